Source: an optimization exercise on an open RTL-to-GDS flow (aim: small area). Production flows keep margins and buffers that such runs may drop. The RTL was checked by simulation tests, not by an equivalence proof against the original design. Runs are listed by start time; runs that overlapped did not see each other's results, and the first one shown may already differ from the original design. Not every run is shown, and edits may drop behaviour that the tests do not exercise. Power and IR drop assume default switching activity.

$ cat design.v
module id_pipe_stage #(
  parameter int XLEN   = 32,
  parameter int NREGS  = 32,
  parameter int CTRL_W = 24,
  localparam int AW    = $clog2(NREGS)
) (
  input  logic              clk,
  input  logic              rst_n,
  input  logic              in_valid,
  output logic              in_ready,
  input  logic [XLEN-1:0]   in_pc,
  input  logic [31:0]       in_inst,
  input  logic [CTRL_W-1:0] in_ctrl,
  input  logic              in_mem_read,
  input  logic              in_reg_write,
  input  logic              flush,
  input  logic              out_ready,
  output logic              out_valid,
  output logic [XLEN-1:0]   out_pc,
  output logic [XLEN-1:0]   out_rs1_data,
  output logic [XLEN-1:0]   out_rs2_data,
  output logic [AW-1:0]     out_rs1_adr,
  output logic [AW-1:0]     out_rs2_adr,
  output logic [AW-1:0]     out_rd_adr,
  output logic [2:0]        out_funct3,
  output logic [6:0]        out_funct7,
  output logic [CTRL_W-1:0] out_ctrl,
  output logic              out_mem_read,
  output logic              out_reg_write,
  input  logic              wb_we,
  input  logic [AW-1:0]     wb_adr,
  input  logic [XLEN-1:0]   wb_data,
  output logic [15:0]       stall_cnt
);
  logic [AW-1:0]     dec_rs1;
  logic [AW-1:0]     dec_rs2;
  logic [AW-1:0]     dec_rd;
  logic              unused_inst_bits;
  logic [XLEN-1:0]   rf_q [NREGS];
  logic [XLEN-1:0]   rf_d [NREGS];
  logic              wb_wr_en;
  logic [XLEN-1:0]   rs1_rd_data;
  logic [XLEN-1:0]   rs2_rd_data;
  logic              advance;
  logic              hazard;
  logic              take;
  logic              out_valid_q,     out_valid_d;
  logic [XLEN-1:0]   out_pc_q,        out_pc_d;
  logic [XLEN-1:0]   out_rs1_data_q,  out_rs1_data_d;
  logic [XLEN-1:0]   out_rs2_data_q,  out_rs2_data_d;
  logic [AW-1:0]     out_rs1_adr_q,   out_rs1_adr_d;
  logic [AW-1:0]     out_rs2_adr_q,   out_rs2_adr_d;
  logic [AW-1:0]     out_rd_adr_q,    out_rd_adr_d;
  logic [2:0]        out_funct3_q,    out_funct3_d;
  logic [6:0]        out_funct7_q,    out_funct7_d;
  logic [CTRL_W-1:0] out_ctrl_q,      out_ctrl_d;
  logic              out_mem_read_q,  out_mem_read_d;
  logic              out_reg_write_q, out_reg_write_d;
  logic [15:0]       stall_cnt_q,     stall_cnt_d;
  assign dec_rs1 = in_inst[15 +: AW];
  assign dec_rs2 = in_inst[20 +: AW];
  assign dec_rd  = in_inst[7 +: AW];
  assign unused_inst_bits = ^in_inst;
  assign wb_wr_en = wb_we & (wb_adr != '0);
  always_comb begin
    for (int i = 0; i < NREGS; i++) begin
      rf_d[i] = rf_q[i];
    end
    if (wb_wr_en) begin
      rf_d[wb_adr] = wb_data;
    end
  end
  always_comb begin
    rs1_rd_data = rf_q[dec_rs1];
    rs2_rd_data = rf_q[dec_rs2];
  end
  assign advance  = ~out_valid_q | out_ready;
  assign hazard   = out_valid_q & out_mem_read_q & (out_rd_adr_q != '0) & in_valid &
                    ((dec_rs1 == out_rd_adr_q) | (dec_rs2 == out_rd_adr_q));
  assign in_ready = advance & ~hazard;
  assign take     = advance & in_valid & ~hazard;
  always_comb begin
    out_valid_d     = out_valid_q;
    out_pc_d        = out_pc_q;
    out_rs1_data_d  = out_rs1_data_q;
    out_rs2_data_d  = out_rs2_data_q;
    out_rs1_adr_d   = out_rs1_adr_q;
    out_rs2_adr_d   = out_rs2_adr_q;
    out_rd_adr_d    = out_rd_adr_q;
    out_funct3_d    = out_funct3_q;
    out_funct7_d    = out_funct7_q;
    out_ctrl_d      = out_ctrl_q;
    out_mem_read_d  = out_mem_read_q;
    out_reg_write_d = out_reg_write_q;
    if (flush || (advance && !take)) begin
      out_valid_d     = 1'b0;
      out_ctrl_d      = '0;
      out_mem_read_d  = 1'b0;
      out_reg_write_d = 1'b0;
    end else if (take) begin
      out_valid_d     = 1'b1;
      out_pc_d        = in_pc;
      out_rs1_data_d  = rs1_rd_data;
      out_rs2_data_d  = rs2_rd_data;
      out_rs1_adr_d   = dec_rs1;
      out_rs2_adr_d   = dec_rs2;
      out_rd_adr_d    = dec_rd;
      out_funct3_d    = in_inst[14:12];
      out_funct7_d    = in_inst[31:25];
      out_ctrl_d      = in_ctrl;
      out_mem_read_d  = in_mem_read;
      out_reg_write_d = in_reg_write;
    end else begin
      if (wb_wr_en && (wb_adr == out_rs1_adr_q)) begin
        out_rs1_data_d = wb_data;
      end
      if (wb_wr_en && (wb_adr == out_rs2_adr_q)) begin
        out_rs2_data_d = wb_data;
      end
    end
  end
  always_comb begin
    stall_cnt_d = stall_cnt_q;
    if (in_valid && !in_ready && !flush && (stall_cnt_q != 16'hFFFF)) begin
      stall_cnt_d = stall_cnt_q + 16'd1;
    end
  end
  always_ff @(posedge clk or negedge rst_n) begin
    if (!rst_n) begin
      out_valid_q     <= 1'b0;
      out_pc_q        <= '0;
      out_rs1_data_q  <= '0;
      out_rs2_data_q  <= '0;
      out_rs1_adr_q   <= '0;
      out_rs2_adr_q   <= '0;
      out_rd_adr_q    <= '0;
      out_funct3_q    <= '0;
      out_funct7_q    <= '0;
      out_ctrl_q      <= '0;
      out_mem_read_q  <= 1'b0;
      out_reg_write_q <= 1'b0;
      stall_cnt_q     <= '0;
    end else begin
      out_valid_q     <= out_valid_d;
      out_pc_q        <= out_pc_d;
      out_rs1_data_q  <= out_rs1_data_d;
      out_rs2_data_q  <= out_rs2_data_d;
      out_rs1_adr_q   <= out_rs1_adr_d;
      out_rs2_adr_q   <= out_rs2_adr_d;
      out_rd_adr_q    <= out_rd_adr_d;
      out_funct3_q    <= out_funct3_d;
      out_funct7_q    <= out_funct7_d;
      out_ctrl_q      <= out_ctrl_d;
      out_mem_read_q  <= out_mem_read_d;
      out_reg_write_q <= out_reg_write_d;
      stall_cnt_q     <= stall_cnt_d;
    end
  end
  always_ff @(posedge clk or negedge rst_n) begin
    if (!rst_n) begin
      for (int i = 0; i < NREGS; i++) begin
        rf_q[i] <= '0;
      end
    end else begin
      for (int i = 0; i < NREGS; i++) begin
        rf_q[i] <= rf_d[i];
      end
    end
  end
  assign out_valid     = out_valid_q;
  assign out_pc        = out_pc_q;
  assign out_rs1_data  = out_rs1_data_q;
  assign out_rs2_data  = out_rs2_data_q;
  assign out_rs1_adr   = out_rs1_adr_q;
  assign out_rs2_adr   = out_rs2_adr_q;
  assign out_rd_adr    = out_rd_adr_q;
  assign out_funct3    = out_funct3_q;
  assign out_funct7    = out_funct7_q;
  assign out_ctrl      = out_ctrl_q;
  assign out_mem_read  = out_mem_read_q;
  assign out_reg_write = out_reg_write_q;
  assign stall_cnt     = stall_cnt_q;
endmodule
$ cat run.sh
#!/bin/bash
# synth_recipe.tcl (not shown) runs the flow's synth.tcl, then flattens the netlist and writes it again
# the make line also repeats each setting of config.mk as NAME=value (left out here)
make -C /OpenROAD-flow-scripts/flow DESIGN_CONFIG=/design/flow/config.mk WORK_HOME=/design/flow/orfs CLKGATE_MAP_FILE= SYNTH_SCRIPT=/design/flow/synth_recipe.tcl finish
$ cat config.mk
export PLATFORM = sky130hd
export DESIGN_NAME = id_pipe_stage
export DESIGN_NICKNAME = id_pipe_stage
export VERILOG_FILES = /design/flow/design.v
export SDC_FILE = /design/flow/constraint.sdc
export NUM_CORES = 4
export LEC_CHECK = 0
export CAP_MARGIN = 20
export CORE_MARGIN = 2
export CORE_UTILIZATION = 40
export SLEW_MARGIN = 20
$ cat constraint.sdc
create_clock -name core_clock -period 8.0 [get_ports {clk}]
set_input_delay 1.6000 -clock core_clock [delete_from_list [all_inputs] [get_ports {clk}]]
set_output_delay 1.6000 -clock core_clock [all_outputs]
set_load 0.01 [all_outputs]
==> out/results.ini, run 1 <==
[status]
status=finished clean

[pwr]
share_clk_of_total_power_pct=38.0
switching_fraction_of_total_power_pct=29.90
power.density_cell_area_nw_per_um2=252.5
static-leakage-power_uw=0.03038
combPwrFrac_pct=16.1
power.internal_uw=12410
switching_power_uw=5292
max-vdd-ir-drop_mv=0.2517
share_seq_of_total_power_pct=45.9

[critical_path]
critPathRequiredTime_ns=6.40
worst_r2r_path_depth=8
delay_of_the_slowest_cell_on_the_worst_path_ns=0.59
crit_type=input pin to output port
crit_chain=buf_2 > buf_4 > xor2_1 > nor2_1 > a22o_1 > and2_1 > a21oi_1 > clkdlybuf4s50_1
ff2ff_setup_slack_ns=4.36
cp_data_arrival_time_ns=4.17
critical_path.startpoint_type=input pin
timing.critical_path.fanout_max=16
crit_path_top_delay_cell=clkdlybuf4s50_1
cp.buffers_inverters=3
setup.worst_path.end_class=output port
critical_path.reg2reg.startpoint=out_rd_adr_q[1]$_DFFE_PN0P_
cell_count_along_the_critical_path=8
cpLargestDelayFamily=buffers and inverters
crit-reg2reg-capture=out_rs2_data_q[14]$_DFFE_PN0P_

[floorplan]
die_width_um=390.6
chipHeight_um=390.6
initial_core_util_pct=40.39
design.core.area_um2=148000
design.die.area_um2=152600
floorplan.io_pins=298
rows=141

[placed_design]
dp_worst_setup_slack_ns=2.286
port_buffers=290
globalplace.congestion=1.037
detailedPlacementHpwl_mm=195.5

[sta]
report.final.hold_viol_count=0
final_max_slew_viol_count=0
tns_ns=0
setup-violations-final=0
maxSlewHeadroom_pct=5.397
fin_crit_share_pct=72.15
worst_slew_pin_slew_ns=1.418
grt_setup_unrepaired=false
timing.clock.skew_ns=0.03577
post-route-min-period_ns=5.772
clock.fmax_ghz=0.1733
hold_slack_ns=0.3967
final_setup_slack_of_the_worst_path_ns=2.228

[synthesis]
synth_enable_flop_cells=0
post_synthesis_adder_cell_area_fraction_pct=0.02093
netlist_top_cells_area=dfrtp_1 50%, mux2_2 19%, a22oi_1 6.6%
netlist_instances=5215
synth.top_cell.area_share_pct=49.73
post_syn_area_um2=59780
syn-mean-instance-area_um2=11.46
synthXorXnorAreaFrac_pct=0.4981
synth_seq_area_share_pct=49.73
yosys-mux-area-fraction_pct=21.31
synth.yosys.warnings=3
synth_seq_cells=1188
synth_cell_types=87
synth.net_count=5349
combinational_family_with_the_most_area_after_synthesis=multiplexers
synth_most_common_cell=dfrtp_1
synthTopCellsByCount=1188 x dfrtp_1, 1023 x mux2_2, 523 x a22oi_1, 295 x clkbuf_1, 266 x nand2_1
yosys.area_share.simple_pct=10.05
synth-compound-area-share_pct=14.31
synth_largest_area_cell=dfrtp_1
asyncSetResetFlopFracSynth_pct=100.0
ys_dominant_reg_cell=dfrtp_1

[cells_and_area]
final_layout_size_suffix_gt1_share_pct=30.31
filler_cell_count=13365
flow.area_growth_from_synthesis_pct=17.26
nets=5466

[grt]
pin_count_of_the_biggest_net_entering_global_routing=169
initial_antenna_violation_count=58
grtUsageTotal_pct=42.01
globalRouteOverflowTotal=0
number_of_global_route_vias_before_repair=52146
grt_pass1_wl_mm=442.5

[min_path]
worst_hold_path.num_cells=0
hold_path.startpoint=rf_q[0][15]$_DFFE_PN0P_
timing.hold.worst_endpoint=rf_q[0][15]$_DFFE_PN0P_
timing.hold.worst.class=flip-flop to flip-flop

[drt]
detailroute.wirelength.met2_mm=126.0
wl_met1_mm=115.1
detailed_route_vias_per_instance=7.586
drt_first_pass_iters=12
drt_first_iter_violations=11502
drc=0
route.vias.total=56396
antenna_violating_nets_post_route=0
wl_per_cell_um=44.20
routed_wirelength_mm=328.5
routed.top_layer=met5
wl_met3_mm=53.51

[clocking]
path_clk_slew_ns=0.06
clock-root-buffer=clkbuf_16
worstSkewPairLatency_ns=0.82
cts_hold_buffers=0
tritoncts=done
number_of_buffers_inserted_to_repair_setup_after_cts=0
cts_inserted_buffers=137
post_cts_resized=0
cts.path.max_buffers=3
number_of_clock_sinks_seen_by_cts=1188
cts-htree-levels=4

[job]
max_cap_viol_count=0

==> power by group through the flow <==
| stage | logic, uW | clock network [uW] | registers, uW |
|---|---|---|---|
| CTS | 2750 | 6710 | 8040 |
| finish | 2860 | 6720 | 8130 |
| global placement | 2680 | 0 | 8100 |
| detailed placement | 2740 | 0 | 8130 |
| global route | 2960 | 6950 | 8200 |
| floorplan | 1610 | 0 | 7820 |
==> cells by family (layout without fill, tap and decap cells) <==
family / Yosys count / after routing
buf+inv: 543 / 771
fa+ha+maj: 1 / 1
other cells: 0 / 61
simple gates: 1135 / 1135
compound gates: 1171 / 1171
flops: 1188 / 1188
xor+xnor: 34 / 34
mux: 1143 / 1143
==> worst reg2reg max path, delay by kind of cell (launching register included) <==
family | cells | cell delay [ns]
flops | 1 | 0.47
simple gates | 1 | 0.31
buf+inv | 1 | 0.75
xor+xnor | 1 | 0.20
compound gates | 5 | 1.84
==> layer usage <==
metal | track usage (%) | vias to the layer above
met5 | 0.03190 | -
met4 | 32.59 | 32
met3 | 21.22 | 2192
met2 | 55.59 | 6155
met1 | 51.21 | 27992
li1 | - | 20025
==> per-stage QoR <==
stage / total power, uW / instances / util [%] / instance area (um2)
after global routing: 18100 / 7388 / 47.28 / 69980
after global placement: 10780 / 7110 / 43.88 / 64950
after detailed placement: 10870 / 7113 / 43.92 / 65010
final: 17700 / 7434 / 47.36 / 70100
after floorplan: 9434 / 5215 / - / 59780
after CTS: 17500 / 7363 / 47.14 / 69770
==> worst max path at each step <==
stage | startpoint | to | slack (ns)
after floorplan | in_inst[23] | in_ready | 3.68
after detailed placement | in_inst[16] | out_rs1_data_q[28]$_DFFE_PN0P_ | 2.29
after global placement | in_inst[16] | out_rs1_data_q[28]$_DFFE_PN0P_ | 2.28
after global routing | in_inst[19] | in_ready | 2.26
final | in_inst[23] | in_ready | 2.23
after CTS | in_inst[23] | in_ready | 2.37
==> placed cells by master (no fill, tap or decap), types with 28 or more instances in the layout <==
master,netlist,layout
a2111oi_0,49,48
a21oi_1,80,80
a22o_1,96,96
a22oi_1,523,523
a32oi_1,36,36
and3_1,166,164
buf_4,25,215
clkbuf_16,0,145
clkbuf_8,0,34
clkdlybuf4s50_1,0,265
dfrtp_1,1188,1188
diode_2,0,61
mux2_2,1023,1023
mux2i_1,113,113
nand2_1,266,250
nand3_1,141,140
nand4_1,137,137
nor2_1,149,86
nor2_4,2,64
nor3_1,54,52
nor4_1,45,44
o211ai_1,28,28
o21a_1,33,33
o21ai_0,147,147
==> area by class of cell <==
| cell class | instances | area [um2] | area share, % |
|---|---|---|---|
| flip-flops and latches | 1188 | 29730 | 42.41 |
| multi-input cells | 3484 | 28270 | 40.33 |
| repair buffers | 515 | 4748 | 6.774 |
| clock buffers | 203 | 4187 | 5.973 |
| well taps | 1930 | 2415 | 3.445 |
| clock inverters | 47 | 574.3 | 0.8193 |
| diodes | 61 | 152.6 | 0.2178 |
| inverters | 6 | 22.52 | 0.03213 |
==> registers in the layout, indices dropped and copies added, names as in the netlist <==
name             count
out_rs2_adr_q        5
out_rs1_adr_q        5
out_reg_write_q      1
stall_cnt_q         16
out_rd_adr_q         5
out_valid_q          1
rf_q              1024
out_mem_read_q       1
out_rs1_data_q      32
out_rs2_data_q      32
out_funct7_q         7
out_ctrl_q          24
out_pc_q            32
out_funct3_q         3
==> inputs of run 2 (changes only) <==
==> design.v (replaced) <==
module id_pipe_stage #(
  parameter int XLEN   = 32,
  parameter int NREGS  = 32,
  parameter int CTRL_W = 24,
  localparam int AW    = $clog2(NREGS)
) (
  input  logic              clk,
  input  logic              rst_n,
  input  logic              in_valid,
  output logic              in_ready,
  input  logic [XLEN-1:0]   in_pc,
  input  logic [31:0]       in_inst,
  input  logic [CTRL_W-1:0] in_ctrl,
  input  logic              in_mem_read,
  input  logic              in_reg_write,
  input  logic              flush,
  input  logic              out_ready,
  output logic              out_valid,
  output logic [XLEN-1:0]   out_pc,
  output logic [XLEN-1:0]   out_rs1_data,
  output logic [XLEN-1:0]   out_rs2_data,
  output logic [AW-1:0]     out_rs1_adr,
  output logic [AW-1:0]     out_rs2_adr,
  output logic [AW-1:0]     out_rd_adr,
  output logic [2:0]        out_funct3,
  output logic [6:0]        out_funct7,
  output logic [CTRL_W-1:0] out_ctrl,
  output logic              out_mem_read,
  output logic              out_reg_write,
  input  logic              wb_we,
  input  logic [AW-1:0]     wb_adr,
  input  logic [XLEN-1:0]   wb_data,
  output logic [15:0]       stall_cnt
);
  logic [AW-1:0]     dec_rs1, dec_rs2;
  logic [XLEN-1:0]   rf_n [NREGS];
  logic [NREGS-1:0]  rf_ok;
  logic [NREGS-1:0]  wr_sel;
  logic [NREGS-1:0]  rd1_sel, rd2_sel;
  logic [XLEN-1:0]   rs1_rd_data, rs2_rd_data;
  logic              advance, hazard, take;
  logic              v_q;
  logic [XLEN-1:0]   pc_q, d1_q, d2_q;
  logic [AW-1:0]     a1_q, a2_q, ard_q;
  logic [2:0]        f3_q;
  logic [6:0]        f7_q;
  logic [CTRL_W-1:0] ctrl_q;
  logic              mr_q, rw_q;
  logic [15:0]       stall_cnt_q;
  assign dec_rs1 = in_inst[15 +: AW];
  assign dec_rs2 = in_inst[20 +: AW];
  always_comb begin
    for (int i = 0; i < NREGS; i++) begin
      wr_sel[i]  = (i != 0) && wb_we && (wb_adr == AW'(i));
      rd1_sel[i] = (i != 0) && rf_ok[i] && (dec_rs1 == AW'(i));
      rd2_sel[i] = (i != 0) && rf_ok[i] && (dec_rs2 == AW'(i));
    end
  end
  always_comb begin
    rs1_rd_data = '0;
    rs2_rd_data = '0;
    for (int i = 1; i < NREGS; i++) begin
      rs1_rd_data = rs1_rd_data | ({XLEN{rd1_sel[i]}} & ~rf_n[i]);
      rs2_rd_data = rs2_rd_data | ({XLEN{rd2_sel[i]}} & ~rf_n[i]);
    end
  end
  always_ff @(posedge clk) begin
    for (int i = 1; i < NREGS; i++) begin
      if (wr_sel[i]) rf_n[i] <= ~wb_data;
    end
  end
  always_ff @(posedge clk or negedge rst_n) begin
    if (!rst_n) rf_ok <= '0;
    else        rf_ok <= rf_ok | wr_sel;
  end
  assign advance  = ~v_q | out_ready;
  assign hazard   = v_q & mr_q & (ard_q != '0) & in_valid &
                    ((dec_rs1 == ard_q) | (dec_rs2 == ard_q));
  assign in_ready = advance & ~hazard;
  assign take     = advance & in_valid & ~hazard;
  always_ff @(posedge clk or negedge rst_n) begin
    if (!rst_n) v_q <= 1'b0;
    else        v_q <= ~flush & (take | (v_q & ~out_ready));
  end
  always_ff @(posedge clk) begin
    if (advance) begin
      pc_q   <= in_pc;
      d1_q   <= rs1_rd_data;
      d2_q   <= rs2_rd_data;
      a1_q   <= dec_rs1;
      a2_q   <= dec_rs2;
      ard_q  <= in_inst[7 +: AW];
      f3_q   <= in_inst[14:12];
      f7_q   <= in_inst[31:25];
      ctrl_q <= in_ctrl;
      mr_q   <= in_mem_read;
      rw_q   <= in_reg_write;
    end else begin
      if (wb_we && (wb_adr != '0) && (wb_adr == a1_q)) d1_q <= wb_data;
      if (wb_we && (wb_adr != '0) && (wb_adr == a2_q)) d2_q <= wb_data;
    end
  end
  always_ff @(posedge clk or negedge rst_n) begin
    if (!rst_n) begin
      stall_cnt_q <= '0;
    end else if (in_valid && !in_ready && !flush && (stall_cnt_q != 16'hFFFF)) begin
      stall_cnt_q <= stall_cnt_q + 16'd1;
    end
  end
  assign out_valid     = v_q;
  assign out_pc        = pc_q;
  assign out_rs1_data  = d1_q;
  assign out_rs2_data  = d2_q;
  assign out_rs1_adr   = a1_q;
  assign out_rs2_adr   = a2_q;
  assign out_rd_adr    = ard_q;
  assign out_funct3    = f3_q;
  assign out_funct7    = f7_q;
  assign out_ctrl      = ctrl_q & {CTRL_W{v_q}};
  assign out_mem_read  = mr_q & v_q;
  assign out_reg_write = rw_q & v_q;
  assign stall_cnt     = stall_cnt_q;
endmodule
==> flow/run.sh (new file) <==
#!/bin/bash
# Own layout flow: the standard synthesis, then the register-file datapath (write decode,
# read select and operand muxes) rebuilt from the same registers by flow/remap.py, then the standard flow's
# standard layout with smaller port buffers and a clock tree of mid-size clock buffers.
set -euo pipefail
R=orfs/results/sky130hd/id_pipe_stage/base
bash standard.sh synth > synth.log 2>&1
cp $R/1_2_yosys.v std_1_2_yosys.v
python3 flow/remap.py std_1_2_yosys.v remapped.v > remap.log 2>&1
cp remapped.v $R/1_2_yosys.v
rm -f $R/1_synth.odb
bash standard.sh \
  BUFFER_PORTS_ARGS="-buffer_cell sky130_fd_sc_hd__buf_1" \
  CTS_ARGS="-sink_clustering_enable -repair_clock_nets -buf_list {sky130_fd_sc_hd__clkbuf_4 sky130_fd_sc_hd__clkbuf_8} -sink_clustering_size 18 -sink_clustering_max_diameter 45 -dont_use_dummy_load" \
  finish > layout.log 2>&1
==> flow/remap.py (new file) <==
#!/usr/bin/env python3
"""Rebuild the register-file datapath of id_pipe_stage's synthesized netlist by hand.

Reads the standard synthesis netlist (Yosys write_verilog of sky130hd cells), keeps every
register instance (same instance names, cell types and Q nets), and replaces the logic that
drives the D and DE pins of the register file (rf_n) and the operand registers (d1_q, d2_q)
with a fixed, area-lean structure:

  - write: wr_sel[i] = wb_we & (wb_adr == i) from a 2+3 bit predecode; D = ~wb_data.
  - read:  seln[i] = ~(advance & rf_ok[i] & (rs == i)); each operand bit is the OR over i of
           (~rf_n[i] & ~seln[i]) and (wb_data & fwd), built as o22ai pairs, nor4 and nand4.
           DE = advance | fwd.  (The register file is stored inverted, so ~rf_n is the value.)

The rest of the logic (interlock, payload enables, stall counter, rf_ok) is kept as synthesized;
cells left without loads are removed.

usage: remap.py IN.v OUT.v
"""
import re
import sys

OUT_PINS = {"X", "Y", "Q", "Q_N", "SUM", "COUT", "COUT_N", "HI", "LO", "GCLK"}
P = "sky130_fd_sc_hd__"

src = open(sys.argv[1]).read()

modm = re.search(r"^module\s+(\w+)\s*\((.*?)\);", src, re.S | re.M)
top = modm.group(1)
body_start = modm.end()
endm = src.rindex("endmodule")
body = src[body_start:endm]

inst_re = re.compile(r"^\s*(" + P + r"\w+)\s+(\\\S+\s|\S+)\s*\((.*?)\);\s*$", re.S | re.M)
pin_re = re.compile(r"\.(\w+)\(\s*(.*?)\s*\)(?=\s*,|\s*$)", re.S)

cells = []  # dicts: type, name, pins (ordered list of (pin, net))
for mm in inst_re.finditer(body):
    pins = [(p, n.strip()) for p, n in pin_re.findall(mm.group(3))]
    cells.append({"type": mm.group(1), "name": mm.group(2).strip(), "pins": pins})

decls = []
assigns = []
for line in body.split(";"):
    s = line.strip()
    if re.match(r"^(input|output|wire|reg)\b", s):
        decls.append(s + " ;")
    elif s.startswith("assign "):
        assigns.append(s + " ;")

n_inst_text = len(re.findall(r"^\s*" + P, body, re.M))
assert n_inst_text == len(cells), (n_inst_text, len(cells))


def norm(n):
    """Net name as a key: escaped identifiers lose the backslash and trailing space."""
    n = n.strip()
    return n[1:].strip() if n.startswith("\\") else n


def esc(n):
    """Net name for writing: escape it if it is not a plain identifier or bit select."""
    if re.match(r"^[A-Za-z_][A-Za-z0-9_$]*(\[\d+\])?$", n):
        return n
    return "\\" + n + " "


def is_ff(c):
    return re.search(r"__(edfxtp|dfxtp|dfrtp|dfstp|dfrbp|dfxbp|dfbbp|dfbbn|dfrtn|edfxbp|sdf)", c["type"]) is not None


ffs = [c for c in cells if is_ff(c)]
ff_by_q = {}
for c in ffs:
    q = dict(c["pins"])["Q"]
    ff_by_q[norm(q)] = c

XLEN = 32
NREGS = 32

# ---------------------------------------------------------------- new logic
new_cells = []
new_wires = []
cnt = [0]


def wire(prefix):
    cnt[0] += 1
    w = f"hm_{prefix}_{cnt[0]}"
    new_wires.append(w)
    return w


def cell(ctype, pins, out="Y", prefix="n"):
    o = wire(prefix)
    cnt[0] += 1
    new_cells.append({"type": P + ctype, "name": f"hm_c{cnt[0]}_{ctype}", "pins": list(pins.items()) + [(out, o)]})
    return o


def inv(a):
    return cell("inv_1", {"A": a})


# register nets
def q(name):
    c = ff_by_q.get(name)
    assert c is not None, name
    return dict(c["pins"])["Q"]


rf = [[None] * XLEN for _ in range(NREGS)]
for i in range(1, NREGS):
    for b in range(XLEN):
        rf[i][b] = q(f"rf_n[{i}][{b}]")
ok = [None] + [q(f"rf_ok[{i}]") for i in range(1, NREGS)]

# port nets
wb_adr = [f"wb_adr[{k}]" for k in range(5)]
wb_data = [f"wb_data[{k}]" for k in range(XLEN)]
rs = {1: [f"in_inst[{15 + k}]" for k in range(5)], 2: [f"in_inst[{20 + k}]" for k in range(5)]}
a_q = {1: [f"out_rs1_adr[{k}]" for k in range(5)], 2: [f"out_rs2_adr[{k}]" for k in range(5)]}
for p in (1, 2):
    for k in range(5):
        assert norm(a_q[p][k]) in ff_by_q, a_q[p][k]
assert "out_valid" in ff_by_q

# shared inverted write data (the register file stores ~wb_data)
wn = [cell("inv_2", {"A": wb_data[b]}) for b in range(XLEN)]

# advance = ~out_valid | out_ready ; advn = ~advance
ready_n = inv("out_ready")
adv = cell("nand2_2", {"A": "out_valid", "B": ready_n})
advn = inv(adv)

# write decode
wa_n = [inv(wb_adr[k]) for k in range(5)]


def lit(bits, bits_n, k, val):
    """Net that is 1 when bit k differs from val (for nor-based decode)."""
    return bits_n[k] if (val >> k) & 1 else bits[k]


we_n = inv("wb_we")
# low 2 bits with wb_we folded in: lo[k] = we & adr[1:0]==k, as nor3 of "differs" literals
wlo = [cell("nor3_1", {"A": we_n, "B": lit(wb_adr, wa_n, 0, k), "C": lit(wb_adr, wa_n, 1, k)}) for k in range(4)]
whi = []
for m in range(8):
    whi.append(cell("nor3_1", {"A": lit(wb_adr, wa_n, 2, m << 2), "B": lit(wb_adr, wa_n, 3, m << 2), "C": lit(wb_adr, wa_n, 4, m << 2)}))
wsel = [None] * NREGS
for i in range(1, NREGS):
    wsel[i] = cell("and2_4", {"A": wlo[i & 3], "B": whi[i >> 2]}, out="X")

# hook the register file's D and DE
for i in range(1, NREGS):
    for b in range(XLEN):
        c = ff_by_q[norm(rf[i][b])]
        assert c["type"] == P + "edfxtp_1", c["type"]
        pins = dict(c["pins"])
        pins["D"] = wn[b]
        pins["DE"] = wsel[i]
        c["pins"] = [(k, pins[k]) for k, _ in c["pins"]]

# rf_ok[i] <= rf_ok[i] | wr_sel[i]
for i in range(1, NREGS):
    c = ff_by_q[f"rf_ok[{i}]"]
    assert c["type"] == P + "dfrtp_1", c["type"]
    pins = dict(c["pins"])
    pins["D"] = cell("or2_1", {"A": ok[i], "B": wsel[i]}, out="X")
    c["pins"] = [(k, pins[k]) for k, _ in c["pins"]]

# live writeback: wb_we & wb_adr != 0
wb_z_lo = cell("nor3_1", {"A": wb_adr[0], "B": wb_adr[1], "C": wb_adr[2]})
wb_z_hi = cell("nor2_1", {"A": wb_adr[3], "B": wb_adr[4]})
wb_nz = cell("nand2_1", {"A": wb_z_lo, "B": wb_z_hi})
wlive_n = cell("nand2_1", {"A": "wb_we", "B": wb_nz})

for p in (1, 2):
    r = rs[p]
    rn = [inv(r[k]) for k in range(5)]
    # predecode: lo lines carry advance
    rlo = [cell("and3_2", {"A": adv, "B": lit(rn, r, 0, k), "C": lit(rn, r, 1, k)}, out="X") for k in range(4)]
    rhi = [cell("nor3_1", {"A": lit(r, rn, 2, m << 2), "B": lit(r, rn, 3, m << 2), "C": lit(r, rn, 4, m << 2)}) for m in range(8)]
    seln = [None] * NREGS
    for i in range(1, NREGS):
        sel = cell("and3_1", {"A": rlo[i & 3], "B": rhi[i >> 2], "C": ok[i]}, out="X")
        seln[i] = cell("inv_4", {"A": sel})
    # fwd = ~advance & wb_we & wb_adr != 0 & wb_adr == a_q
    eq = [cell("xnor2_1", {"A": wb_adr[k], "B": a_q[p][k]}) for k in range(5)]
    e1 = cell("nand3_1", {"A": eq[0], "B": eq[1], "C": eq[2]})
    e2 = cell("nand3_1", {"A": eq[3], "B": eq[4], "C": advn})
    # fwd = ~e1 & ~e2 & ~wlive_n
    fwd = cell("nor3_1", {"A": e1, "B": e2, "C": wlive_n})
    de = cell("or2_4", {"A": adv, "B": fwd}, out="X")
    for b in range(XLEN):
        pos = []
        for i in range(1, NREGS - 1, 2):
            pos.append(cell("o22ai_1", {"A1": rf[i][b], "A2": seln[i], "B1": rf[i + 1][b], "B2": seln[i + 1]}))
        pos.append(cell("o22ai_1", {"A1": rf[NREGS - 1][b], "A2": seln[NREGS - 1], "B1": wn[b], "B2": adv}))
        assert len(pos) == 16
        negs = [cell("nor4_1", {"A": pos[4 * g], "B": pos[4 * g + 1], "C": pos[4 * g + 2], "D": pos[4 * g + 3]}) for g in range(4)]
        d = cell("nand4_1", {"A": negs[0], "B": negs[1], "C": negs[2], "D": negs[3]})
        c = ff_by_q[f"out_rs{p}_data[{b}]"]
        assert c["type"] == P + "edfxtp_1", c["type"]
        pins = dict(c["pins"])
        pins["D"] = d
        pins["DE"] = de
        c["pins"] = [(k, pins[k]) for k, _ in c["pins"]]

# ---------------------------------------------------------------- dead logic removal
allc = cells + new_cells
readers = {}


def add_read(n):
    readers[n] = readers.get(n, 0) + 1


port_outs = set()
for d in decls:
    mm = re.match(r"output\s+(\[(\d+):(\d+)\]\s+)?(\S+)\s*;", d)
    if mm:
        nm = mm.group(4)
        if mm.group(1):
            for k in range(int(mm.group(3)), int(mm.group(2)) + 1):
                port_outs.add(f"{nm}[{k}]")
        port_outs.add(nm)
assign_text = " ".join(a.split("=", 1)[1] for a in assigns)


def used_by_assign(n):
    base = n.split("[")[0]
    return re.search(r"(?<![\w$\\])\\?" + re.escape(base) + r"\b", assign_text) is not None


def outs_of(c):
    return [norm(n) for p, n in c["pins"] if p in OUT_PINS]


def ins_of(c):
    return [norm(n) for p, n in c["pins"] if p not in OUT_PINS]


alive = set(range(len(allc)))
changed = True
while changed:
    changed = False
    readers = {}
    for k in alive:
        for n in ins_of(allc[k]):
            add_read(n)
    for k in list(alive):
        c = allc[k]
        if is_ff(c):
            continue
        os_ = outs_of(c)
        if any(readers.get(n) or n in port_outs or used_by_assign(n) for n in os_):
            continue
        alive.discard(k)
        changed = True

kept = [allc[k] for k in sorted(alive)]
removed = len(allc) - len(kept)


def fmt_net(n):
    n = n.strip()
    if n.startswith("\\"):
        return n if n.endswith(" ") else n + " "
    return n


out = [f"module {top}({modm.group(2)});"]
out += ["  " + d for d in decls]
out += [f"  wire {w};" for w in new_wires]
for c in kept:
    pins = ",\n".join(f"    .{p}({fmt_net(n)})" for p, n in c["pins"])
    name = c["name"]
    if name.startswith("\\") and not name.endswith(" "):
        name += " "
    out.append(f"  {c['type']} {name} (\n{pins}\n  );")
out += ["  " + a for a in assigns]
out.append("endmodule")
open(sys.argv[2], "w").write("\n".join(out) + "\n")

area = {}
lib = open("/OpenROAD-flow-scripts/flow/platforms/sky130hd/lib/sky130_fd_sc_hd__tt_025C_1v80.lib").read() if len(sys.argv) > 3 else None
print(f"cells in: {len(cells)}  new: {len(new_cells)}  removed: {removed}  out: {len(kept)}", file=sys.stderr)
==> standard.sh (new file) <==
#!/bin/bash
# synth_recipe.tcl (not shown) runs the flow's synth.tcl, then flattens the netlist and writes it again
# the make line also repeats each setting of config.mk as NAME=value (left out here)
make -C /OpenROAD-flow-scripts/flow DESIGN_CONFIG=/design/flow/config.mk WORK_HOME=/design/flow/orfs CLKGATE_MAP_FILE= SYNTH_SCRIPT=/design/flow/synth_recipe.tcl "${@:-finish}"
--- a/config.mk
+++ b/config.mk
@@ -9,3 +9,7 @@
 export CORE_MARGIN = 2
-export CORE_UTILIZATION = 40
+export CORE_UTILIZATION = 60
+export CTS_BUF_LIST = sky130_fd_sc_hd__clkbuf_4 sky130_fd_sc_hd__clkbuf_8
+export CTS_CLUSTER_DIAMETER = 45
+export CTS_CLUSTER_SIZE = 18
+export PLACE_DENSITY = 0.72
 export SLEW_MARGIN = 20
removed: run.sh
==> run 2 against run 1 <==
Against the previous run:
- still clean
- clock-buffer cell count is 84 lower
- die area is 48% lower
- area after synthesis is 22% lower
- global-route usage is 4.7 points lower
- fmax is 20% higher
- combinational power is 77% lower
- wire length is 54% lower
- power is 38% lower
- sequential power is 13% lower
- cell area is 28% lower
- critical path depth is 2 higher
- register-to-register slack worse by 1.1 ns
- largest cell class unchanged
- largest power group unchanged
- highest routed layer unchanged
==> out/results.ini, run 2 <==
[critical_path]
crit_type=input pin to flip-flop  ; was input pin to output port
cp_data_arrival_time_ns=5.23  ; was 4.17 ns
crit-reg2reg-capture=d1_q[15]$_DFFE_PP_  ; was out_rs2_data_q[14]$_DFFE_PN0P_
critical_path.reg2reg.startpoint=v_q$_DFF_PN0_  ; was out_rd_adr_q[1]$_DFFE_PN0P_
ff2ff_setup_slack_ns=3.22  ; was 4.36 ns
setup.worst_path.end_class=flip-flop  ; was output port
timing.critical_path.fanout_max=44  ; was 16
critical_path.startpoint_type=input pin  ; unchanged
critPathRequiredTime_ns=8.44  ; was 6.40 ns
worst_r2r_path_depth=8  ; unchanged

[drt]
detailed_route_vias_per_instance=7.861  ; was 7.586
wl_per_cell_um=34.60  ; was 44.20 um
antenna_violating_nets_post_route=0  ; unchanged
drt_first_pass_iters=12  ; unchanged
route.vias.total=34477  ; was 56396
routed_wirelength_mm=151.8  ; was 328.5 mm
drt_first_iter_violations=6124  ; was 11502
drc=0  ; unchanged

[sta]
tns_ns=0  ; unchanged
post-route-min-period_ns=4.795  ; was 5.772 ns
fin_crit_share_pct=59.94  ; was 72.15%
grt_setup_unrepaired=false  ; unchanged
worst_slew_pin_slew_ns=1.032  ; was 1.418 ns
clock.fmax_ghz=0.2085  ; was 0.1733 GHz
setup-violations-final=0  ; unchanged
final_max_slew_viol_count=0  ; unchanged
timing.clock.skew_ns=0.09248  ; was 0.03577 ns
final_setup_slack_of_the_worst_path_ns=3.205  ; was 2.228 ns
report.final.hold_viol_count=0  ; unchanged
maxSlewHeadroom_pct=31.23  ; was 5.397%

[grt]
globalRouteOverflowTotal=0  ; unchanged
initial_antenna_violation_count=8  ; was 58
grt_pass1_wl_mm=213.0  ; was 442.5 mm
pin_count_of_the_biggest_net_entering_global_routing=85  ; was 169
grtUsageTotal_pct=37.32  ; was 42.01%
number_of_global_route_vias_before_repair=33737  ; was 52146

[cells_and_area]
final-instance-count-excl-fill=4386  ; was 7434
largest_register_ffs=992  ; was 1024
utilization_pct=65.36  ; was 47.36%
final_design_area_no_fill_um2=50380  ; was 70100 um2
layout.cells.most_common_list=1139 x edfxtp_1, 1024 x o22ai_1, 289 x buf_1, 257 x nor4_1, 119 x clkbuf_8  ; was 1188 x dfrtp_1, 1023 x mux2_2, 523 x a22oi_1, 265 x clkdlybuf4s50_1, 250 x nand2_1
top_register=rf_n  ; was rf_q
nets=3479  ; was 5466
final_layout_size_suffix_gt1_share_pct=7.837  ; was 30.31%
flow.area_growth_from_synthesis_pct=8.495  ; was 17.26%
final_common_cell=edfxtp_1  ; was dfrtp_1

[placed_design]
dp_worst_setup_slack_ns=2.779  ; was 2.286 ns
globalplace.congestion=0.8491  ; was 1.037
port_buffers=290  ; unchanged
post_dp_cell_area_um2=48740  ; was 65010 um2
numPlacedInstances=4264  ; was 7113
detailedPlacementHpwl_mm=79.61  ; was 195.5 mm

[floorplan]
rows=102  ; was 141
design.die.area_um2=79640  ; was 152600 um2
design.core.area_um2=77080  ; was 148000 um2
initial_core_util_pct=60.24  ; was 40.39%
die_width_um=282.2  ; was 390.6 um
chipHeight_um=282.2  ; was 390.6 um
floorplan.io_pins=298  ; unchanged

[synthesis]
synth.yosys.warnings=2  ; was 3
post_syn_area_um2=46440  ; was 59780 um2
syn-mean-instance-area_um2=15.74  ; was 11.46 um2
synth.net_count=3085  ; was 5349
netlist_instances=2951  ; was 5215

[clocking]
cts.path.max_buffers=3  ; unchanged
number_of_buffers_inserted_to_repair_setup_after_cts=0  ; unchanged
cts_hold_buffers=0  ; unchanged
tritoncts=done  ; unchanged
cts-htree-levels=3  ; was 4
cts_inserted_buffers=119  ; was 137
number_of_clock_sinks_seen_by_cts=1187  ; was 1188
worstSkewPairLatency_ns=0.78  ; was 0.82 ns
post_cts_resized=0  ; unchanged
clock-root-buffer=clkbuf_8  ; was clkbuf_16
path_clk_slew_ns=0.09  ; was 0.06 ns

[pwr]
switching_power_uw=2436  ; was 5292 uW
power.density_cell_area_nw_per_um2=217.1  ; was 252.5 nW/um2
static-leakage-power_uw=0.01561  ; was 0.03038 uW
switching_fraction_of_total_power_pct=22.27  ; was 29.90%
share_seq_of_total_power_pct=65.0  ; was 45.9%
combPwrFrac_pct=5.9  ; was 16.1%
share_clk_of_total_power_pct=29.1  ; was 38.0%
power.internal_uw=8503  ; was 12410 uW
max-vdd-ir-drop_mv=0.1731  ; was 0.2517 mV

[min_path]
hold_path.startpoint=rf_ok[19]$_DFF_PN0_  ; was rf_q[0][15]$_DFFE_PN0P_
timing.hold.worst_endpoint=rf_ok[19]$_DFF_PN0_  ; was rf_q[0][15]$_DFFE_PN0P_
worst_hold_path.num_cells=1  ; was 0
timing.hold.worst.class=flip-flop to flip-flop  ; unchanged

[job]
max_cap_viol_count=0  ; unchanged

[status]
status=finished clean  ; unchanged

[run 2: per-layer routing]
layer  track usage [%]  vias to the layer above  part of all wire, %
met5                 0                        -                0.032
met4             20.73                        6                  6.0
met3             11.60                      783                   17
met2             56.85                     3631                   45
met1             48.21                    16468                   33
li1                  -                    13589                    -
[run 2: final cells by class]
| class | count | area (um2) |
|---|---|---|
| flip-flops and latches | 1187 | 35400 |
| repair buffers | 293 | 1112 |
| multi-input cells | 1630 | 10340 |
| fillers | 5425 | 26700 |
| diodes | 3 | 7.507 |
| clock buffers | 119 | 1638 |
| well taps | 1040 | 1301 |
| inverters | 114 | 584.3 |
[run 2: worst max path at each step]
stage / startpoint / to / slack [ns] / depth (start not counted)
4_1_cts: v_q$_DFF_PN0_ / d1_q[9]$_DFFE_PP_ / 3.56 / 8
6_report: out_ready / d1_q[15]$_DFFE_PP_ / 3.20 / 10
2_1_floorplan: out_ready / a1_q[0]$_DFFE_PN_ / 3.33 / 5
3_5_place_dp: out_ready / d1_q[9]$_DFFE_PP_ / 2.78 / 10
5_1_grt: v_q$_DFF_PN0_ / d2_q[12]$_DFFE_PP_ / 3.24 / 8
3_3_place_gp: out_ready / d2_q[9]$_DFFE_PP_ / 2.84 / 10
[run 2: stage by stage]
stage	hold WS [ns]	power (uW)
finish	0.4813	10940
global route	0.5019	11220
CTS	0.4761	10930
detailed placement	0.4650	7867
global placement	0.4547	7833
floorplan	0.4417	7560
[run 2: power groups by stage]
| stage | clock [uW] | sequential (uW) | combinational (uW) |
|---|---|---|---|
| 5_1_grt | 3410 | 7130 | 677 |
| 3_3_place_gp | 0 | 7230 | 603 |
| 6_report | 3180 | 7110 | 645 |
| 3_5_place_dp | 0 | 7240 | 623 |
| 2_1_floorplan | 0 | 7260 | 297 |
| 4_1_cts | 3190 | 7110 | 625 |
[run 2: worst max-delay path, cell delays in order]
cell and delay (ns):
buf_1 0.10, inv_1 0.07, nand2_2 0.47, buf_4 0.55
and3_2 0.36, and3_1 0.21, inv_4 0.49, o22ai_1 0.15
nor4_1 0.79, nand4_1 0.31
==> inputs of run 3 (changes only) <==
==> flow/run.sh (replaced) <==
#!/bin/bash
# Own layout flow: the standard synthesis, then the register-file datapath (write decode,
# read select and operand muxes) rebuilt from the same registers by flow/remap.py, then the standard flow's
# standard layout with smaller port buffers and a clock tree of small clock buffers in
# small sink clusters, without dummy loads.
set -euo pipefail
R=orfs/results/sky130hd/id_pipe_stage/base
bash standard.sh synth > synth.log 2>&1
cp $R/1_2_yosys.v std_1_2_yosys.v
python3 flow/remap.py std_1_2_yosys.v remapped.v > remap.log 2>&1
cp remapped.v $R/1_2_yosys.v
rm -f $R/1_synth.odb
bash standard.sh \
  BUFFER_PORTS_ARGS="-buffer_cell sky130_fd_sc_hd__buf_1" \
  CTS_ARGS="-sink_clustering_enable -repair_clock_nets -buf_list {sky130_fd_sc_hd__clkbuf_4} -sink_clustering_size 9 -sink_clustering_max_diameter 40 -dont_use_dummy_load" \
  finish > layout.log 2>&1
--- a/flow/remap.py
+++ b/flow/remap.py
@@ -9,5 +9,7 @@
   - write: wr_sel[i] = wb_we & (wb_adr == i) from a 2+3 bit predecode; D = ~wb_data.
-  - read:  seln[i] = ~(advance & rf_ok[i] & (rs == i)); each operand bit is the OR over i of
-           (~rf_n[i] & ~seln[i]) and (wb_data & fwd), built as o22ai pairs, nor4 and nand4.
-           DE = advance | fwd.  (The register file is stored inverted, so ~rf_n is the value.)
+  - read:  seln[i] = ~(advance & rf_ok[i] & (rs == i)); each operand bit's D is the OR over i of
+           (~rf_n[i] & ~seln[i]) and (wb_data & ~advance), i.e. advance ? read : wb_data, built
+           as o22ai pairs, nor4 and nand4; DE = advance | fwd, as the standard synthesis has them.
+           (The register file is stored inverted, so ~rf_n is the value.)
+  - high-fanout selects and write data get sized drivers (and2_4, inv_4, inv_2, or2_4).
 
--- a/config.mk
+++ b/config.mk
@@ -10,5 +10,5 @@
 export CORE_UTILIZATION = 60
-export CTS_BUF_LIST = sky130_fd_sc_hd__clkbuf_4 sky130_fd_sc_hd__clkbuf_8
-export CTS_CLUSTER_DIAMETER = 45
-export CTS_CLUSTER_SIZE = 18
+export CTS_BUF_LIST = sky130_fd_sc_hd__clkbuf_4
+export CTS_CLUSTER_DIAMETER = 40
+export CTS_CLUSTER_SIZE = 9
 export PLACE_DENSITY = 0.72
==> run 3 against run 2 <==
Against the previous run:
- fmax is 1.9% lower
- combinational power barely moved
- via count up 0.80%
- register-to-register slack got worse by 0.11 ns
- critical path type is now flip-flop to flip-flop
- die area is the same
- global-route usage is 0.41 points higher
- cell area fell by 0.79%
- clock-buffer cell count up 45
- still clean on timing, DRC and antenna
- largest cell class unchanged
- core utilization fell by 0.52 points
- non-clock buffer count unchanged
- critical path depth fell by 2
==> out/results.ini, run 3 <==
[cells_and_area]
largest_register_ffs=992  ; unchanged
utilization_pct=64.84  ; was 65.36%
top_register=rf_n  ; unchanged
final_layout_size_suffix_gt1_share_pct=9.061  ; was 7.837%
final-instance-count-excl-fill=4434  ; was 4386
nets=3524  ; was 3479
layout.cells.most_common_list=1139 x edfxtp_1, 1024 x o22ai_1, 289 x buf_1, 257 x nor4_1, 164 x clkbuf_4  ; was 1139 x edfxtp_1, 1024 x o22ai_1, 289 x buf_1, 257 x nor4_1, 119 x clkbuf_8
flow.area_growth_from_synthesis_pct=7.636  ; was 8.495%
final_common_cell=edfxtp_1  ; unchanged

[clocking]
cts_hold_buffers=0  ; unchanged
worstSkewPairLatency_ns=1.09  ; was 0.78 ns
path_clk_slew_ns=0.09  ; about the same
cts.path.max_buffers=3  ; unchanged
cts_inserted_buffers=164  ; was 119
number_of_clock_sinks_seen_by_cts=1187  ; unchanged
cts-htree-levels=4  ; was 3
tritoncts=done  ; unchanged
clock-root-buffer=clkbuf_4  ; was clkbuf_8
number_of_buffers_inserted_to_repair_setup_after_cts=0  ; unchanged
post_cts_resized=0  ; unchanged

[floorplan]
chipHeight_um=282.2  ; unchanged
floorplan.io_pins=298  ; unchanged
rows=102  ; unchanged
design.die.area_um2=79640  ; unchanged
initial_core_util_pct=60.24  ; unchanged
die_width_um=282.2  ; unchanged
design.core.area_um2=77080  ; unchanged

[critical_path]
critPathRequiredTime_ns=8.66  ; was 8.44 ns
timing.critical_path.fanout_max=44  ; unchanged
cp_data_arrival_time_ns=5.55  ; was 5.23 ns
worst_r2r_path_depth=8  ; unchanged
crit_type=flip-flop to flip-flop  ; was input pin to flip-flop
critical_path.startpoint_type=flip-flop  ; was input pin
setup.worst_path.end_class=flip-flop  ; unchanged

[grt]
grt_pass1_wl_mm=214.5  ; was 213.0 mm
globalRouteOverflowTotal=0  ; unchanged
grtUsageTotal_pct=37.73  ; was 37.32%
initial_antenna_violation_count=9  ; was 8
number_of_global_route_vias_before_repair=34148  ; was 33737
pin_count_of_the_biggest_net_entering_global_routing=85  ; unchanged

[synthesis]
synth.yosys.warnings=2  ; unchanged
syn-mean-instance-area_um2=15.74  ; unchanged
post_syn_area_um2=46440  ; unchanged
synth.net_count=3085  ; unchanged
netlist_instances=2951  ; unchanged

[placed_design]
dp_worst_setup_slack_ns=2.779  ; unchanged
numPlacedInstances=4264  ; unchanged
port_buffers=290  ; unchanged
globalplace.congestion=0.8491  ; unchanged
detailedPlacementHpwl_mm=79.61  ; unchanged

[sta]
timing.clock.skew_ns=0.09340  ; was 0.09248 ns
post-route-min-period_ns=4.889  ; was 4.795 ns
final_setup_slack_of_the_worst_path_ns=3.111  ; was 3.205 ns
clock.fmax_ghz=0.2045  ; was 0.2085 GHz
tns_ns=0  ; unchanged
final_max_slew_viol_count=0  ; unchanged
maxSlewHeadroom_pct=31.15  ; was 31.23%
fin_crit_share_pct=61.11  ; was 59.94%
report.final.hold_viol_count=0  ; unchanged
grt_setup_unrepaired=false  ; unchanged
worst_slew_pin_slew_ns=1.033  ; was 1.032 ns
setup-violations-final=0  ; unchanged

[drt]
antenna_violating_nets_post_route=0  ; unchanged
drt_first_iter_violations=6456  ; was 6124
route.vias.total=34753  ; was 34477
drt_first_pass_iters=9  ; was 12
wl_per_cell_um=34.41  ; was 34.60 um
detailed_route_vias_per_instance=7.838  ; was 7.861
routed_wirelength_mm=152.6  ; was 151.8 mm
drc=0  ; unchanged

[pwr]
switching_power_uw=2444  ; was 2436 uW
max-vdd-ir-drop_mv=0.1390  ; was 0.1731 mV
power.density_cell_area_nw_per_um2=211.5  ; was 217.1 nW/um2
switching_fraction_of_total_power_pct=23.12  ; was 22.27%
combPwrFrac_pct=6.1  ; was 5.9%
post-layout-total-power_uw=10570  ; was 10940 uW
share_clk_of_total_power_pct=26.7  ; was 29.1%
power.internal_uw=8129  ; was 8503 uW
share_seq_of_total_power_pct=67.2  ; was 65.0%
static-leakage-power_uw=0.01551  ; was 0.01561 uW

[status]
status=finished clean  ; unchanged

[job]
max_cap_viol_count=0  ; unchanged

[min_path]
timing.hold.worst.class=flip-flop to flip-flop  ; unchanged
worst_hold_path.num_cells=1  ; unchanged

-- run 3: critical path, stage by stage, from the launching register on --
cell and delay, ns:
dfrtp_1 0.80, nand2_2 0.68, buf_4 0.55, and3_2 0.37
and3_1 0.21, inv_4 0.48, o22ai_1 0.18, nor4_1 0.80
nand4_1 0.30
-- run 3: worst paths after layout --
| check | slack [ns] | from | to |
|---|---|---|---|
| setup reg to reg | 3.11 | v_q$_DFF_PN0_ | d1_q[15]$_DFFE_PP_ |
| hold / removal | 0.49 | rf_ok[25]$_DFF_PN0_ | rf_ok[25]$_DFF_PN0_ |
| setup / recovery | 3.11 | v_q$_DFF_PN0_ | d1_q[15]$_DFFE_PP_ |
| hold reg to reg | 0.49 | rf_ok[25]$_DFF_PN0_ | rf_ok[25]$_DFF_PN0_ |
| min in group asynchronous | 0.66 | rst_n | stall_cnt_q[15]$_DFFE_PN0P_ |
| max in group asynchronous | 6.89 | rst_n | rf_ok[12]$_DFF_PN0_ |
-- run 3: stage by stage --
step	hold WS (ns)	area (um2)
floorplan	0.4417	46440
detailed placement	0.4650	48740
global route	0.5031	49980
CTS	0.4812	49970
global placement	0.4547	48740
finish	0.4872	49980
-- run 3: power groups by stage --
stage                     Sequential [uW]  Clock, uW  Combinational (uW)
after floorplan                      7260          0                 297
after global placement               7230          0                 603
after detailed placement             7240          0                 623
after CTS                            7100       2830                 625
after global routing                 7130       3070                 677
final                                7110       2820                 645
-- run 3: metal layers --
layer / global-route usage [%] / wire length (um)
met1: 47.76 / 49560
met3: 13.03 / 25350
met4: 21.86 / 9039
met5: 0 / 60
met2: 57.12 / 68560
-- run 3: layout make-up --
type	count	area, um2
sequential	1187	35400
fill	5512	27100
multi-input combinational	1630	10340
tap	1040	1301
clock buffer	164	1231
timing repair buffer	293	1112
inverter	114	584.3
antenna	6	15.01
==> inputs of run 4 (changes only) <==
--- a/design.v
+++ b/design.v
@@ -37,2 +37,3 @@
   logic [NREGS-1:0]  rf_ok;
+  logic              phase;
   logic [NREGS-1:0]  wr_sel;
@@ -40,2 +41,3 @@
   logic [XLEN-1:0]   rs1_rd_data, rs2_rd_data;
+  logic [AW-1:0]     wr_slot, rd1_slot, rd2_slot;
   logic              advance, hazard, take;
@@ -51,7 +53,16 @@
   assign dec_rs2 = in_inst[20 +: AW];
+  assign rd1_slot = {dec_rs1[AW-1:1], dec_rs1[0] ^ phase};
+  assign rd2_slot = {dec_rs2[AW-1:1], dec_rs2[0] ^ phase};
+  assign wr_slot  = {wb_adr[AW-1:1], wb_adr[0] ^ ~phase};
   always_comb begin
-    for (int i = 0; i < NREGS; i++) begin
-      wr_sel[i]  = (i != 0) && wb_we && (wb_adr == AW'(i));
-      rd1_sel[i] = (i != 0) && rf_ok[i] && (dec_rs1 == AW'(i));
-      rd2_sel[i] = (i != 0) && rf_ok[i] && (dec_rs2 == AW'(i));
+    wr_sel  = '0;
+    rd1_sel = '0;
+    rd2_sel = '0;
+    wr_sel[1]  = wb_we && (wb_adr == AW'(1));
+    rd1_sel[1] = rf_ok[1] && (dec_rs1 == AW'(1));
+    rd2_sel[1] = rf_ok[1] && (dec_rs2 == AW'(1));
+    for (int p = 2; p < NREGS; p++) begin
+      wr_sel[p]  = wb_we && (wr_slot == AW'(p));
+      rd1_sel[p] = rf_ok[p] && (rd1_slot == AW'(p));
+      rd2_sel[p] = rf_ok[p] && (rd2_slot == AW'(p));
     end
@@ -61,5 +72,5 @@
     rs2_rd_data = '0;
-    for (int i = 1; i < NREGS; i++) begin
-      rs1_rd_data = rs1_rd_data | ({XLEN{rd1_sel[i]}} & ~rf_n[i]);
-      rs2_rd_data = rs2_rd_data | ({XLEN{rd2_sel[i]}} & ~rf_n[i]);
+    for (int p = 1; p < NREGS; p++) begin
+      rs1_rd_data = rs1_rd_data | ({XLEN{rd1_sel[p]}} & ~rf_n[p]);
+      rs2_rd_data = rs2_rd_data | ({XLEN{rd2_sel[p]}} & ~rf_n[p]);
     end
@@ -67,4 +78,5 @@
   always_ff @(posedge clk) begin
-    for (int i = 1; i < NREGS; i++) begin
-      if (wr_sel[i]) rf_n[i] <= ~wb_data;
+    if (wr_sel[1]) rf_n[1] <= ~wb_data;
+    for (int p = 2; p < NREGS; p++) begin
+      rf_n[p] <= wr_sel[p] ? ~wb_data : rf_n[p ^ 1];
     end
@@ -72,4 +84,13 @@
   always_ff @(posedge clk or negedge rst_n) begin
-    if (!rst_n) rf_ok <= '0;
-    else        rf_ok <= rf_ok | wr_sel;
+    if (!rst_n) begin
+      rf_ok <= '0;
+      phase <= 1'b0;
+    end else begin
+      rf_ok[0] <= 1'b0;
+      rf_ok[1] <= rf_ok[1] | wr_sel[1];
+      for (int p = 2; p < NREGS; p++) begin
+        rf_ok[p] <= rf_ok[p ^ 1] | wr_sel[p];
+      end
+      phase <= ~phase;
+    end
   end
--- a/flow/remap.py
+++ b/flow/remap.py
@@ -5,9 +5,12 @@
 register instance (same instance names, cell types and Q nets), and replaces the logic that
-drives the D and DE pins of the register file (rf_n) and the operand registers (d1_q, d2_q)
-with a fixed, area-lean structure:
+drives the D (and DE) pins of the register file slots (rf_n), their rf_ok bits and the operand
+registers (d1_q, d2_q) with a fixed, area-lean structure that computes the same pin functions:
 
-  - write: wr_sel[i] = wb_we & (wb_adr == i) from a 2+3 bit predecode; D = ~wb_data.
-  - read:  seln[i] = ~(advance & rf_ok[i] & (rs == i)); each operand bit's D is the OR over i of
-           (~rf_n[i] & ~seln[i]) and (wb_data & ~advance), i.e. advance ? read : wb_data, built
-           as o22ai pairs, nor4 and nand4; DE = advance | fwd, as the standard synthesis has them.
+  - slot 1 (register 1): edfxtp, D = ~wb_data, DE = write to slot 1.
+  - slots 2..31 swap pairwise every cycle: D = wr_sel[p] ? ~wb_data : rf_n[p ^ 1], one a2bb2oi
+    per bit; wr_sel[p] = wb_we & (wb_adr ^ ~phase == p) from a 2+3 bit predecode.
+  - rf_ok[p] <= rf_ok[p ^ 1] | wr_sel[p] (rf_ok[1] <= rf_ok[1] | wr_sel[1]).
+  - read:  seln[p] = ~(advance & rf_ok[p] & (rs ^ phase == p)); each operand bit's D is the OR
+           over p of (~rf_n[p] & ~seln[p]) and (wb_data & ~advance), i.e. advance ? read :
+           wb_data, built as o22ai pairs, nor4 and nand4; DE = advance | fwd.
            (The register file is stored inverted, so ~rf_n is the value.)
@@ -15,4 +18,4 @@
 
-The rest of the logic (interlock, payload enables, stall counter, rf_ok) is kept as synthesized;
-cells left without loads are removed.
+The rest of the logic (interlock, payload enables, stall counter, phase) is kept as
+synthesized; cells left without loads are removed.
 
@@ -136,3 +139,4 @@
 
-# write decode
+# write decode, in slots after the edge: slot bit 0 = wb_adr[0] ^ ~phase (slots 2..31)
+phase = q("phase")
 wa_n = [inv(wb_adr[k]) for k in range(5)]
@@ -145,5 +149,9 @@
 
+ws0 = cell("xnor2_1", {"A": wb_adr[0], "B": phase})
+ws0_n = inv(ws0)
+ws = [ws0] + wb_adr[1:]
+ws_n = [ws0_n] + wa_n[1:]
 we_n = inv("wb_we")
-# low 2 bits with wb_we folded in: lo[k] = we & adr[1:0]==k, as nor3 of "differs" literals
-wlo = [cell("nor3_1", {"A": we_n, "B": lit(wb_adr, wa_n, 0, k), "C": lit(wb_adr, wa_n, 1, k)}) for k in range(4)]
+# low 2 bits with wb_we folded in: lo[k] = we & slot[1:0]==k, as nor3 of "differs" literals
+wlo = [cell("nor3_1", {"A": we_n, "B": lit(ws, ws_n, 0, k), "C": lit(ws, ws_n, 1, k)}) for k in range(4)]
 whi = []
@@ -152,6 +160,9 @@
 wsel = [None] * NREGS
-for i in range(1, NREGS):
+# slot 1 holds register 1 and does not move
+wlo1 = cell("nor3_1", {"A": we_n, "B": wa_n[0], "C": wb_adr[1]})
+wsel[1] = cell("and2_4", {"A": wlo1, "B": whi[0]}, out="X")
+for i in range(2, NREGS):
     wsel[i] = cell("and2_4", {"A": wlo[i & 3], "B": whi[i >> 2]}, out="X")
 
-# hook the register file's D and DE
+# hook the register file's D (and DE)
 for i in range(1, NREGS):
@@ -159,9 +170,13 @@
         c = ff_by_q[norm(rf[i][b])]
-        assert c["type"] == P + "edfxtp_1", c["type"]
         pins = dict(c["pins"])
-        pins["D"] = wn[b]
-        pins["DE"] = wsel[i]
+        if i == 1:
+            assert c["type"] == P + "edfxtp_1", c["type"]
+            pins["D"] = wn[b]
+            pins["DE"] = wsel[i]
+        else:
+            assert c["type"] == P + "dfxtp_1", c["type"]
+            pins["D"] = cell("a2bb2oi_1", {"A1_N": rf[i ^ 1][b], "A2_N": wsel[i], "B1": wb_data[b], "B2": wsel[i]})
         c["pins"] = [(k, pins[k]) for k, _ in c["pins"]]
 
-# rf_ok[i] <= rf_ok[i] | wr_sel[i]
+# rf_ok[p] <= rf_ok[p ^ 1] | wr_sel[p]; rf_ok[1] <= rf_ok[1] | wr_sel[1]
 for i in range(1, NREGS):
@@ -170,3 +185,3 @@
     pins = dict(c["pins"])
-    pins["D"] = cell("or2_1", {"A": ok[i], "B": wsel[i]}, out="X")
+    pins["D"] = cell("or2_1", {"A": ok[i if i == 1 else i ^ 1], "B": wsel[i]}, out="X")
     c["pins"] = [(k, pins[k]) for k, _ in c["pins"]]
@@ -182,4 +197,9 @@
     rn = [inv(r[k]) for k in range(5)]
+    # slot now: bit 0 = rs[0] ^ phase (slots 2..31)
+    s0 = cell("xor2_1", {"A": r[0], "B": phase}, out="X")
+    s0_n = inv(s0)
+    sl = [s0] + r[1:]
+    sl_n = [s0_n] + rn[1:]
     # predecode: lo lines carry advance
-    rlo = [cell("and3_2", {"A": adv, "B": lit(rn, r, 0, k), "C": lit(rn, r, 1, k)}, out="X") for k in range(4)]
+    rlo = [cell("and3_2", {"A": adv, "B": lit(sl_n, sl, 0, k), "C": lit(sl_n, sl, 1, k)}, out="X") for k in range(4)]
     rhi = [cell("nor3_1", {"A": lit(r, rn, 2, m << 2), "B": lit(r, rn, 3, m << 2), "C": lit(r, rn, 4, m << 2)}) for m in range(8)]
@@ -187,3 +207,4 @@
     for i in range(1, NREGS):
-        sel = cell("and3_1", {"A": rlo[i & 3], "B": rhi[i >> 2], "C": ok[i]}, out="X")
+        lo = cell("and3_1", {"A": adv, "B": r[0], "C": rn[1]}, out="X") if i == 1 else rlo[i & 3]
+        sel = cell("and3_1", {"A": lo, "B": rhi[i >> 2], "C": ok[i]}, out="X")
         seln[i] = cell("inv_4", {"A": sel})
==> run 4 against run 3 <==
Against the previous run:
- clock skew grew 0.0013 ns
- die area fell by 2.5%
- highest routed layer unchanged
- sequential power is 22% higher
- global-route usage up 7.1 points
- clock-buffer cell count down 4
- critical path type unchanged
- clock power increased by 2%
- sequential share of layout area down 18 points
- non-clock buffer count up 31
- cell count grew 21%
- worst hold slack got worse by 0.035 ns
- area after synthesis decreased by 2.5%
- largest power group unchanged
==> out/results.ini, run 4 <==
[status]
status=finished clean  ; unchanged

[pwr]
share_clk_of_total_power_pct=21.3  ; was 26.7%
switching_power_uw=3946  ; was 2444 uW
post-layout-total-power_uw=13580  ; was 10570 uW
power.density_cell_area_nw_per_um2=277.5  ; was 211.5 nW/um2
max-vdd-ir-drop_mv=0.1707  ; was 0.1390 mV
share_seq_of_total_power_pct=63.7  ; was 67.2%
static-leakage-power_uw=0.01826  ; was 0.01551 uW
switching_fraction_of_total_power_pct=29.06  ; was 23.12%
power.internal_uw=9633  ; was 8129 uW
combPwrFrac_pct=15.0  ; was 6.1%

[clocking]
tritoncts=done  ; unchanged
worstSkewPairLatency_ns=1.13  ; was 1.09 ns
cts.path.max_buffers=3  ; unchanged
cts_hold_buffers=0  ; unchanged
clock-root-buffer=clkbuf_4  ; unchanged
number_of_clock_sinks_seen_by_cts=1188  ; was 1187
number_of_buffers_inserted_to_repair_setup_after_cts=0  ; unchanged
post_cts_resized=0  ; unchanged
path_clk_slew_ns=0.10  ; was 0.09 ns
cts-htree-levels=4  ; unchanged
cts_inserted_buffers=160  ; was 164

[job]
max_cap_viol_count=0  ; unchanged

[cells_and_area]
final_common_cell=o22ai_1  ; was edfxtp_1
area_occupied_by_multi_input_gates_um2=18750  ; was 10340 um2
flow.area_growth_from_synthesis_pct=8.079  ; was 7.636%
nets=4516  ; was 3524
filler_cell_count=5987  ; was 5512
top_register=rf_n  ; unchanged
utilization_pct=65.63  ; was 64.84%
seqCellArea_um2=25820  ; was 35400 um2
final_layout_size_suffix_gt1_share_pct=7.580  ; was 9.061%
final-instance-count-excl-fill=5358  ; was 4434
largest_register_ffs=992  ; unchanged
layout.cells.most_common_list=1024 x o22ai_1, 960 x a2bb2oi_1, 960 x dfxtp_1, 289 x buf_1, 256 x nor4_1  ; was 1139 x edfxtp_1, 1024 x o22ai_1, 289 x buf_1, 257 x nor4_1, 164 x clkbuf_4

[placed_design]
dp_worst_setup_slack_ns=3.078  ; was 2.779 ns
detailedPlacementHpwl_mm=86.90  ; was 79.61 mm
globalplace.congestion=0.8467  ; was 0.8491
numPlacedInstances=5189  ; was 4264
port_buffers=290  ; unchanged

[drt]
route.vias.total=42330  ; was 34753
detailed_route_vias_per_instance=7.900  ; was 7.838
wl_per_cell_um=34.08  ; was 34.41 um
routed_wirelength_mm=182.6  ; was 152.6 mm
drt_first_iter_violations=7704  ; was 6456
antenna_violating_nets_post_route=0  ; unchanged
drc=0  ; unchanged
drt_first_pass_iters=9  ; unchanged

[sta]
post-route-min-period_ns=4.566  ; was 4.889 ns
report.final.hold_viol_count=0  ; unchanged
timing.clock.skew_ns=0.09474  ; was 0.09340 ns
tns_ns=0  ; unchanged
grt_setup_unrepaired=false  ; unchanged
clock.fmax_ghz=0.2190  ; was 0.2045 GHz
final_setup_slack_of_the_worst_path_ns=3.434  ; was 3.111 ns
fin_crit_share_pct=57.07  ; was 61.11%
final_max_slew_viol_count=0  ; unchanged
worst_slew_pin_slew_ns=1.274  ; was 1.033 ns
setup-violations-final=0  ; unchanged
maxSlewHeadroom_pct=15.06  ; was 31.15%

[grt]
number_of_global_route_vias_before_repair=38783  ; was 34148
globalRouteOverflowTotal=0  ; unchanged
grtUsageTotal_pct=44.88  ; was 37.73%
pin_count_of_the_biggest_net_entering_global_routing=78  ; was 85
initial_antenna_violation_count=7  ; was 9
grt_pass1_wl_mm=255.6  ; was 214.5 mm

[synthesis]
netlist_instances=3922  ; was 2951
synth.net_count=4056  ; was 3085
syn-mean-instance-area_um2=11.55  ; was 15.74 um2
post_syn_area_um2=45280  ; was 46440 um2
synth.yosys.warnings=2  ; unchanged

[critical_path]
crit_type=flip-flop to flip-flop  ; unchanged
cp_data_arrival_time_ns=5.24  ; was 5.55 ns
setup.worst_path.end_class=flip-flop  ; unchanged
timing.critical_path.fanout_max=77  ; was 44
critical_path.startpoint_type=flip-flop  ; unchanged
critPathRequiredTime_ns=8.68  ; was 8.66 ns

[floorplan]
die_width_um=278.7  ; was 282.2 um
floorplan.io_pins=298  ; unchanged
initial_core_util_pct=60.72  ; was 60.24%
design.core.area_um2=74570  ; was 77080 um2
rows=100  ; was 102
chipHeight_um=278.7  ; was 282.2 um
design.die.area_um2=77680  ; was 79640 um2

[min_path]
timing.hold.worst.class=flip-flop to flip-flop  ; unchanged

run 4: layout make-up:
type	count	area share (%)
Sequential cell	1188	52.76
Multi-Input combinational cell	2593	38.31
Timing Repair Buffer	324	2.748
Tap cell	969	2.477
Clock buffer	160	2.454
Inverter	115	1.202
Antenna cell	9	0.04602
run 4: worst paths after layout:
kind	slack (ns)	start	cells past startpoint	endpoint
worst max-delay path	3.43	v_q$_DFF_PN0_	7	d1_q[3]$_DFFE_PP_
worst min-delay path	0.45	rf_n[16][16]$_DFF_P_	1	rf_n[17][16]$_DFF_P_
worst max register to register	3.43	v_q$_DFF_PN0_	7	d1_q[3]$_DFFE_PP_
worst min register to register	0.45	rf_n[16][16]$_DFF_P_	1	rf_n[17][16]$_DFF_P_
max in group asynchronous	6.92	rst_n	2	rf_ok[15]$_DFF_PN0_
min in group asynchronous	0.60	rst_n	2	stall_cnt_q[14]$_DFFE_PN0P_
run 4: layer usage:
metal / vias to the layer above / GRT usage [%] / wire (um)
met4: 2 / 27.67 / 12400
met1: 19558 / 56.64 / 65280
met5: - / 0 / 34
li1: 17778 / - / -
met2: 3939 / 64.93 / 76940
met3: 1053 / 17.14 / 27930
run 4: critical path, stage by stage (launching register included):
cell and delay, ns:
dfrtp_1 0.89, nand2_4 0.83, and3_2 0.59, and3_1 0.20
inv_4 0.57, o22ai_1 0.17, nor4_1 0.43, nand4_1 0.44
run 4: power groups by stage:
stage | clock, uW | sequential, uW | combinational, uW
global placement | 0 | 8640 | 1910
floorplan | 0 | 8460 | 1440
global route | 3120 | 8780 | 2160
detailed placement | 0 | 8660 | 1990
CTS | 2880 | 8560 | 1990
finish | 2890 | 8650 | 2040
run 4: stage by stage:
stage	hold slack [ns]	instance area (um2)
after floorplan	0.4417	45280
after global placement	0.4464	47720
after detailed placement	0.4585	47720
after CTS	0.4416	48920
after global routing	0.4672	48930
final	0.4522	48940
==> inputs of run 5 (changes only) <==
--- a/design.v
+++ b/design.v
@@ -35,4 +35,4 @@
   logic [AW-1:0]     dec_rs1, dec_rs2;
-  logic [XLEN-1:0]   rf_n [NREGS];
-  logic [NREGS-1:0]  rf_ok;
+  logic [XLEN-1:0]   rf_s [NREGS];
+  logic [NREGS-1:0]  rf_nok;
   logic              phase;
@@ -41,3 +41,2 @@
   logic [XLEN-1:0]   rs1_rd_data, rs2_rd_data;
-  logic [AW-1:0]     wr_slot, rd1_slot, rd2_slot;
   logic              advance, hazard, take;
@@ -53,16 +52,7 @@
   assign dec_rs2 = in_inst[20 +: AW];
-  assign rd1_slot = {dec_rs1[AW-1:1], dec_rs1[0] ^ phase};
-  assign rd2_slot = {dec_rs2[AW-1:1], dec_rs2[0] ^ phase};
-  assign wr_slot  = {wb_adr[AW-1:1], wb_adr[0] ^ ~phase};
   always_comb begin
-    wr_sel  = '0;
-    rd1_sel = '0;
-    rd2_sel = '0;
-    wr_sel[1]  = wb_we && (wb_adr == AW'(1));
-    rd1_sel[1] = rf_ok[1] && (dec_rs1 == AW'(1));
-    rd2_sel[1] = rf_ok[1] && (dec_rs2 == AW'(1));
-    for (int p = 2; p < NREGS; p++) begin
-      wr_sel[p]  = wb_we && (wr_slot == AW'(p));
-      rd1_sel[p] = rf_ok[p] && (rd1_slot == AW'(p));
-      rd2_sel[p] = rf_ok[p] && (rd2_slot == AW'(p));
+    for (int i = 0; i < NREGS; i++) begin
+      wr_sel[i]  = (i != 0) && wb_we && (wb_adr == AW'(i));
+      rd1_sel[i] = (i != 0) && !rf_nok[i] && (dec_rs1 == AW'(i));
+      rd2_sel[i] = (i != 0) && !rf_nok[i] && (dec_rs2 == AW'(i));
     end
@@ -72,5 +62,5 @@
     rs2_rd_data = '0;
-    for (int p = 1; p < NREGS; p++) begin
-      rs1_rd_data = rs1_rd_data | ({XLEN{rd1_sel[p]}} & ~rf_n[p]);
-      rs2_rd_data = rs2_rd_data | ({XLEN{rd2_sel[p]}} & ~rf_n[p]);
+    for (int i = 1; i < NREGS; i++) begin
+      rs1_rd_data = rs1_rd_data | ({XLEN{rd1_sel[i]}} & (rf_s[i] ^ {XLEN{~phase}}));
+      rs2_rd_data = rs2_rd_data | ({XLEN{rd2_sel[i]}} & (rf_s[i] ^ {XLEN{~phase}}));
     end
@@ -78,5 +68,4 @@
   always_ff @(posedge clk) begin
-    if (wr_sel[1]) rf_n[1] <= ~wb_data;
-    for (int p = 2; p < NREGS; p++) begin
-      rf_n[p] <= wr_sel[p] ? ~wb_data : rf_n[p ^ 1];
+    for (int i = 1; i < NREGS; i++) begin
+      rf_s[i] <= wr_sel[i] ? (wb_data ^ {XLEN{phase}}) : ~rf_s[i];
     end
@@ -85,10 +74,6 @@
     if (!rst_n) begin
-      rf_ok <= '0;
+      rf_nok <= '1;
       phase <= 1'b0;
     end else begin
-      rf_ok[0] <= 1'b0;
-      rf_ok[1] <= rf_ok[1] | wr_sel[1];
-      for (int p = 2; p < NREGS; p++) begin
-        rf_ok[p] <= rf_ok[p ^ 1] | wr_sel[p];
-      end
+      rf_nok <= rf_nok & ~wr_sel;
       phase <= ~phase;
--- a/flow/remap.py
+++ b/flow/remap.py
@@ -5,13 +5,14 @@
 register instance (same instance names, cell types and Q nets), and replaces the logic that
-drives the D (and DE) pins of the register file slots (rf_n), their rf_ok bits and the operand
+drives the D (and DE) pins of the register file (rf_s), its rf_nok bits and the operand
 registers (d1_q, d2_q) with a fixed, area-lean structure that computes the same pin functions:
 
-  - slot 1 (register 1): edfxtp, D = ~wb_data, DE = write to slot 1.
-  - slots 2..31 swap pairwise every cycle: D = wr_sel[p] ? ~wb_data : rf_n[p ^ 1], one a2bb2oi
-    per bit; wr_sel[p] = wb_we & (wb_adr ^ ~phase == p) from a 2+3 bit predecode.
-  - rf_ok[p] <= rf_ok[p ^ 1] | wr_sel[p] (rf_ok[1] <= rf_ok[1] | wr_sel[1]).
-  - read:  seln[p] = ~(advance & rf_ok[p] & (rs ^ phase == p)); each operand bit's D is the OR
-           over p of (~rf_n[p] & ~seln[p]) and (wb_data & ~advance), i.e. advance ? read :
-           wb_data, built as o22ai pairs, nor4 and nand4; DE = advance | fwd.
-           (The register file is stored inverted, so ~rf_n is the value.)
+  - rf_s[i] <= wr_sel[i] ? wb_data ^ phase : ~rf_s[i]: one o22ai per bit, fed by
+    wr_sel[i] = wb_we & (wb_adr == i) (2+3 bit predecode) and its inverse, and by
+    ~(wb_data ^ phase), one xor2 and inv_4 per bit.  (Entry i holds register i XOR ~phase.)
+  - rf_nok[i] <= rf_nok[i] & ~wr_sel[i].
+  - read:  seln[i] = ~(advance & ~rf_nok[i] & (rs == i)), one or3 of negative predecode lines
+           and rf_nok[i]; each operand bit is the OR over i of
+           (~rf_s[i] & ~seln[i]) and (wb_data & ~advance), built as o22ai pairs, nor4 and
+           nand4, then XOR (phase & any register selected), which gives the D the standard
+           synthesis has, advance ? read : wb_data; DE = advance | fwd.
   - high-fanout selects and write data get sized drivers (and2_4, inv_4, inv_2, or2_4).
@@ -118,4 +119,4 @@
     for b in range(XLEN):
-        rf[i][b] = q(f"rf_n[{i}][{b}]")
-ok = [None] + [q(f"rf_ok[{i}]") for i in range(1, NREGS)]
+        rf[i][b] = q(f"rf_s[{i}][{b}]")
+nok = [None] + [q(f"rf_nok[{i}]") for i in range(1, NREGS)]
 
@@ -139,4 +140,3 @@
 
-# write decode, in slots after the edge: slot bit 0 = wb_adr[0] ^ ~phase (slots 2..31)
-phase = q("phase")
+# write decode
 wa_n = [inv(wb_adr[k]) for k in range(5)]
@@ -149,9 +149,5 @@
 
-ws0 = cell("xnor2_1", {"A": wb_adr[0], "B": phase})
-ws0_n = inv(ws0)
-ws = [ws0] + wb_adr[1:]
-ws_n = [ws0_n] + wa_n[1:]
 we_n = inv("wb_we")
-# low 2 bits with wb_we folded in: lo[k] = we & slot[1:0]==k, as nor3 of "differs" literals
-wlo = [cell("nor3_1", {"A": we_n, "B": lit(ws, ws_n, 0, k), "C": lit(ws, ws_n, 1, k)}) for k in range(4)]
+# low 2 bits with wb_we folded in: lo[k] = we & adr[1:0]==k, as nor3 of "differs" literals
+wlo = [cell("nor3_1", {"A": we_n, "B": lit(wb_adr, wa_n, 0, k), "C": lit(wb_adr, wa_n, 1, k)}) for k in range(4)]
 whi = []
@@ -160,9 +156,11 @@
 wsel = [None] * NREGS
-# slot 1 holds register 1 and does not move
-wlo1 = cell("nor3_1", {"A": we_n, "B": wa_n[0], "C": wb_adr[1]})
-wsel[1] = cell("and2_4", {"A": wlo1, "B": whi[0]}, out="X")
-for i in range(2, NREGS):
+for i in range(1, NREGS):
     wsel[i] = cell("and2_4", {"A": wlo[i & 3], "B": whi[i >> 2]}, out="X")
 
-# hook the register file's D (and DE)
+# rf_s[i] <= wr_sel[i] ? wb_data ^ phase : ~rf_s[i]
+phase = q("phase")
+wy = [cell("inv_4", {"A": cell("xor2_1", {"A": wb_data[b], "B": phase}, out="X")}) for b in range(XLEN)]
+wseln = [None] * NREGS
+for i in range(1, NREGS):
+    wseln[i] = cell("inv_4", {"A": wsel[i]})
 for i in range(1, NREGS):
@@ -170,18 +168,13 @@
         c = ff_by_q[norm(rf[i][b])]
+        assert c["type"] == P + "dfxtp_1", c["type"]
         pins = dict(c["pins"])
-        if i == 1:
-            assert c["type"] == P + "edfxtp_1", c["type"]
-            pins["D"] = wn[b]
-            pins["DE"] = wsel[i]
-        else:
-            assert c["type"] == P + "dfxtp_1", c["type"]
-            pins["D"] = cell("a2bb2oi_1", {"A1_N": rf[i ^ 1][b], "A2_N": wsel[i], "B1": wb_data[b], "B2": wsel[i]})
+        pins["D"] = cell("o22ai_1", {"A1": rf[i][b], "A2": wsel[i], "B1": wy[b], "B2": wseln[i]})
         c["pins"] = [(k, pins[k]) for k, _ in c["pins"]]
 
-# rf_ok[p] <= rf_ok[p ^ 1] | wr_sel[p]; rf_ok[1] <= rf_ok[1] | wr_sel[1]
+# rf_nok[i] <= rf_nok[i] & ~wr_sel[i]
 for i in range(1, NREGS):
-    c = ff_by_q[f"rf_ok[{i}]"]
-    assert c["type"] == P + "dfrtp_1", c["type"]
+    c = ff_by_q[f"rf_nok[{i}]"]
+    assert c["type"].startswith(P + "dfstp_"), c["type"]
     pins = dict(c["pins"])
-    pins["D"] = cell("or2_1", {"A": ok[i if i == 1 else i ^ 1], "B": wsel[i]}, out="X")
+    pins["D"] = cell("and2_1", {"A": nok[i], "B": wseln[i]}, out="X")
     c["pins"] = [(k, pins[k]) for k, _ in c["pins"]]
@@ -197,15 +190,8 @@
     rn = [inv(r[k]) for k in range(5)]
-    # slot now: bit 0 = rs[0] ^ phase (slots 2..31)
-    s0 = cell("xor2_1", {"A": r[0], "B": phase}, out="X")
-    s0_n = inv(s0)
-    sl = [s0] + r[1:]
-    sl_n = [s0_n] + rn[1:]
     # predecode: lo lines carry advance
-    rlo = [cell("and3_2", {"A": adv, "B": lit(sl_n, sl, 0, k), "C": lit(sl_n, sl, 1, k)}, out="X") for k in range(4)]
-    rhi = [cell("nor3_1", {"A": lit(r, rn, 2, m << 2), "B": lit(r, rn, 3, m << 2), "C": lit(r, rn, 4, m << 2)}) for m in range(8)]
+    rlo_n = [cell("nand3_1", {"A": adv, "B": lit(rn, r, 0, k), "C": lit(rn, r, 1, k)}) for k in range(4)]
+    rhi_n = [cell("nand3_1", {"A": lit(rn, r, 2, m << 2), "B": lit(rn, r, 3, m << 2), "C": lit(rn, r, 4, m << 2)}) for m in range(8)]
     seln = [None] * NREGS
     for i in range(1, NREGS):
-        lo = cell("and3_1", {"A": adv, "B": r[0], "C": rn[1]}, out="X") if i == 1 else rlo[i & 3]
-        sel = cell("and3_1", {"A": lo, "B": rhi[i >> 2], "C": ok[i]}, out="X")
-        seln[i] = cell("inv_4", {"A": sel})
+        seln[i] = cell("or3_2", {"A": rlo_n[i & 3], "B": rhi_n[i >> 2], "C": nok[i]}, out="X")
     # fwd = ~advance & wb_we & wb_adr != 0 & wb_adr == a_q
@@ -217,2 +203,8 @@
     de = cell("or2_4", {"A": adv, "B": fwd}, out="X")
+    # flip = phase & (some register selected): the tree gives ~rf_s of the selected entry
+    anyp = [cell("nand4_1", {"A": seln[4 * g + 1], "B": seln[4 * g + 2], "C": seln[4 * g + 3], "D": seln[4 * g + 4]}) for g in range(7)]
+    anyp.append(cell("nand3_1", {"A": seln[29], "B": seln[30], "C": seln[31]}))
+    anyn = [cell("nor4_1", {"A": anyp[4 * h], "B": anyp[4 * h + 1], "C": anyp[4 * h + 2], "D": anyp[4 * h + 3]}) for h in range(2)]
+    any_sel = cell("nand2_1", {"A": anyn[0], "B": anyn[1]})
+    flip = cell("and2_2", {"A": phase, "B": any_sel}, out="X")
     for b in range(XLEN):
@@ -224,3 +216,4 @@
         negs = [cell("nor4_1", {"A": pos[4 * g], "B": pos[4 * g + 1], "C": pos[4 * g + 2], "D": pos[4 * g + 3]}) for g in range(4)]
-        d = cell("nand4_1", {"A": negs[0], "B": negs[1], "C": negs[2], "D": negs[3]})
+        d_raw = cell("nand4_1", {"A": negs[0], "B": negs[1], "C": negs[2], "D": negs[3]})
+        d = cell("xor2_1", {"A": d_raw, "B": flip}, out="X")
         c = ff_by_q[f"out_rs{p}_data[{b}]"]
==> run 5 against run 4 <==
Against the previous run:
- clock power is essentially flat
- critical path depth stayed put
- cell area decreased by 1.7%
- setup slack got worse by 0.39 ns
- power up 0.32%
- core utilization rose by 0.65 points
- area after synthesis fell by 3.4%
- largest cell class unchanged
- highest routed layer unchanged
==> out/results.ini, run 5 <==
[status]
status=finished clean  ; unchanged

[clocking]
worstSkewPairLatency_ns=1.10  ; was 1.13 ns
path_clk_slew_ns=0.09  ; was 0.10 ns
post_cts_resized=0  ; unchanged
tritoncts=done  ; unchanged
cts-htree-levels=4  ; unchanged
number_of_buffers_inserted_to_repair_setup_after_cts=0  ; unchanged
cts.path.max_buffers=3  ; unchanged
cts_inserted_buffers=164  ; was 160
cts_hold_buffers=0  ; unchanged
clock-root-buffer=clkbuf_4  ; unchanged
number_of_clock_sinks_seen_by_cts=1188  ; unchanged

[placed_design]
dp_worst_setup_slack_ns=2.736  ; was 3.078 ns
globalplace.congestion=1.023  ; was 0.8467
port_buffers=290  ; unchanged
detailedPlacementHpwl_mm=113.8  ; was 86.90 mm

[pwr]
switching_fraction_of_total_power_pct=31.03  ; was 29.06%
combPwrFrac_pct=17.1  ; was 15.0%
share_seq_of_total_power_pct=61.6  ; was 63.7%
max-vdd-ir-drop_mv=0.1634  ; was 0.1707 mV
power.internal_uw=9396  ; was 9633 uW
switching_power_uw=4227  ; was 3946 uW
power.density_cell_area_nw_per_um2=283.1  ; was 277.5 nW/um2
share_clk_of_total_power_pct=21.4  ; was 21.3%
static-leakage-power_uw=0.01695  ; was 0.01826 uW

[synthesis]
netlist_instances=4052  ; was 3922
synth.net_count=4186  ; was 4056
synth.yosys.warnings=2  ; unchanged
syn-mean-instance-area_um2=10.80  ; was 11.55 um2
post_syn_area_um2=43750  ; was 45280 um2

[cells_and_area]
nets=4692  ; was 4516
final_common_cell=o22ai_1  ; unchanged
top_register=rf_s  ; was rf_n
utilization_pct=66.28  ; was 65.63%
seqCellArea_um2=25540  ; was 25820 um2
final_layout_size_suffix_gt1_share_pct=11.46  ; was 7.580%
largest_register_ffs=992  ; unchanged
filler_cell_count=5952  ; was 5987
layout.cells.most_common_list=2017 x o22ai_1, 992 x dfxtp_1, 289 x buf_1, 201 x nor4_1, 164 x clkbuf_4  ; was 1024 x o22ai_1, 960 x a2bb2oi_1, 960 x dfxtp_1, 289 x buf_1, 256 x nor4_1
area_occupied_by_multi_input_gates_um2=17910  ; was 18750 um2
flow.area_growth_from_synthesis_pct=9.979  ; was 8.079%

[drt]
route.vias.total=44878  ; was 42330
drt_first_pass_iters=14  ; was 9
antenna_violating_nets_post_route=0  ; unchanged
drc=0  ; unchanged
detailed_route_vias_per_instance=8.114  ; was 7.900
wl_per_cell_um=35.58  ; was 34.08 um
routed_wirelength_mm=196.8  ; was 182.6 mm
drt_first_iter_violations=7605  ; was 7704

[critical_path]
beginning_of_the_critical_path=v_q$_DFF_PN0_  ; unchanged
critPathRequiredTime_ns=8.78  ; was 8.68 ns
timing.critical_path.fanout_max=33  ; was 77
crit_type=flip-flop to flip-flop  ; unchanged
delay_of_the_slowest_cell_on_the_worst_path_ns=1.12  ; was 0.89 ns
crit_chain=nand2_2 > nand3_1 > or3_2 > o22ai_1 > nor4_2 > nand4_1 > xor2_1  ; was nand2_4 > and3_2 > and3_1 > inv_4 > o22ai_1 > nor4_1 > nand4_1
crit-reg2reg-capture=d1_q[7]$_DFFE_PP_  ; was d1_q[3]$_DFFE_PP_
crit_path_top_delay_cell=nor4_2  ; was dfrtp_1
worst_r2r_path_depth=7  ; unchanged
critical_path.reg2reg.startpoint=v_q$_DFF_PN0_  ; unchanged
ff2ff_setup_slack_ns=3.05  ; was 3.43 ns
setup.worst_path.end_class=flip-flop  ; unchanged
critical_path.startpoint_type=flip-flop  ; unchanged
cp_data_arrival_time_ns=5.73  ; was 5.24 ns

[job]
max_cap_viol_count=0  ; unchanged

[grt]
initial_antenna_violation_count=26  ; was 7
grt_pass1_wl_mm=273.9  ; was 255.6 mm
number_of_global_route_vias_before_repair=40437  ; was 38783
grtUsageTotal_pct=50.08  ; was 44.88%
pin_count_of_the_biggest_net_entering_global_routing=78  ; unchanged
globalRouteOverflowTotal=0  ; unchanged

[sta]
tns_ns=0  ; unchanged
report.final.hold_viol_count=0  ; unchanged
fin_crit_share_pct=61.92  ; was 57.07%
maxSlewHeadroom_pct=7.551  ; was 15.06%
grt_setup_unrepaired=false  ; unchanged
setup-violations-final=0  ; unchanged
clock.fmax_ghz=0.2019  ; was 0.2190 GHz
worst_slew_pin_slew_ns=1.375  ; was 1.274 ns
timing.clock.skew_ns=0.1555  ; was 0.09474 ns
final_max_slew_viol_count=0  ; unchanged
final_setup_slack_of_the_worst_path_ns=3.047  ; was 3.434 ns
post-route-min-period_ns=4.954  ; was 4.566 ns

[min_path]
worst_hold_path.num_cells=1  ; unchanged
hold_path.startpoint=rf_s[10][27]$_DFF_P_  ; was rf_n[16][16]$_DFF_P_
timing.hold.worst.class=flip-flop to flip-flop  ; unchanged
timing.hold.worst_endpoint=rf_s[10][27]$_DFF_P_  ; was rf_n[17][16]$_DFF_P_

[floorplan]
die_width_um=274.0  ; was 278.7 um
initial_core_util_pct=60.27  ; was 60.72%
chipHeight_um=274.0  ; was 278.7 um
design.die.area_um2=75090  ; was 77680 um2
floorplan.io_pins=298  ; unchanged
rows=99  ; was 100
design.core.area_um2=72590  ; was 74570 um2

run 5: layer usage:
metal | up-vias | part of all wire, % | global-route usage (%)
met3 | 985 | 17 | 24.31
met1 | 21221 | 34 | 60.60
met5 | - | 0.21 | 1.476
li1 | 18359 | - | -
met2 | 4289 | 40 | 68.19
met4 | 24 | 8.8 | 37.70
run 5: final cells by class:
| class | instances | area share, % |
|---|---|---|
| Sequential cell | 1188 | 53.08 |
| Multi-Input combinational cell | 2730 | 37.23 |
| Timing Repair Buffer | 358 | 3.316 |
| Clock buffer | 164 | 2.559 |
| Tap cell | 959 | 2.494 |
| Inverter | 116 | 1.235 |
| Antenna cell | 16 | 0.08322 |
run 5: how the worst max path moves through the flow:
stage / to / slack [ns] / cells past startpoint
2_1_floorplan: a1_q[0]$_DFFE_PN_ / 3.28 / 5
3_3_place_gp: d2_q[28]$_DFFE_PP_ / 2.59 / 8
3_5_place_dp: d2_q[10]$_DFFE_PP_ / 2.74 / 8
4_1_cts: in_ready / 3.14 / 8
5_1_grt: in_ready / 3.06 / 8
6_report: d1_q[7]$_DFFE_PP_ / 3.05 / 7
run 5: worst max-delay path: cells and delay by family, from the launching register on:
kind	cells	cell delay, ns
AO/OA/AOI/OAI	1	0.23
AND/OR/NAND/NOR	5	3.33
flip-flops	1	0.80
XOR/XNOR	1	0.29
run 5: power by group through the flow:
stage                     Clock [uW]  Combinational, uW  Sequential [uW]
final                           2910               2320             8390
after global routing            3120               2390             8530
after CTS                       2870               2190             8330
after detailed placement           0               2200             8460
after global placement             0               2120             8400
after floorplan                    0               1370             8310
run 5: stage by stage:
step	cell area, um2	std cells	hold WS, ns	power, uW
2_1_floorplan	43750	4052	0.4575	9677
3_3_place_gp	46760	5349	0.4646	10520
3_5_place_dp	46790	5351	0.4719	10660
4_1_cts	48020	5515	0.4812	13400
5_1_grt	48080	5517	0.4957	14050
6_report	48110	5531	0.4835	13620
==> inputs of run 6 (changes only) <==
==> flow/run.sh (replaced) <==
#!/bin/bash
# Own layout flow: the standard synthesis, then the register-file datapath (write decode,
# read select and operand muxes) rebuilt from the same registers by flow/remap.py, then the standard flow's
# standard layout with smaller port buffers and a clock tree of small leaf buffers in small
# sink clusters (no dummy loads) under a strong root and trunk. The repair after global
# routing, which sees global-route parasitics, keeps a wider slew and capacitance margin.
set -euo pipefail
R=orfs/results/sky130hd/id_pipe_stage/base
CTS="-sink_clustering_enable -repair_clock_nets -buf_list {sky130_fd_sc_hd__clkbuf_4}"
CTS="$CTS -root_buf sky130_fd_sc_hd__clkbuf_16 -tree_buf sky130_fd_sc_hd__clkbuf_8"
CTS="$CTS -sink_clustering_size 9 -sink_clustering_max_diameter 40 -dont_use_dummy_load"
bash standard.sh synth > synth.log 2>&1
cp $R/1_2_yosys.v std_1_2_yosys.v
python3 flow/remap.py std_1_2_yosys.v remapped.v > remap.log 2>&1
cp remapped.v $R/1_2_yosys.v
rm -f $R/1_synth.odb
bash standard.sh BUFFER_PORTS_ARGS="-buffer_cell sky130_fd_sc_hd__buf_1" CTS_ARGS="$CTS" \
  cts > layout_cts.log 2>&1
bash standard.sh BUFFER_PORTS_ARGS="-buffer_cell sky130_fd_sc_hd__buf_1" CTS_ARGS="$CTS" \
  CAP_MARGIN=40 SLEW_MARGIN=40 finish > layout.log 2>&1
==> run 6 against run 5 <==
Against the previous run:
- global-route usage about the same
- cell count is essentially flat
- cell area grew 2.1%
- combinational power increased by 2%
- critical endpoint is now in_ready
- clock-buffer cell count unchanged
- worst hold slack worse by 0.0013 ns
- non-clock buffer count up 8
- still clean on timing, DRC and antenna
- sequential power hardly changed
- clock power is 4% higher
==> out/results.ini, run 6 <==
[cells_and_area]
flow.area_growth_from_synthesis_pct=12.30  ; was 9.979%
final_layout_size_suffix_gt1_share_pct=12.27  ; was 11.46%
final_design_area_no_fill_um2=49130  ; was 48110 um2
top_register=rf_s  ; unchanged
largest_register_ffs=992  ; unchanged
filler_cell_count=5841  ; was 5952
seqCellArea_um2=25540  ; unchanged
nets=4700  ; was 4692
utilization_pct=67.68  ; was 66.28%
area_occupied_by_multi_input_gates_um2=18610  ; was 17910 um2
layout.cells.most_common_list=2017 x o22ai_1, 992 x dfxtp_1, 288 x buf_1, 172 x nor4_1  ; was 2017 x o22ai_1, 992 x dfxtp_1, 289 x buf_1, 201 x nor4_1, 164 x clkbuf_4
final_common_cell=o22ai_1  ; unchanged

[critical_path]
beginning_of_the_critical_path=in_inst[23]  ; was v_q$_DFF_PN0_
critical_path.endpoint=in_ready  ; was d1_q[7]$_DFFE_PP_
ff2ff_setup_slack_ns=3.29  ; was 3.05 ns
cp_data_arrival_time_ns=3.29  ; was 5.73 ns
timing.critical_path.fanout_max=7  ; was 33
crit-reg2reg-capture=d1_q[7]$_DFFE_PP_  ; unchanged
critical_path.reg2reg.startpoint=v_q$_DFF_PN0_  ; unchanged
worst_r2r_path_depth=7  ; unchanged
critPathRequiredTime_ns=6.40  ; was 8.78 ns
critical_path.startpoint_type=input pin  ; was flip-flop
crit_type=input pin to output port  ; was flip-flop to flip-flop
setup.worst_path.end_class=output port  ; was flip-flop

[grt]
initial_antenna_violation_count=21  ; was 26
globalRouteOverflowTotal=0  ; unchanged
grt_pass1_wl_mm=274.1  ; was 273.9 mm
grtUsageTotal_pct=50.10  ; was 50.08%
number_of_global_route_vias_before_repair=40549  ; was 40437
pin_count_of_the_biggest_net_entering_global_routing=78  ; unchanged

[drt]
drt_first_pass_iters=10  ; was 14
detailroute.wirelength.met2_mm=79.42  ; was 78.15 mm
route.vias.total=44825  ; was 44878
detailed_route_vias_per_instance=8.097  ; was 8.114
drt_first_iter_violations=7765  ; was 7605
wl_per_cell_um=35.74  ; was 35.58 um
antenna_violating_nets_post_route=0  ; unchanged
routed.top_layer=met5  ; unchanged
routed_wirelength_mm=197.8  ; was 196.8 mm
drc=0  ; unchanged
wl_met3_mm=33.76  ; was 34.14 mm
wl_met1_mm=67.50  ; was 66.87 mm

[pwr]
switching_power_uw=4262  ; was 4227 uW
power.internal_uw=9542  ; was 9396 uW
static-leakage-power_uw=0.01742  ; was 0.01695 uW
max-vdd-ir-drop_mv=0.1647  ; was 0.1634 mV
power.density_cell_area_nw_per_um2=281.0  ; was 283.1 nW/um2
switching_fraction_of_total_power_pct=30.87  ; was 31.03%
share_clk_of_total_power_pct=22.0  ; was 21.4%
share_seq_of_total_power_pct=60.8  ; was 61.6%
combPwrFrac_pct=17.2  ; was 17.1%

[sta]
grt_setup_unrepaired=false  ; unchanged
worst_slew_pin_slew_ns=1.150  ; was 1.375 ns
timing.clock.skew_ns=0.1008  ; was 0.1555 ns
maxSlewHeadroom_pct=22.62  ; was 7.551%
tns_ns=0  ; unchanged
report.final.hold_viol_count=0  ; unchanged
fin_crit_share_pct=61.11  ; was 61.92%
clock.fmax_ghz=0.2045  ; was 0.2019 GHz
setup-violations-final=0  ; unchanged
post-route-min-period_ns=4.889  ; was 4.954 ns
final_max_slew_viol_count=0  ; unchanged

[synthesis]
synth.yosys.warnings=2  ; unchanged
syn-mean-instance-area_um2=10.80  ; unchanged
netlist_instances=4052  ; unchanged
post_syn_area_um2=43750  ; unchanged
synth.net_count=4186  ; unchanged

[clocking]
number_of_clock_sinks_seen_by_cts=1188  ; unchanged
cts_inserted_buffers=164  ; unchanged
tritoncts=done  ; unchanged
cts-htree-levels=4  ; unchanged
cts_hold_buffers=0  ; unchanged
number_of_buffers_inserted_to_repair_setup_after_cts=0  ; unchanged
worstSkewPairLatency_ns=0.72  ; was 1.10 ns
path_clk_slew_ns=0.07  ; was 0.09 ns
clock-root-buffer=clkbuf_16  ; was clkbuf_4
cts.path.max_buffers=3  ; unchanged
post_cts_resized=0  ; unchanged

[floorplan]
initial_core_util_pct=60.27  ; unchanged
design.die.area_um2=75090  ; unchanged
design.core.area_um2=72590  ; unchanged
chipHeight_um=274.0  ; unchanged
die_width_um=274.0  ; unchanged
rows=99  ; unchanged
floorplan.io_pins=298  ; unchanged

[placed_design]
post_dp_cell_area_um2=46790  ; unchanged
detailedPlacementHpwl_mm=113.8  ; unchanged
globalplace.congestion=1.023  ; unchanged
port_buffers=290  ; unchanged

[status]
status=finished clean  ; unchanged

[job]
max_cap_viol_count=0  ; unchanged

[min_path]
timing.hold.worst.class=flip-flop to flip-flop  ; unchanged

## run 6: routing by layer
layer,track usage (%),vias to the layer above
li1,-,18363
met1,61.12,21312
met2,68.12,4179
met3,24.31,951
met4,36.71,20
met5,1.155,-
## run 6: area by class of cell
cell class	instances	area share (%)
flip-flops and latches	1188	51.98
multi-input cells	2730	37.89
repair buffers	366	3.665
clock buffers	164	2.745
well taps	959	2.442
inverters	116	1.210
diodes	13	0.06622
## run 6: worst max-delay path, cell delays in order
cell,delay (ns)
buf_1,0.56
xnor2_1,0.16
nand3_1,0.12
o22ai_1,0.07
o211ai_1,0.29
inv_1,0.11
a21oi_1,0.19
buf_1,0.17
## run 6: how the worst min path moves through the flow
| stage | startpoint | end | slack (ns) | cells after the start |
|---|---|---|---|---|
| after floorplan | rf_s[11][0]$_DFF_P_ | rf_s[11][0]$_DFF_P_ | 0.46 | 1 |
| after global placement | rf_s[21][30]$_DFF_P_ | rf_s[21][30]$_DFF_P_ | 0.46 | 1 |
| after detailed placement | rf_s[29][22]$_DFF_P_ | rf_s[29][22]$_DFF_P_ | 0.47 | 1 |
| after CTS | rf_s[10][27]$_DFF_P_ | rf_s[10][27]$_DFF_P_ | 0.48 | 1 |
| after global routing | rf_s[10][14]$_DFF_P_ | rf_s[10][14]$_DFF_P_ | 0.50 | 1 |
| final | rf_s[11][14]$_DFF_P_ | rf_s[11][14]$_DFF_P_ | 0.48 | 1 |
## run 6: per-stage QoR
stage	setup WS [ns]	hold slack, ns	instances	power [uW]
3_5_place_dp	2.736	0.4719	5351	10660
5_1_grt	3.059	0.4955	5525	14230
6_report	3.111	0.4822	5536	13800
4_1_cts	3.137	0.4809	5515	13530
2_1_floorplan	3.282	0.4575	4052	9677
3_3_place_gp	2.595	0.4646	5349	10520
## run 6: power groups by stage
stage | Combinational [uW] | Clock (uW) | Sequential (uW)
floorplan | 1370 | 0 | 8310
global placement | 2120 | 0 | 8400
detailed placement | 2200 | 0 | 8460
CTS | 2190 | 3010 | 8330
global route | 2440 | 3260 | 8540
finish | 2370 | 3040 | 8390
==> inputs of run 7 (changes only) <==
--- a/flow/run.sh
+++ b/flow/run.sh
@@ -10,3 +10,3 @@
 CTS="$CTS -root_buf sky130_fd_sc_hd__clkbuf_16 -tree_buf sky130_fd_sc_hd__clkbuf_8"
-CTS="$CTS -sink_clustering_size 9 -sink_clustering_max_diameter 40 -dont_use_dummy_load"
+CTS="$CTS -sink_clustering_size 10 -sink_clustering_max_diameter 45 -dont_use_dummy_load"
 bash standard.sh synth > synth.log 2>&1
--- a/config.mk
+++ b/config.mk
@@ -11,4 +11,4 @@
 export CTS_BUF_LIST = sky130_fd_sc_hd__clkbuf_4
-export CTS_CLUSTER_DIAMETER = 40
-export CTS_CLUSTER_SIZE = 9
+export CTS_CLUSTER_DIAMETER = 45
+export CTS_CLUSTER_SIZE = 10
 export PLACE_DENSITY = 0.72
==> run 7 against run 6 <==
Against the previous run:
- clock skew decreased by 0.0050 ns
- worst hold slack better by 0.0046 ns
- cell count is 0.16% lower
- sequential power is essentially flat
- non-clock buffer count down 6
- global-route usage about the same
- sequential share of layout area up 0.21 points
- register-to-register slack improved by 0.02 ns
- critical endpoint unchanged
- largest cell class unchanged
==> out/results.ini, run 7 <==
[status]
status=finished clean  ; unchanged

[drt]
wl_per_cell_um=35.80  ; was 35.74 um
routed_wirelength_mm=197.9  ; was 197.8 mm
antenna_violating_nets_post_route=0  ; unchanged
drt_first_pass_iters=10  ; unchanged
wl_met1_mm=67.57  ; was 67.50 mm
route.vias.total=44920  ; was 44825
routed.top_layer=met5  ; unchanged
drc=0  ; unchanged
drt_first_iter_violations=8142  ; was 7765
detailed_route_vias_per_instance=8.127  ; was 8.097
wl_met3_mm=34.01  ; was 33.76 mm
detailroute.wirelength.met2_mm=78.95  ; was 79.42 mm

[sta]
tns_ns=0  ; unchanged
clock.fmax_ghz=0.2038  ; was 0.2045 GHz
grt_setup_unrepaired=false  ; unchanged
final_setup_slack_of_the_worst_path_ns=3.094  ; was 3.111 ns
maxSlewHeadroom_pct=23.96  ; was 22.62%
post-route-min-period_ns=4.906  ; was 4.889 ns
fin_crit_share_pct=61.33  ; was 61.11%
report.final.hold_viol_count=0  ; unchanged
setup-violations-final=0  ; unchanged
worst_slew_pin_slew_ns=1.131  ; was 1.150 ns
timing.clock.skew_ns=0.09580  ; was 0.1008 ns
final_max_slew_viol_count=0  ; unchanged

[pwr]
max-vdd-ir-drop_mv=0.1537  ; was 0.1647 mV
power.density_cell_area_nw_per_um2=279.4  ; was 281.0 nW/um2
static-leakage-power_uw=0.01727  ; was 0.01742 uW

[placed_design]
port_buffers=290  ; unchanged
dp_worst_setup_slack_ns=2.736  ; unchanged
globalplace.congestion=1.023  ; unchanged
detailedPlacementHpwl_mm=113.8  ; unchanged

[floorplan]
rows=99  ; unchanged
design.core.area_um2=72590  ; unchanged
initial_core_util_pct=60.27  ; unchanged
design.die.area_um2=75090  ; unchanged
chipHeight_um=274.0  ; unchanged
die_width_um=274.0  ; unchanged
floorplan.io_pins=298  ; unchanged

[clocking]
post_cts_resized=0  ; unchanged
number_of_buffers_inserted_to_repair_setup_after_cts=0  ; unchanged
tritoncts=done  ; unchanged
cts_inserted_buffers=144  ; was 164
cts.path.max_buffers=3  ; unchanged
clock-root-buffer=clkbuf_16  ; unchanged
cts-htree-levels=4  ; unchanged
worstSkewPairLatency_ns=0.72  ; about the same
number_of_clock_sinks_seen_by_cts=1188  ; unchanged
path_clk_slew_ns=0.10  ; was 0.07 ns
cts_hold_buffers=0  ; unchanged

[synthesis]
synth.yosys.warnings=2  ; unchanged
syn-mean-instance-area_um2=10.80  ; unchanged
netlist_instances=4052  ; unchanged
synth.net_count=4186  ; unchanged
post_syn_area_um2=43750  ; unchanged

[critical_path]
timing.critical_path.fanout_max=7  ; unchanged
critPathRequiredTime_ns=6.40  ; about the same
crit_chain=buf_1 > xnor2_1 > nand3_1 > o22ai_1 > o211ai_1 > inv_1 > a21oi_1 > buf_1  ; unchanged
cp_common_cell=buf_1  ; unchanged
setup.worst_path.end_class=output port  ; unchanged
critical_path.startpoint_type=input pin  ; unchanged
crit_type=input pin to output port  ; unchanged
cp_data_arrival_time_ns=3.31  ; was 3.29 ns
delay_of_the_slowest_cell_on_the_worst_path_ns=0.57  ; was 0.56 ns
crit_path_top_delay_cell=buf_1  ; unchanged

[cells_and_area]
final_common_cell=o22ai_1  ; unchanged
final_layout_size_suffix_gt1_share_pct=11.90  ; was 12.27%
layout.cells.most_common_list=2017 x o22ai_1, 992 x dfxtp_1, 288 x buf_1, 166 x nor4_1, 147 x edfxtp_1  ; was 2017 x o22ai_1, 992 x dfxtp_1, 288 x buf_1, 172 x nor4_1
area_occupied_by_multi_input_gates_um2=18670  ; was 18610 um2
filler_cell_count=5844  ; was 5841
flow.area_growth_from_synthesis_pct=11.86  ; was 12.30%
largest_register_ffs=992  ; unchanged
nets=4674  ; was 4700
top_register=rf_s  ; unchanged
seqCellArea_um2=25540  ; unchanged

[grt]
number_of_global_route_vias_before_repair=40346  ; was 40549
grt_pass1_wl_mm=273.9  ; was 274.1 mm
initial_antenna_violation_count=29  ; was 21
pin_count_of_the_biggest_net_entering_global_routing=78  ; unchanged
grtUsageTotal_pct=50.10  ; about the same
globalRouteOverflowTotal=0  ; unchanged

[job]
max_cap_viol_count=0  ; unchanged

[min_path]
timing.hold.worst.class=flip-flop to flip-flop  ; unchanged

[run 7: path summary, 6_finish.rpt]
check	start	endpoint	slack, ns	depth (start not counted)
min	rf_s[11][14]$_DFF_P_	rf_s[11][14]$_DFF_P_	0.49	1
max reg2reg	v_q$_DFF_PN0_	d1_q[7]$_DFFE_PP_	3.31	7
max	in_inst[23]	in_ready	3.09	8
min reg2reg	rf_s[11][14]$_DFF_P_	rf_s[11][14]$_DFF_P_	0.49	1
max in group asynchronous	rst_n	phase$_DFF_PN0_	6.32	2
min in group asynchronous	rst_n	stall_cnt_q[4]$_DFFE_PN0P_	1.04	2
[run 7: worst max-delay path: cells and delay by family]
family / cells / cell delay [ns]
simple gates: 1 / 0.12
xor+xnor: 1 / 0.16
buf+inv: 3 / 0.85
compound gates: 3 / 0.56
[run 7: layer usage]
metal,track usage [%],vias to the layer above
li1,-,18327
met1,60.66,21259
met2,68.61,4326
met3,24.62,994
met4,36.23,14
met5,1.540,-
[run 7: metrics by stage]
stage	instances	util, %	area [um2]	hold slack (ns)	power (uW)
final	5527	67.41	48930	0.4867	13670
after global routing	5499	67.32	48860	0.5000	14070
after CTS	5495	66.12	47990	0.4842	13390
after detailed placement	5351	64.47	46790	0.4719	10660
after global placement	5349	64.42	46760	0.4646	10520
after floorplan	4052	-	43750	0.4575	9677
[run 7: report_power, final]
part,internal [uW],total [uW],switching (uW)
clock,943,2900,1960
combinational,1070,2370,1310
sequential,7420,8390,976
total,9430,13700,4240
[run 7: layout make-up]
| cell class | instances | share of cell area [%] |
|---|---|---|
| Clock buffer | 144 | 2.450 |
| Timing Repair Buffer | 360 | 3.383 |
| Multi-Input combinational cell | 2730 | 38.16 |
| Antenna cell | 30 | 0.1534 |
| Inverter | 116 | 1.215 |
| Sequential cell | 1188 | 52.19 |
| Tap cell | 959 | 2.452 |
==> inputs of run 8 (changes only) <==
==> flow/run.sh (replaced) <==
#!/bin/bash
# Own layout flow: the standard synthesis, then the register-file datapath (write decode,
# read select and operand muxes) rebuilt from the same registers by flow/remap.py, then the standard flow's
# standard layout with smaller port buffers and a clock tree of small leaf buffers in small
# sink clusters (no dummy loads) under a strong root and trunk.
set -euo pipefail
R=orfs/results/sky130hd/id_pipe_stage/base
CTS="-sink_clustering_enable -repair_clock_nets -buf_list {sky130_fd_sc_hd__clkbuf_4}"
CTS="$CTS -root_buf sky130_fd_sc_hd__clkbuf_16 -tree_buf sky130_fd_sc_hd__clkbuf_8"
CTS="$CTS -sink_clustering_size 9 -sink_clustering_max_diameter 40 -dont_use_dummy_load"
bash standard.sh synth > synth.log 2>&1
cp $R/1_2_yosys.v std_1_2_yosys.v
python3 flow/remap.py std_1_2_yosys.v remapped.v > remap.log 2>&1
cp remapped.v $R/1_2_yosys.v
rm -f $R/1_synth.odb
bash standard.sh BUFFER_PORTS_ARGS="-buffer_cell sky130_fd_sc_hd__buf_1" CTS_ARGS="$CTS" \
  finish > layout.log 2>&1
--- a/flow/remap.py
+++ b/flow/remap.py
@@ -14,4 +14,5 @@
            and rf_nok[i]; each operand bit is the OR over i of
-           (~rf_s[i] & ~seln[i]) and (wb_data & ~advance), built as o22ai pairs, nor4 and
-           nand4, then XOR (phase & any register selected), which gives the D the standard
+           (~rf_s[i] & ~seln[i]) and (wb_data & ~advance), built as o22ai pairs and two
+           levels of or4 (strong enough for the long wires between them), then XOR (phase &
+           any register selected), which gives the D the standard
            synthesis has, advance ? read : wb_data; DE = advance | fwd.
@@ -215,4 +216,4 @@
         assert len(pos) == 16
-        negs = [cell("nor4_1", {"A": pos[4 * g], "B": pos[4 * g + 1], "C": pos[4 * g + 2], "D": pos[4 * g + 3]}) for g in range(4)]
-        d_raw = cell("nand4_1", {"A": negs[0], "B": negs[1], "C": negs[2], "D": negs[3]})
+        ors = [cell("or4_1", {"A": pos[4 * g], "B": pos[4 * g + 1], "C": pos[4 * g + 2], "D": pos[4 * g + 3]}, out="X") for g in range(4)]
+        d_raw = cell("or4_1", {"A": ors[0], "B": ors[1], "C": ors[2], "D": ors[3]}, out="X")
         d = cell("xor2_1", {"A": d_raw, "B": flip}, out="X")
--- a/config.mk
+++ b/config.mk
@@ -11,4 +11,4 @@
 export CTS_BUF_LIST = sky130_fd_sc_hd__clkbuf_4
-export CTS_CLUSTER_DIAMETER = 45
-export CTS_CLUSTER_SIZE = 10
+export CTS_CLUSTER_DIAMETER = 40
+export CTS_CLUSTER_SIZE = 9
 export PLACE_DENSITY = 0.72
==> run 8 against run 7 <==
Against the previous run:
- still clean
- sequential share of layout area increased by 1.2 points
- via count about the same
- area after synthesis increased by 0.92%
- flip-flop and latch count unchanged
- register-to-register slack got worse by 0.33 ns
- cell area decreased by 2.3%
- highest routed layer unchanged
==> out/results.ini, run 8 <==
[drt]
drt_first_iter_violations=8229  ; was 8142
route.vias.total=44889  ; was 44920
antenna_violating_nets_post_route=0  ; unchanged
drt_first_pass_iters=8  ; was 10
routed_wirelength_mm=198.7  ; was 197.9 mm
detailed_route_vias_per_instance=8.191  ; was 8.127
wl_per_cell_um=36.26  ; was 35.80 um
drc=0  ; unchanged

[synthesis]
synth.yosys.warnings=2  ; unchanged
syn-mean-instance-area_um2=10.90  ; was 10.80 um2
post_syn_area_um2=44150  ; was 43750 um2
netlist_instances=4052  ; unchanged
synth.net_count=4186  ; unchanged

[cells_and_area]
layout.cells.most_common_list=2017 x o22ai_1, 992 x dfxtp_1, 321 x or4_1, 289 x buf_1  ; was 2017 x o22ai_1, 992 x dfxtp_1, 288 x buf_1, 166 x nor4_1, 147 x edfxtp_1
final_common_cell=o22ai_1  ; unchanged
utilization_pct=65.53  ; was 67.41%
top_register=rf_s  ; unchanged
nets=4630  ; was 4674
final_layout_size_suffix_gt1_share_pct=8.923  ; was 11.90%
flow.area_growth_from_synthesis_pct=8.298  ; was 11.86%
largest_register_ffs=992  ; unchanged

[critical_path]
critPathRequiredTime_ns=8.39  ; was 6.40 ns
critical_path.startpoint_type=input pin  ; unchanged
cp_data_arrival_time_ns=5.53  ; was 3.31 ns
ff2ff_setup_slack_ns=2.98  ; was 3.31 ns
critical_path.endpoint=d1_q[26]$_DFFE_PP_  ; was in_ready
crit_type=input pin to flip-flop  ; was input pin to output port
crit-reg2reg-capture=d1_q[26]$_DFFE_PP_  ; was d1_q[7]$_DFFE_PP_
setup.worst_path.end_class=flip-flop  ; was output port
critical_path.reg2reg.startpoint=v_q$_DFF_PN0_  ; unchanged
beginning_of_the_critical_path=out_ready  ; was in_inst[23]
timing.critical_path.fanout_max=33  ; was 7
worst_r2r_path_depth=7  ; unchanged

[sta]
final_max_slew_viol_count=0  ; unchanged
hold_slack_ns=0.4834  ; was 0.4867 ns
grt_setup_unrepaired=false  ; unchanged
worst_slew_pin_slew_ns=1.218  ; was 1.131 ns
post-route-min-period_ns=5.144  ; was 4.906 ns
fin_crit_share_pct=64.31  ; was 61.33%
report.final.hold_viol_count=0  ; unchanged
maxSlewHeadroom_pct=18.16  ; was 23.96%
setup-violations-final=0  ; unchanged
tns_ns=0  ; unchanged
final_setup_slack_of_the_worst_path_ns=2.856  ; was 3.094 ns
clock.fmax_ghz=0.1944  ; was 0.2038 GHz
timing.clock.skew_ns=0.06774  ; was 0.09580 ns

[placed_design]
detailedPlacementHpwl_mm=113.6  ; was 113.8 mm
globalplace.congestion=1.062  ; was 1.023
dp_worst_setup_slack_ns=2.457  ; was 2.736 ns
port_buffers=290  ; unchanged

[floorplan]
floorplan.io_pins=298  ; unchanged
die_width_um=275.3  ; was 274.0 um
initial_core_util_pct=60.51  ; was 60.27%
design.core.area_um2=72960  ; was 72590 um2
chipHeight_um=275.3  ; was 274.0 um
design.die.area_um2=75770  ; was 75090 um2
rows=99  ; unchanged

[clocking]
cts-htree-levels=4  ; unchanged
post_cts_resized=0  ; unchanged
clock-root-buffer=clkbuf_16  ; unchanged
number_of_buffers_inserted_to_repair_setup_after_cts=0  ; unchanged
cts_inserted_buffers=164  ; was 144
cts.path.max_buffers=3  ; unchanged
tritoncts=done  ; unchanged
number_of_clock_sinks_seen_by_cts=1188  ; unchanged
cts_hold_buffers=0  ; unchanged
path_clk_slew_ns=0.08  ; was 0.10 ns
worstSkewPairLatency_ns=0.73  ; was 0.72 ns

[grt]
pin_count_of_the_biggest_net_entering_global_routing=75  ; was 78
initial_antenna_violation_count=39  ; was 29
number_of_global_route_vias_before_repair=40273  ; was 40346
grt_pass1_wl_mm=276.9  ; was 273.9 mm
globalRouteOverflowTotal=0  ; unchanged
grtUsageTotal_pct=50.41  ; was 50.10%

[status]
status=finished clean  ; unchanged

[pwr]
power.density_cell_area_nw_per_um2=287.0  ; was 279.4 nW/um2
static-leakage-power_uw=0.01790  ; was 0.01727 uW
max-vdd-ir-drop_mv=0.1879  ; was 0.1537 mV

[min_path]
hold_path.startpoint=rf_s[20][16]$_DFF_P_  ; was rf_s[11][14]$_DFF_P_
timing.hold.worst.class=flip-flop to flip-flop  ; unchanged

[job]
max_cap_viol_count=0  ; unchanged

run 8: layout make-up:
cell class / instances / area, um2
diodes: 27 / 67.56
clock buffers: 164 / 1349
fillers: 6164 / 25150
inverters: 116 / 594.3
multi-input cells: 2730 / 17930
flip-flops and latches: 1188 / 25540
well taps: 959 / 1200
repair buffers: 296 / 1135
run 8: worst min path at each step:
stage | endpoint | cells after the start
after floorplan | rf_s[11][0]$_DFF_P_ | 1
after global placement | rf_s[15][12]$_DFF_P_ | 1
after detailed placement | rf_s[17][10]$_DFF_P_ | 1
after CTS | rf_s[7][16]$_DFF_P_ | 1
after global routing | rf_s[19][2]$_DFF_P_ | 1
final | rf_s[20][16]$_DFF_P_ | 1
run 8: critical path: stages:
cell and delay [ns]:
buf_1 0.12, inv_1 0.08, nand2_2 0.24, nand3_1 0.64, or3_2 0.94, o22ai_1 0.13, or4_1 0.77, or4_1 0.73
xor2_1 0.22
run 8: routing by layer:
metal  global-route usage [%]  share of wire, %
met5                    1.128              0.26
met4                    34.22               8.5
met3                    22.54                17
met2                    69.93                40
met1                    62.79                34
run 8: power by group:
group	total, uW	switching [uW]	internal, uW
clock network	3030	1980	1050
registers	8380	958	7420
logic	2310	1290	1020
run 8: through the flow:
stage / instance area [um2] / total power [uW] / cells
floorplan: 44150 / 9683 / 4052
global placement: 46390 / 10480 / 5289
detailed placement: 46390 / 10620 / 5289
CTS: 47740 / 13490 / 5453
global route: 47750 / 14130 / 5456
finish: 47810 / 13720 / 5480
==> inputs of run 9 (changes only) <==
--- a/flow/remap.py
+++ b/flow/remap.py
@@ -14,7 +14,7 @@
            and rf_nok[i]; each operand bit is the OR over i of
-           (~rf_s[i] & ~seln[i]) and (wb_data & ~advance), built as o22ai pairs and two
-           levels of or4 (strong enough for the long wires between them), then XOR (phase &
-           any register selected), which gives the D the standard
+           (~rf_s[i] & ~seln[i]) and ((wb_data ^ phase) & ~advance), built as o22ai pairs and
+           two levels of or4 (strong enough for the long wires between them), then XOR
+           (phase & (any register selected | ~advance)), which gives the D the standard
            synthesis has, advance ? read : wb_data; DE = advance | fwd.
-  - high-fanout selects and write data get sized drivers (and2_4, inv_4, inv_2, or2_4).
+  - high-fanout selects and write data get sized drivers (and2_4, inv_4, nor3_2, or2_4).
 
@@ -134,3 +134,2 @@
 # shared inverted write data (the register file stores ~wb_data)
-wn = [cell("inv_2", {"A": wb_data[b]}) for b in range(XLEN)]
 
@@ -152,6 +151,6 @@
 # low 2 bits with wb_we folded in: lo[k] = we & adr[1:0]==k, as nor3 of "differs" literals
-wlo = [cell("nor3_1", {"A": we_n, "B": lit(wb_adr, wa_n, 0, k), "C": lit(wb_adr, wa_n, 1, k)}) for k in range(4)]
+wlo = [cell("nor3_2", {"A": we_n, "B": lit(wb_adr, wa_n, 0, k), "C": lit(wb_adr, wa_n, 1, k)}) for k in range(4)]
 whi = []
 for m in range(8):
-    whi.append(cell("nor3_1", {"A": lit(wb_adr, wa_n, 2, m << 2), "B": lit(wb_adr, wa_n, 3, m << 2), "C": lit(wb_adr, wa_n, 4, m << 2)}))
+    whi.append(cell("nor3_2", {"A": lit(wb_adr, wa_n, 2, m << 2), "B": lit(wb_adr, wa_n, 3, m << 2), "C": lit(wb_adr, wa_n, 4, m << 2)}))
 wsel = [None] * NREGS
@@ -204,3 +203,4 @@
     de = cell("or2_4", {"A": adv, "B": fwd}, out="X")
-    # flip = phase & (some register selected): the tree gives ~rf_s of the selected entry
+    # flip = phase & (some register selected | ~advance): the tree gives ~rf_s of the selected
+    # entry, or wb_data ^ phase when not advancing
     anyp = [cell("nand4_1", {"A": seln[4 * g + 1], "B": seln[4 * g + 2], "C": seln[4 * g + 3], "D": seln[4 * g + 4]}) for g in range(7)]
@@ -209,3 +209,3 @@
     any_sel = cell("nand2_1", {"A": anyn[0], "B": anyn[1]})
-    flip = cell("and2_2", {"A": phase, "B": any_sel}, out="X")
+    flip = cell("o21a_1", {"A1": any_sel, "A2": advn, "B1": phase}, out="X")
     for b in range(XLEN):
@@ -214,3 +214,3 @@
             pos.append(cell("o22ai_1", {"A1": rf[i][b], "A2": seln[i], "B1": rf[i + 1][b], "B2": seln[i + 1]}))
-        pos.append(cell("o22ai_1", {"A1": rf[NREGS - 1][b], "A2": seln[NREGS - 1], "B1": wn[b], "B2": adv}))
+        pos.append(cell("o22ai_1", {"A1": rf[NREGS - 1][b], "A2": seln[NREGS - 1], "B1": wy[b], "B2": adv}))
         assert len(pos) == 16
==> run 9 against run 8 <==
Against the previous run:
- first-iteration DRC count grew 3.2%
- cell area shrank 0.17%
- via count grew 0.12%
- cell count shrank 0.77%
- setup slack lost 0.33 ns
- clock skew shrank 0.0093 ns
- synthesized cell count shrank 0.79%
- power shrank 0.76%
- global-route usage shrank 0.96 points
- critical path type unchanged
==> out/results.ini, run 9 <==
[floorplan]
design.core.area_um2=72830  ; was 72960 um2
rows=99  ; unchanged
die_width_um=275.1  ; was 275.3 um
floorplan.io_pins=298  ; unchanged
initial_core_util_pct=60.53  ; was 60.51%
design.die.area_um2=75660  ; was 75770 um2
chipHeight_um=275.1  ; was 275.3 um

[placed_design]
port_buffers=290  ; unchanged
numPlacedInstances=5259  ; was 5289
post_dp_cell_area_um2=46350  ; was 46390 um2
globalplace.congestion=0.9664  ; was 1.062
detailedPlacementHpwl_mm=107.4  ; was 113.6 mm

[cells_and_area]
area_occupied_by_multi_input_gates_um2=17990  ; was 17930 um2
largest_register_ffs=992  ; unchanged
final_design_area_no_fill_um2=47730  ; was 47810 um2
layout.cells.most_common_list=2017 x o22ai_1, 992 x dfxtp_1, 321 x or4_1, 289 x buf_1, 147 x edfxtp_1  ; was 2017 x o22ai_1, 992 x dfxtp_1, 321 x or4_1, 289 x buf_1
final_common_cell=o22ai_1  ; unchanged
final-instance-count-excl-fill=5438  ; was 5480
utilization_pct=65.53  ; about the same
seqCellArea_um2=25540  ; unchanged
top_register=rf_s  ; unchanged
filler_cell_count=5999  ; was 6164
nets=4598  ; was 4630
flow.area_growth_from_synthesis_pct=8.261  ; was 8.298%
final_layout_size_suffix_gt1_share_pct=8.516  ; was 8.923%

[synthesis]
synth.net_count=4154  ; was 4186
post_syn_area_um2=44090  ; was 44150 um2
netlist_instances=4020  ; was 4052
synth.yosys.warnings=2  ; unchanged
syn-mean-instance-area_um2=10.97  ; was 10.90 um2

[drt]
route.vias.total=44942  ; was 44889
routed_wirelength_mm=193.9  ; was 198.7 mm
wl_per_cell_um=35.66  ; was 36.26 um
antenna_violating_nets_post_route=0  ; unchanged
detailed_route_vias_per_instance=8.264  ; was 8.191
drc=0  ; unchanged
drt_first_iter_violations=8494  ; was 8229
drt_first_pass_iters=10  ; was 8

[critical_path]
cp_data_arrival_time_ns=5.89  ; was 5.53 ns
setup.worst_path.end_class=flip-flop  ; unchanged
delay_of_the_slowest_cell_on_the_worst_path_ns=1.19  ; was 0.94 ns
timing.critical_path.fanout_max=42  ; was 33
worst_r2r_path_depth=10  ; was 7
critPathRequiredTime_ns=8.41  ; was 8.39 ns
crit_chain=buf_1 > inv_1 > nand2_2 > nand3_1 > or3_2 > nand4_1 > nor4_1 > nand2_1 > o21a_2 > buf_4 > xor2_1  ; was buf_1 > inv_1 > nand2_2 > nand3_1 > or3_2 > o22ai_1 > or4_1 > or4_1 > xor2_1
critical_path.startpoint_type=input pin  ; unchanged
crit_path_top_delay_cell=or3_2  ; unchanged
crit_type=input pin to flip-flop  ; unchanged

[sta]
setup-violations-final=0  ; unchanged
clock.fmax_ghz=0.1827  ; was 0.1944 GHz
fin_crit_share_pct=68.42  ; was 64.31%
tns_ns=0  ; unchanged
grt_setup_unrepaired=false  ; unchanged
maxSlewHeadroom_pct=16.49  ; was 18.16%
timing.clock.skew_ns=0.05846  ; was 0.06774 ns
report.final.hold_viol_count=0  ; unchanged
post-route-min-period_ns=5.473  ; was 5.144 ns
worst_slew_pin_slew_ns=1.253  ; was 1.218 ns
final_max_slew_viol_count=0  ; unchanged

[job]
max_cap_viol_count=0  ; unchanged

[clocking]
clock-root-buffer=clkbuf_16  ; unchanged
cts_inserted_buffers=162  ; was 164
tritoncts=done  ; unchanged
worstSkewPairLatency_ns=0.73  ; about the same
cts-htree-levels=4  ; unchanged
cts.path.max_buffers=3  ; unchanged
cts_hold_buffers=0  ; unchanged
number_of_clock_sinks_seen_by_cts=1188  ; unchanged
number_of_buffers_inserted_to_repair_setup_after_cts=0  ; unchanged
path_clk_slew_ns=0.09  ; was 0.08 ns
post_cts_resized=0  ; unchanged

[pwr]
post-layout-total-power_uw=13620  ; was 13720 uW
static-leakage-power_uw=0.01777  ; was 0.01790 uW
power.density_cell_area_nw_per_um2=285.3  ; was 287.0 nW/um2
max-vdd-ir-drop_mv=0.1732  ; was 0.1879 mV

[grt]
grtUsageTotal_pct=49.45  ; was 50.41%
globalRouteOverflowTotal=0  ; unchanged
initial_antenna_violation_count=21  ; was 39
number_of_global_route_vias_before_repair=41035  ; was 40273
pin_count_of_the_biggest_net_entering_global_routing=70  ; was 75
grt_pass1_wl_mm=272.5  ; was 276.9 mm

[status]
status=finished clean  ; unchanged

[min_path]
timing.hold.worst.class=flip-flop to flip-flop  ; unchanged
worst_hold_path.num_cells=1  ; unchanged

run 9: power by group:
part,internal (uW),total (uW),switching [uW]
Combinational,1020,2220,1200
Sequential,7420,8370,956
Clock,1040,3020,1980
Total,9480,13600,4130
run 9: area by class of cell:
type                       count  share of cell area, %
antenna                       17                0.08913
clock buffer                 162                  2.794
inverter                      84                 0.9935
multi-input combinational   2730                  37.69
sequential                  1188                  53.51
tap                          959                  2.514
timing repair buffer         298                  2.409
run 9: critical path: cells and delay by family:
family                    cells  cell delay (ns)
xor gates and xnor gates      1             0.13
AOI/OAI and AO/OA             1             0.50
buffers and inverters         3             0.65
and+or+nand+nor               6             2.95
run 9: per-stage QoR:
stage | hold slack, ns | setup WS (ns)
after floorplan | 0.4575 | 2.911
after global routing | 0.4996 | 2.589
after detailed placement | 0.4720 | 2.064
after global placement | 0.4649 | 2.182
final | 0.4851 | 2.527
after CTS | 0.4826 | 2.781
run 9: metal layers:
layer / wire length [um] / track usage (%)
met3: 33940 / 23.83
met4: 17450 / 36.23
met1: 65470 / 60.00
met2: 77010 / 67.95
met5: 48 / 0
run 9: worst paths after layout:
check,startpoint,end,slack [ns]
worst min register to register,rf_s[8][2]$_DFF_P_,rf_s[8][2]$_DFF_P_,0.49
worst min-delay path,rf_s[8][2]$_DFF_P_,rf_s[8][2]$_DFF_P_,0.49
worst max-delay path,out_ready,d1_q[16]$_DFFE_PP_,2.53
worst max register to register,v_q$_DFF_PN0_,d1_q[16]$_DFFE_PP_,3.00
max in group asynchronous,rst_n,phase$_DFF_PN0_,6.47
min in group asynchronous,rst_n,stall_cnt_q[15]$_DFFE_PN0P_,1.00
==> inputs of run 10 (changes only) <==
--- a/flow/run.sh
+++ b/flow/run.sh
@@ -4,3 +4,3 @@
 # standard layout with smaller port buffers and a clock tree of small leaf buffers in small
-# sink clusters (no dummy loads) under a strong root and trunk.
+# sink clusters (no dummy loads) under a strong root buffer.
 set -euo pipefail
@@ -8,3 +8,3 @@
 CTS="-sink_clustering_enable -repair_clock_nets -buf_list {sky130_fd_sc_hd__clkbuf_4}"
-CTS="$CTS -root_buf sky130_fd_sc_hd__clkbuf_16 -tree_buf sky130_fd_sc_hd__clkbuf_8"
+CTS="$CTS -root_buf sky130_fd_sc_hd__clkbuf_16 -tree_buf sky130_fd_sc_hd__clkbuf_4"
 CTS="$CTS -sink_clustering_size 9 -sink_clustering_max_diameter 40 -dont_use_dummy_load"
==> run 10 against run 9 <==
Against the previous run:
- sequential share of layout area up 0.079 points
- non-clock buffer count unchanged
- power down 0.71%
- critical path type unchanged
- critical endpoint is now d1_q[12]$_DFFE_PP_
- largest power group unchanged
==> out/results.ini, run 10 <==
[clocking]
clock-root-buffer=clkbuf_16  ; unchanged
number_of_clock_sinks_seen_by_cts=1188  ; unchanged
worstSkewPairLatency_ns=0.80  ; was 0.73 ns
cts_hold_buffers=0  ; unchanged
cts_inserted_buffers=162  ; unchanged
post_cts_resized=0  ; unchanged
tritoncts=done  ; unchanged
path_clk_slew_ns=0.09  ; about the same
cts.path.max_buffers=3  ; unchanged
cts-htree-levels=4  ; unchanged
number_of_buffers_inserted_to_repair_setup_after_cts=0  ; unchanged

[pwr]
switching_power_uw=4134  ; was 4135 uW
share_seq_of_total_power_pct=61.9  ; was 61.5%
combPwrFrac_pct=16.4  ; was 16.3%
max-vdd-ir-drop_mv=0.1731  ; was 0.1732 mV
power.density_cell_area_nw_per_um2=283.7  ; was 285.3 nW/um2
post-layout-total-power_uw=13520  ; was 13620 uW
share_clk_of_total_power_pct=21.6  ; was 22.2%
static-leakage-power_uw=0.01773  ; was 0.01777 uW
switching_fraction_of_total_power_pct=30.58  ; was 30.37%
power.internal_uw=9385  ; was 9481 uW

[synthesis]
synth.yosys.warnings=2  ; unchanged
post_syn_area_um2=44090  ; unchanged
netlist_instances=4020  ; unchanged
synth.net_count=4154  ; unchanged
syn-mean-instance-area_um2=10.97  ; unchanged

[status]
status=finished clean  ; unchanged

[floorplan]
design.die.area_um2=75660  ; unchanged
rows=99  ; unchanged
design.core.area_um2=72830  ; unchanged
chipHeight_um=275.1  ; unchanged
floorplan.io_pins=298  ; unchanged
initial_core_util_pct=60.53  ; unchanged
die_width_um=275.1  ; unchanged

[sta]
final_setup_slack_of_the_worst_path_ns=2.512  ; was 2.527 ns
post-route-min-period_ns=5.488  ; was 5.473 ns
report.final.hold_viol_count=0  ; unchanged
final_max_slew_viol_count=0  ; unchanged
timing.clock.skew_ns=0.08414  ; was 0.05846 ns
tns_ns=0  ; unchanged
worst_slew_pin_slew_ns=1.245  ; was 1.253 ns
clock.fmax_ghz=0.1822  ; was 0.1827 GHz
setup-violations-final=0  ; unchanged
hold_slack_ns=0.4818  ; was 0.4851 ns
maxSlewHeadroom_pct=16.97  ; was 16.49%
grt_setup_unrepaired=false  ; unchanged
fin_crit_share_pct=68.60  ; was 68.42%

[placed_design]
post_dp_cell_area_um2=46350  ; unchanged
port_buffers=290  ; unchanged
dp_worst_setup_slack_ns=2.064  ; unchanged
detailedPlacementHpwl_mm=107.4  ; unchanged
globalplace.congestion=0.9664  ; unchanged

[critical_path]
delay_of_the_slowest_cell_on_the_worst_path_ns=1.15  ; was 1.19 ns
critPathRequiredTime_ns=8.48  ; was 8.41 ns
timing.critical_path.fanout_max=42  ; unchanged
crit_path_top_delay_cell=or3_2  ; unchanged
critical_path.startpoint_type=input pin  ; unchanged
setup.worst_path.end_class=flip-flop  ; unchanged
crit_type=input pin to flip-flop  ; unchanged
crit_chain=buf_1 > inv_1 > nand2_2 > nand3_1 > or3_2 > nand4_1 > nor4_1 > nand2_1 > o21a_2 > buf_4 > xor2_1  ; unchanged
cp_data_arrival_time_ns=5.97  ; was 5.89 ns

[drt]
antenna_violating_nets_post_route=0  ; unchanged
drt_first_pass_iters=9  ; was 10
wl_per_cell_um=35.68  ; was 35.66 um
detailed_route_vias_per_instance=8.252  ; was 8.264
routed.top_layer=met5  ; unchanged
route.vias.total=44976  ; was 44942
drt_first_iter_violations=8484  ; was 8494
drc=0  ; unchanged
wl_met3_mm=34.41  ; was 33.94 mm
routed_wirelength_mm=194.5  ; was 193.9 mm
detailroute.wirelength.met2_mm=77.08  ; was 77.01 mm
wl_met1_mm=65.03  ; was 65.47 mm

[cells_and_area]
largest_register_ffs=992  ; unchanged
final_common_cell=o22ai_1  ; unchanged
filler_cell_count=6013  ; was 5999
nets=4598  ; unchanged
layout.cells.most_common_list=2017 x o22ai_1, 992 x dfxtp_1, 321 x or4_1, 289 x buf_1, 161 x clkbuf_4  ; was 2017 x o22ai_1, 992 x dfxtp_1, 321 x or4_1, 289 x buf_1, 147 x edfxtp_1
top_register=rf_s  ; unchanged
final_layout_size_suffix_gt1_share_pct=8.516  ; unchanged
final_design_area_no_fill_um2=47660  ; was 47730 um2
flow.area_growth_from_synthesis_pct=8.103  ; was 8.261%

[job]
max_cap_viol_count=0  ; unchanged

[grt]
grtUsageTotal_pct=49.62  ; was 49.45%
initial_antenna_violation_count=26  ; was 21
pin_count_of_the_biggest_net_entering_global_routing=70  ; unchanged
globalRouteOverflowTotal=0  ; unchanged
number_of_global_route_vias_before_repair=41077  ; was 41035
grt_pass1_wl_mm=273.5  ; was 272.5 mm

[min_path]
timing.hold.worst.class=flip-flop to flip-flop  ; unchanged

[run 10: power by group through the flow]
stage | Clock (uW) | Combinational, uW | Sequential, uW
after detailed placement | 0 | 2090 | 8440
after global routing | 3100 | 2300 | 8520
after global placement | 0 | 2020 | 8390
after CTS | 2880 | 2090 | 8320
final | 2920 | 2220 | 8370
after floorplan | 0 | 1370 | 8310
[run 10: critical path: cells and delay by family]
kind / cells / cell delay, ns
simple gates: 6 / 3.01
buf+inv: 3 / 0.64
compound gates: 1 / 0.52
xor+xnor: 1 / 0.13
[run 10: worst paths after layout]
| kind | startpoint | end | slack, ns | depth (start not counted) |
|---|---|---|---|---|
| max reg2reg | v_q$_DFF_PN0_ | d1_q[12]$_DFFE_PP_ | 2.94 | 10 |
| max in group asynchronous | rst_n | phase$_DFF_PN0_ | 6.53 | 2 |
| min | rf_s[14][8]$_DFF_P_ | rf_s[14][8]$_DFF_P_ | 0.48 | 1 |
| max | out_ready | d1_q[12]$_DFFE_PP_ | 2.51 | 11 |
| min in group asynchronous | rst_n | stall_cnt_q[15]$_DFFE_PN0P_ | 0.94 | 2 |
| min reg2reg | rf_s[14][8]$_DFF_P_ | rf_s[14][8]$_DFF_P_ | 0.48 | 1 |
[run 10: through the flow]
stage	instances	utilization, %
floorplan	4020	-
global placement	5259	63.63
detailed placement	5259	63.63
CTS	5421	65.33
global route	5433	65.38
finish	5450	65.44
[run 10: final cells by class]
class	count	area (um2)	share of cell area [%]
Antenna cell	29	72.57	0.1523
Clock buffer	162	1234	2.589
Inverter	84	474.2	0.9950
Multi-Input combinational cell	2730	17990	37.75
Sequential cell	1188	25540	53.59
Tap cell	959	1200	2.518
Timing Repair Buffer	298	1150	2.413
[run 10: layer usage]
metal / up-vias / GRT usage (%)
li1: 18190 / -
met1: 21028 / 59.82
met2: 4559 / 67.98
met3: 1187 / 24.44
met4: 12 / 36.17
met5: - / 3.008

[separate check: timing with driven ports]
The results above use ideal ports. As a check the final layouts listed here were re-extracted and re-timed, cells and wires unchanged.
Step 1: set_driving_cell puts a clkbuf_16 on clk and a buf_2 on each other input, an assumption about the parent block.
Step 2, shift: input delay + t, output delay - t, t = (earliest + latest rising clock arrival at the registers) / 2. This alone moves slack from input paths to output paths.
Three values: ideal ports, drivers, drivers and shift; two values: the first two.
run	shift t [ns]	setup WS [ns]	worst setup path at the end	slew at the worst register clock pin (ns)	worst slew at a driven data input, ns
run 1	0.881	2.228 / 2.201 / 1.614	input to register	0.07 / 0.07	0.07
run 2	0.800	3.205 / 3.222 / 2.436	input to register	0.10 / 0.10	0.10
run 3	1.093	3.111 / 3.111 / 2.352	input to register	0.10 / 0.10	0.10
run 4	1.147	3.434 / 3.421 / 2.761	input to register	0.11 / 0.11	0.08
run 5	1.091	3.046 / 3.046 / 2.186	input to register	0.12 / 0.12	0.06
run 6	0.738	3.111 / 3.086 / 2.421	input to register	0.11 / 0.11	0.06
run 7	0.746	3.094 / 3.067 / 2.500	input to register	0.12 / 0.12	0.06
run 8	0.764	2.856 / 2.907 / 2.143	input to register	0.11 / 0.11	0.07
run 9	0.764	2.527 / 2.578 / 1.814	input to register	0.11 / 0.11	0.23
run 10	0.824	2.512 / 2.562 / 1.739	input to register	0.12 / 0.12	0.23
After both steps setup and hold are still met in every run listed. For run 5, which loses most, drivers alone change the setup slack by 0.000 ns; drivers and shift together by -0.860 ns.
